From an optimization exercise on the open Yosys and OpenROAD flow, aimed at small area; shortcuts taken in it are not production practice. Only simulation tests tie the RTL to the original design; equivalence was not proved. Order is by start time. A run may have started before the one above it ended, and the first run may already hold edits. Some runs may be left out. An edit can pass the tests and still lose a function that they never use. No activity file was given, so power comes from the tool's default toggle rates.

==> design/flow/design.v <==
module ptp_ts_queue_ctrl #(
  parameter int DEPTH_LOG2 = 4,
  parameter int OVF_W      = 8
) (
  input  logic                  clk,
  input  logic                  rst,
  input  logic                  int_valid,
  input  logic                  int_sop,
  input  logic                  int_eop,
  input  logic [63:0]           rtc_time,
  input  logic                  ptp_found,
  input  logic [31:0]           ptp_infor,
  input  logic                  q_rd_en,
  input  logic                  q_flush,
  output logic [95:0]           q_data,
  output logic [DEPTH_LOG2:0]   q_cnt,
  output logic                  q_empty,
  output logic                  q_full,
  output logic [OVF_W-1:0]      q_ovf_cnt,
  output logic [1:0]            fsm_state
);
  localparam int DEPTH = 1 << DEPTH_LOG2;
  localparam logic [DEPTH_LOG2:0]   FULL_CNT = (DEPTH_LOG2+1)'(DEPTH);
  localparam logic [DEPTH_LOG2:0]   CNT_ONE  = (DEPTH_LOG2+1)'(1);
  localparam logic [DEPTH_LOG2-1:0] PTR_ONE  = DEPTH_LOG2'(1);
  typedef enum logic [1:0] {
    ST_IDLE  = 2'd0,
    ST_ARMED = 2'd1,
    ST_DONE  = 2'd2
  } state_t;
  state_t state, state_next;
  logic        sop;
  logic        push_req;
  logic [63:0] ts_hold;
  logic        push_pend;
  logic [95:0] push_data;
  logic [95:0]           mem [DEPTH];
  logic [DEPTH_LOG2-1:0] wr_ptr, rd_ptr, rd_next;
  logic [DEPTH_LOG2:0]   cnt_next;
  logic                  pop, wr_en, ovf_hit;
  logic unused_eop;
  assign unused_eop = int_eop;
  assign sop       = int_valid && int_sop;
  assign fsm_state = state;
  always_comb begin
    state_next = state;
    push_req   = 1'b0;
    if (sop) begin
      state_next = ST_ARMED;
    end else if (state == ST_ARMED && ptp_found) begin
      push_req   = 1'b1;
      state_next = ST_DONE;
    end
  end
  always_ff @(posedge clk) begin
    if (rst) begin
      state     <= ST_IDLE;
      ts_hold   <= '0;
      push_pend <= 1'b0;
      push_data <= '0;
    end else begin
      state     <= state_next;
      push_pend <= push_req;
      if (sop) ts_hold <= rtc_time;
      if (push_req) push_data <= {ts_hold, ptp_infor};
    end
  end
  assign q_empty = (q_cnt == '0);
  assign q_full  = (q_cnt == FULL_CNT);
  assign pop     = q_rd_en && !q_empty;
  assign wr_en   = push_pend && (!q_full || pop);
  assign ovf_hit = push_pend && q_full && !pop;
  assign rd_next = pop ? rd_ptr + PTR_ONE : rd_ptr;
  always_comb begin
    cnt_next = q_cnt;
    case ({wr_en, pop})
      2'b10:   cnt_next = q_cnt + CNT_ONE;
      2'b01:   cnt_next = q_cnt - CNT_ONE;
      default: cnt_next = q_cnt;
    endcase
  end
  always_ff @(posedge clk) begin
    if (wr_en && !q_flush && !rst) mem[wr_ptr] <= push_data;
  end
  always_ff @(posedge clk) begin
    if (rst) begin
      wr_ptr    <= '0;
      rd_ptr    <= '0;
      q_cnt     <= '0;
      q_ovf_cnt <= '0;
      q_data    <= '0;
    end else if (q_flush) begin
      wr_ptr    <= '0;
      rd_ptr    <= '0;
      q_cnt     <= '0;
      q_ovf_cnt <= '0;
    end else begin
      if (wr_en) wr_ptr <= wr_ptr + PTR_ONE;
      rd_ptr <= rd_next;
      q_cnt  <= cnt_next;
      if (ovf_hit && q_ovf_cnt != '1) q_ovf_cnt <= q_ovf_cnt + OVF_W'(1);
      if (cnt_next != '0) begin
        if (wr_en && wr_ptr == rd_next) q_data <= push_data;
        else                            q_data <= mem[rd_next];
      end
    end
  end
endmodule
==> design/flow/run.sh <==
#!/bin/bash
# synth_recipe.tcl (not shown) runs the flow's synth.tcl, then flattens the netlist and writes it again
# the make line also repeats each setting of config.mk as NAME=value (left out here)
make -C /OpenROAD-flow-scripts/flow DESIGN_CONFIG=/design/flow/config.mk WORK_HOME=/design/flow/orfs CLKGATE_MAP_FILE= SYNTH_SCRIPT=/design/flow/synth_recipe.tcl finish
==> design/flow/config.mk <==
export PLATFORM = sky130hd
export DESIGN_NAME = ptp_ts_queue_ctrl
export DESIGN_NICKNAME = ptp_ts_queue_ctrl
export VERILOG_FILES = /design/flow/design.v
export SDC_FILE = /design/flow/constraint.sdc
export NUM_CORES = 4
export LEC_CHECK = 0
export CAP_MARGIN = 20
export CORE_MARGIN = 2
export CORE_UTILIZATION = 40
export SLEW_MARGIN = 20
==> design/flow/constraint.sdc <==
create_clock -name core_clock -period 5.0 [get_ports {clk}]
set_input_delay 1.0000 -clock core_clock [delete_from_list [all_inputs] [get_ports {clk}]]
set_output_delay 1.0000 -clock core_clock [all_outputs]
set_load 0.01 [all_outputs]
==> impl_metrics.json, run 1 <==
{
  "holdWs_ns": 0.4487,
  "synth-edff-count": 1536,
  "via_count_of_the_first_global_routing_pass": 50841,
  "timing.critical_path.fanout_max": 50,
  "crit_chain": "or4_4, o21ai_4, nor2_1, xor2_1, ha_1, nor4b_1, a32oi_1, o2bb2ai_1, a21boi_0, a41o_4, buf_4, and2_0, a221o_1",
  "layout_min_cycle_time_ns": 4.559,
  "io_buffers": 215,
  "post_cts_setup_buffers": 0,
  "synth.area.top_cells": "edfxtp_1, dfxtp_1, mux2i_1",
  "worst_relative_slew_slack_pct": 31.37,
  "firstDrtPassIters": 7,
  "placementRows": 159,
  "share_seq_of_total_power_pct": 53.0,
  "run_status": "complete, no violations",
  "ctsRootBufferMaster": "clkbuf_16",
  "hold_violations": 0,
  "power.net_switching_uw": 6480,
  "die-area_mm2": 0.1931,
  "postSynthRegisterBits": 1816,
  "crit_buf_inv": 1,
  "violation_count_after_the_first_detailed_route_iteration": 5561,
  "finalCoreUtilization_pct": 46.70,
  "p_leak_uw": 0.02909,
  "report.final.slew_viol_count": 0,
  "critical_path.startpoint_type": "flip-flop",
  "startpoint_of_the_worst_slack_reg_to_reg_timing_path": "q_cnt[0]",
  "worst_pin_slew_ns": 1.004,
  "synth.largest_area_cell": "edfxtp_1",
  "holdCritStartpoint": "ts_hold[52]",
  "cts-htree-levels": 4,
  "postSynthCellCount": 5584,
  "arrival_time_reported_for_the_critical_path_endpoint_ns": 5.34,
  "powerDensity_mw_per_mm2": 352.0,
  "routed_wire_length_per_instance_um": 28.57,
  "drt_drc_violations_left": 0,
  "synth-warning-count": 1,
  "clock_transition_time_at_the_flip_flop_clock_pins_of_the_worst_setup_and_hold_paths_ns": 0.06,
  "seq_area_mm2": 0.05174,
  "globalplace.congestion": 0.7959,
  "grt_start_max_net_pins": 141,
  "post_synth_instance_area_mm2": 0.07584,
  "drive_above_1_share_pct": 8.245,
  "critical_path_required_ns": 5.78,
  "die_width_um": 439.4,
  "max_freq_mhz": 219.4,
  "synth-async-reset-ratio_pct": 0,
  "multi_input_comb_area_mm2": 0.02236,
  "antennaDiodeCount": 0,
  "final.fill_count": 16276,
  "power_report.internal_total_uw": 24430,
  "timing.setup.critical_path_class": "reg -> reg",
  "clock_tree_from_tritoncts": "built",
  "cts_resized": 0,
  "grt_setup_unrepaired": "false",
  "seq_area_frac_synth_pct": 68.21,
  "final_antenna_violating_net_count": 0,
  "post_synthesis_average_cell_area_um2": 13.58,
  "dpl_cell_area_mm2": 0.08172,
  "io_pins": 217,
  "hpwl_mm": 125.5,
  "ctsLongestPathBuffers": 3,
  "cts_inserted_buffers": 186,
  "post_cts_hold_buffer_count": 0,
  "crit_start": "q_cnt[0]",
  "area_added_between_synthesis_and_finish_pct": 15.77,
  "clock_latency_ns": 0.86,
  "tritoncts_num_sinks": 1816,
  "comb_power_share_pct": 2.2,
  "netlist.area_leader.share_pct": 60.82,
  "globalRouteOverflowTotal": 0,
  "power.clock.fraction_pct": 44.7,
  "nets": 5772,
  "gr-usage-all-layers_pct": 24.02,
  "route.vias.total": 51842,
  "antenna_found_initial": 3,
  "vias_per_cell": 6.233,
  "finalSetupViolations": 0,
  "synth_cell_types": 75,
  "timing.clock.skew_ns": 0.05056,
  "worstHoldPathType": "reg -> reg",
  "fin_crit_sh_pct": 91.18,
  "wl_mm": 237.7,
  "dieHeight_um": 439.4,
  "cpMaxStageDelayCell": "a41o_4",
  "initial_utilization_pct": 40.34,
  "post-route-cell-area_mm2": 0.08780,
  "irDropWorstVdd_mv": 0.4088,
  "core_area_mm2": 0.1880,
  "post_synth_top_flop": "edfxtp_1",
  "critPathTopFamily": "compound AO/OA/AOI/OAI gates",
  "cpPeakStageDelay_ns": 0.92,
  "grt_pass1_wl_mm": 343.2,
  "timing.max_cap.violations": 0,
  "swShare_pct": 20.96,
  "worstSetupEndpointType": "flip-flop"
}
-- final cells by class --
class                   instances  share of cell area [%]
clock inverters                82                   1.005
flip-flops and latches       1816                   58.93
clock buffers                 267                   5.920
well taps                    2495                   3.556
inverters                      12                 0.05700
multi-input cells            3272                   25.46
repair buffers                373                   5.072
-- power by group through the flow --
stage	Sequential (µW)	Combinational [µW]	Clock, µW
floorplan	16700	368	0
global placement	16700	689	0
detailed placement	16700	697	0
CTS	16400	699	14000
global route	16400	743	14600
finish	16400	695	13800
-- final timing paths --
path | cells after the start | endpoint | slack, ns
min | 2 | push_data[84] | 0.45
max reg2reg | 13 | q_data[24] | 0.44
max | 13 | q_data[24] | 0.44
min reg2reg | 2 | push_data[84] | 0.45
-- cells in the final DEF (no fill, tap or decap), types with 19 or more instances in the layout --
cell type / Yosys / layout
a211oi_1: 178 / 178
a21oi_1: 517 / 514
a221o_1: 271 / 271
a221oi_1: 92 / 92
a222oi_1: 85 / 85
and2_0: 71 / 71
and2_1: 30 / 28
buf_12: 0 / 89
buf_4: 15 / 69
clkbuf_1: 339 / 61
clkbuf_16: 0 / 190
clkdlybuf4s50_1: 0 / 214
clkinv_1: 0 / 30
clkinv_2: 0 / 22
dfxtp_1: 280 / 278
edfxtp_1: 1536 / 1536
mux2i_1: 430 / 429
nand2_1: 372 / 370
nand3_1: 19 / 19
nor2_1: 227 / 213
nor2b_1: 108 / 107
nor3_1: 178 / 173
o21ai_0: 89 / 89
o221ai_1: 89 / 89
o22ai_1: 345 / 344
-- cell usage after synthesis (9+ instances only) --
library cell and instances:
a31oi_1 9, a222oi_1 85, o22ai_1 345, clkbuf_1 339, buf_2 82, nor2_1 227, a2111oi_0 9, inv_1 10
nand3_1 19, a22oi_1 15, xnor2_1 9, a221o_1 271, and2_0 71, nor2b_1 108, o21ai_0 89, a32oi_1 11
edfxtp_1 1536, xor2_1 12, buf_6 12, o211ai_1 15, a21oi_1 517, and2_1 30, a211oi_1 178, nand2_1 372
a221oi_1 92, mux2i_1 430, buf_1 36, o221ai_1 89, nor3_1 178, buf_4 15, dfxtp_1 280
-- registers in the layout, summed over array words and instances (netlist names) --
register and count:
mem 1536, push_data 96, push_pend 1, q_cnt 5, q_data 96, q_ovf_cnt 8, rd_ptr 4, state 2
ts_hold 64, wr_ptr 4
-- per-layer routing --
metal,vias up,wire (µm),track usage [%]
li1,22584,-,-
met1,26406,93890,30.62
met2,2371,117300,41.24
met3,481,17510,3.413
met4,0,8929,9.356
met5,-,0,0
-- through the flow --
| stage | worst slack, ns | setup TNS [ns] | total power (µW) | std cells |
|---|---|---|---|---|
| after floorplan | -1.416 | -711.15 | 17040 | 5584 |
| after global placement | 0.2757 | 0 | 17400 | 7967 |
| after detailed placement | 0.1963 | 0 | 17410 | 7968 |
| after CTS | 0.4958 | 0 | 31080 | 8317 |
| after global routing | 0.1906 | 0 | 31760 | 8317 |
| final | 0.4411 | 0 | 30910 | 8317 |
-- tightest hold or removal path: cells and delay by family (launching register included) --
family | cells | cell delay [ns]
AOI/OAI and AO/OA | 1 | 0.05
DFF | 1 | 0.31
and+or+nand+nor | 1 | 0.05
-- cells by family (layout without fill, tap and decap cells) --
| kind of cell | Yosys count | count (layout) | share of synthesized area, % |
|---|---|---|---|
| adder cells (fa/ha/maj) | 7 | 7 | 0.1155 |
| XOR/XNOR | 21 | 21 | 0.2425 |
| buffers and inverters | 496 | 734 | 2.783 |
| AO/OA/AOI/OAI | 1766 | 1766 | 16.49 |
| multiplexers | 436 | 436 | 5.779 |
| AND/OR/NAND/NOR | 1042 | 1042 | 6.377 |
| flip-flops | 1816 | 1816 | 68.21 |
==> run 2: changes to the inputs <==
==> design/flow/design.v (replaced) <==
module ptp_ts_queue_ctrl #(
  parameter int DEPTH_LOG2 = 4,
  parameter int OVF_W      = 8
) (
  input  logic                  clk,
  input  logic                  rst,
  input  logic                  int_valid,
  input  logic                  int_sop,
  input  logic                  int_eop,
  input  logic [63:0]           rtc_time,
  input  logic                  ptp_found,
  input  logic [31:0]           ptp_infor,
  input  logic                  q_rd_en,
  input  logic                  q_flush,
  output logic [95:0]           q_data,
  output logic [DEPTH_LOG2:0]   q_cnt,
  output logic                  q_empty,
  output logic                  q_full,
  output logic [OVF_W-1:0]      q_ovf_cnt,
  output logic [1:0]            fsm_state
);
  localparam int DEPTH = 1 << DEPTH_LOG2;
  logic [1:0]  state;
  logic        sop, push_req;
  logic [63:0] ts_hold;
  logic        push_pend;
  logic [31:0] infor_stg;
  logic [95:0]           mem [DEPTH];
  logic [DEPTH_LOG2-1:0] wr_ptr, rd_ptr;
  logic                  pop, wr_en, ovf_hit;
  logic unused_eop;
  assign unused_eop = int_eop;
  assign sop       = int_valid && int_sop;
  assign push_req  = !sop && state == 2'd1 && ptp_found;
  assign fsm_state = state;
  always_ff @(posedge clk) begin
    if (rst) begin
      state     <= 2'd0;
      push_pend <= 1'b0;
    end else begin
      if (sop)           state <= 2'd1;
      else if (push_req) state <= 2'd2;
      push_pend <= push_req;
    end
  end
  always_ff @(posedge clk) begin
    if (sop) ts_hold <= rtc_time;
    infor_stg <= ptp_infor;
  end
  assign q_empty = (q_cnt == '0);
  assign q_full  = q_cnt[DEPTH_LOG2];
  assign pop     = q_rd_en && !q_empty;
  assign wr_en   = push_pend && (!q_full || pop) && !q_flush;
  assign ovf_hit = push_pend && q_full && !pop;
  always_ff @(posedge clk) begin
    if (wr_en && !rst) mem[wr_ptr] <= {ts_hold, infor_stg};
  end
  always_comb begin
    q_data = '0;
    for (int i = 0; i < DEPTH; i++)
      q_data = q_data | (mem[i] & {96{rd_ptr == DEPTH_LOG2'(i)}});
  end
  always_ff @(posedge clk) begin
    if (rst || q_flush) begin
      wr_ptr    <= '0;
      rd_ptr    <= '0;
      q_cnt     <= '0;
      q_ovf_cnt <= '0;
    end else begin
      if (wr_en) wr_ptr <= wr_ptr + 1'b1;
      if (pop)   rd_ptr <= rd_ptr + 1'b1;
      if (wr_en && !pop) q_cnt <= q_cnt + 1'b1;
      else if (!wr_en && pop) q_cnt <= q_cnt - 1'b1;
      if (ovf_hit && q_ovf_cnt != '1) q_ovf_cnt <= q_ovf_cnt + 1'b1;
    end
  end
endmodule
==> run 2 against run 1 <==
Still clean on timing, DRC and antenna; total power is 9.4% lower; clock power is 12% lower; maximum frequency decreased by 6.3%; area after synthesis down 19%; synthesized cell count shrank 37%; cell area fell by 18%; flip-flop and latch count down 160; sequential power is 5% lower; critical path type is now reg -> out; largest cell class unchanged; highest routed layer is now met5.
==> impl_metrics.json, run 2 <==
{
  "run_status": "complete, no violations",
  "cts-htree-levels": 4,
  "io_buffers": 215,
  "route.vias.total": 35023,
  "placementRows": 143,
  "grtUsageMet1_pct": 29.78,
  "synth.top_cells.by_count": "edfxtp_1, a22oi_1, a21oi_1",
  "final.fill_count": 12773,
  "ctsLongestPathBuffers": 3,
  "globalRouteOverflowTotal": 0,
  "arrival_time_reported_for_the_critical_path_endpoint_ns": 3.86,
  "drive_above_1_share_pct": 11.89,
  "layout_common_cells": "edfxtp_1, a22oi_1, clkdlybuf4s50_1, clkbuf_16, a21oi_1",
  "clock_transition_time_at_the_flip_flop_clock_pins_of_the_worst_setup_and_hold_paths_ns": 0.06,
  "initial_utilization_pct": 40.39,
  "detailedPlace.worstSlack_ns": 0.6623,
  "met2_usage_pct": 34.29,
  "nets": 3880,
  "dieHeight_um": 396.4,
  "layout_commonest_cell": "edfxtp_1",
  "vias_per_cell": 5.902,
  "core_area_mm2": 0.1524,
  "via_count_of_the_first_global_routing_pass": 34116,
  "netlist.area_leader.share_pct": 78.02,
  "firstDrtPassIters": 10,
  "hpwl_mm": 91.43,
  "globalplace.congestion": 0.7512,
  "final_antenna_violating_net_count": 0,
  "synth.largest_area_cell": "edfxtp_1",
  "final.setup.worst_slack_ns": 0.1366,
  "die-area_mm2": 0.1571,
  "grt_setup_unrepaired": "false",
  "crit_buf_inv": 4,
  "worstSetupEndpointType": "output port",
  "clock_tree_from_tritoncts": "built",
  "clock_latency_ns": 0.81,
  "fin_crit_sh_pct": 97.27,
  "crit_start": "rd_ptr[0]",
  "report.final.slew_viol_count": 0,
  "ctsRootBufferMaster": "clkbuf_16",
  "synth-edff-count": 1600,
  "p_leak_uw": 0.02227,
  "worstHoldPathType": "reg -> reg",
  "top_register": "mem",
  "timing.max_cap.violations": 0,
  "max_freq_mhz": 205.6,
  "multi_input_comb_area_mm2": 0.01140,
  "critical_path_required_ns": 4.00,
  "holdCritStartpoint": "state[0]",
  "timing.setup.critical_path_class": "reg -> out",
  "seq_area_frac_synth_pct": 79.85,
  "startpoint_of_the_worst_slack_reg_to_reg_timing_path": "q_cnt[1]",
  "largest_register_ff_count": 1536,
  "grt_pass1_wl_mm": 242.9,
  "timing.critical_path.fanout_max": 56,
  "grt_busiest_layer": "met2",
  "cpPeakStageDelay_ns": 0.61,
  "hold_violations": 0,
  "synth_cell_types": 67,
  "worst_pin_slew_ns": 0.8814,
  "post_synth_instance_area_mm2": 0.06158,
  "reg.largest.list": "mem (1536), ts_hold (64), infor_stg (32)",
  "postSynthCellCount": 3493,
  "routed_wire_length_per_instance_um": 28.41,
  "tritoncts_num_sinks": 1656,
  "cpMaxStageDelayCell": "clkdlybuf4s50_1",
  "irDropWorstVdd_mv": 0.3658,
  "holdWs_ns": 0.4854,
  "drt_drc_violations_left": 0,
  "area_added_between_synthesis_and_finish_pct": 17.53,
  "cts_inserted_buffers": 171,
  "grt_util_met3_pct": 3.617,
  "critPathTopFamily": "buffers and inverters",
  "synth-async-reset-ratio_pct": 0,
  "post_synthesis_average_cell_area_um2": 17.63,
  "synth.area.top_cells": "edfxtp_1, a22oi_1, dfxtp_1",
  "worst_relative_slew_slack_pct": 41.10,
  "crit_chain": "inv_1, ha_4, buf_12, buf_8, a22oi_1, a22o_1, o211ai_1, clkdlybuf4s50_1",
  "post_cts_hold_buffer_count": 0,
  "timing.clock.skew_ns": 0.04404,
  "synth-warning-count": 1,
  "wl_mm": 168.6,
  "violation_count_after_the_first_detailed_route_iteration": 3855,
  "powerDensity_mw_per_mm2": 387.0,
  "io_pins": 217,
  "post-synth-top-count-cell": "edfxtp_1",
  "gr-usage-all-layers_pct": 21.14,
  "critical_path.startpoint_type": "flip-flop",
  "post_synth_top_flop": "edfxtp_1",
  "grt_start_max_net_pins": 90,
  "finalSetupViolations": 0,
  "seq_area_mm2": 0.04918,
  "antenna_found_initial": 6,
  "layout_min_cycle_time_ns": 4.863,
  "postSynthRegisterBits": 1656,
  "die_width_um": 396.4
}
[run 2: changes by cell type in the layout (fill, tap and decap cells not counted), moves of 168 or more]
cell | previous run | this run
a22oi_1 | 15 | 234
a221o_1 | 271 | 21
o22ai_1 | 344 | 29
a21oi_1 | 514 | 164
nand2_1 | 370 | 137
nor3_1 | 173 | 5
dfxtp_1 | 278 | 52
mux2i_1 | 429 | 88
[run 2: repair_timing]
action                     CTS  global route
gates cloned                 0             0
resized for setup            8            13
setup endpoints to repair   44            36
setup buffers                3             0
[run 2: cell families (layout without fill, tap and decap cells)]
kind of cell / after synthesis / in the layout / synth area share [%]
buffers and inverters: 269 / 677 / 2.056
other: 0 / 3 / 0
DFF: 1656 / 1656 / 79.85
AOI/OAI and AO/OA: 964 / 964 / 11.79
xor gates and xnor gates: 9 / 9 / 0.1280
muxes: 133 / 133 / 2.308
and+or+nand+nor: 448 / 448 / 3.576
adders and majority gates: 14 / 14 / 0.2967
[run 2: per-layer routing]
metal	part of all wire (%)	vias to the layer above
li1	-	15038
met4	1.9	2
met1	42	18160
met2	48	1616
met3	8.1	207
met5	0.0077	-
[run 2: area by class of cell]
type | count | area share [%]
clock inverters | 91 | 1.065
repair buffers | 353 | 5.377
inverters | 12 | 0.06397
diodes | 3 | 0.01037
flip-flops and latches | 1656 | 67.95
well taps | 2030 | 3.510
clock buffers | 221 | 6.269
multi-input cells | 1568 | 15.76
[run 2: power breakdown]
group,internal [µW],total (µW),switching [µW]
Clock,6720,12100,5350
Sequential,15300,15500,210
Combinational,200,426,227
Total,22200,28000,5790
[run 2: final timing paths]
kind,slack (ns),end,depth (start not counted)
worst max-delay path,0.14,q_data[75],8
worst min-delay path,0.49,push_pend,2
worst max register to register,1.85,q_cnt[4],9
worst min register to register,0.49,push_pend,2
[run 2: stage by stage]
step | TNS [ns] | area, µm² | std cells | power (µW) | util [%]
3_3_place_gp | 0 | 66940 | 5616 | 16220 | 43.91
5_1_grt | 0 | 72370 | 5933 | 28840 | 47.47
6_report | 0 | 72370 | 5934 | 28010 | 47.48
2_1_floorplan | -1897.94 | 61600 | 3493 | 15880 | -
4_1_cts | 0 | 72320 | 5931 | 28250 | 47.44
3_5_place_dp | 0 | 66940 | 5616 | 16230 | 43.91
[run 2: worst reg2reg max path: stages (launching register included)]
cell and delay [ns]:
dfxtp_1 0.35, or4_1 0.59, o21ai_1 0.60, ha_1 0.29, inv_1 0.12, ha_1 0.35
a21oi_1 0.11, a211o_1 0.33, a211oi_1 0.23, a31o_2 0.13
==> run 3: changes to the inputs <==
--- a/design/flow/design.v
+++ b/design/flow/design.v
@@ -27,5 +27,9 @@
   logic [31:0] infor_stg;
-  logic [95:0]           mem [DEPTH];
-  logic [DEPTH_LOG2-1:0] wr_ptr, rd_ptr;
-  logic                  pop, wr_en, ovf_hit;
+  logic        ph;
+  logic [DEPTH-1:0][95:0] slot;
+  logic [DEPTH:0]   live;                  
+  logic [DEPTH-1:0] s_hold, s_shift, s_load;
+  logic [DEPTH_LOG2:0] tail;
+  logic [95:0]      wdata;
+  logic             pop, wr_en, ovf_hit, clr;
   logic unused_eop;
@@ -39,2 +43,3 @@
       push_pend <= 1'b0;
+      ph        <= 1'b0;
     end else begin
@@ -43,2 +48,3 @@
       push_pend <= push_req;
+      ph        <= !ph;
     end
@@ -54,14 +60,35 @@
   assign ovf_hit = push_pend && q_full && !pop;
-  always_ff @(posedge clk) begin
-    if (wr_en && !rst) mem[wr_ptr] <= {ts_hold, infor_stg};
+  assign clr     = rst || q_flush;
+  assign tail = pop ? q_cnt - 1'b1 : q_cnt;
+  always_comb begin
+    for (int i = 0; i <= DEPTH; i++) live[i] = (i < DEPTH) && (q_cnt > (DEPTH_LOG2+1)'(i));
+    for (int i = 0; i < DEPTH; i++) begin
+      s_hold[i]  = !clr && !pop && live[i];
+      s_shift[i] = !clr &&  pop && live[i+1];
+      s_load[i]  = !rst && wr_en && tail == (DEPTH_LOG2+1)'(i);
+    end
   end
-  always_comb begin
-    q_data = '0;
-    for (int i = 0; i < DEPTH; i++)
-      q_data = q_data | (mem[i] & {96{rd_ptr == DEPTH_LOG2'(i)}});
+  assign wdata = {ts_hold, infor_stg} ^ {96{ph}};
+  logic [DEPTH-1:0][95:0] slot_d;
+  logic [DEPTH:0][95:0]   slot_up;   
+  assign slot_up = {96'd0, slot};
+  for (genvar i = 0; i < DEPTH; i++) begin : g_slot
+    for (genvar b = 0; b < 96; b++) begin : g_bit
+      ptp_slot_bit u_bit (
+        .q     (slot[i][b]),
+        .hold  (s_hold[i]),
+        .nxt   (slot_up[i+1][b]),
+        .shift (s_shift[i]),
+        .wd    (wdata[b]),
+        .load  (s_load[i]),
+        .d     (slot_d[i][b])
+      );
+    end
   end
   always_ff @(posedge clk) begin
-    if (rst || q_flush) begin
-      wr_ptr    <= '0;
-      rd_ptr    <= '0;
+    slot <= slot_d;
+  end
+  assign q_data = slot[0] ^ {96{ph}};
+  always_ff @(posedge clk) begin
+    if (clr) begin
       q_cnt     <= '0;
@@ -69,4 +96,2 @@
     end else begin
-      if (wr_en) wr_ptr <= wr_ptr + 1'b1;
-      if (pop)   rd_ptr <= rd_ptr + 1'b1;
       if (wr_en && !pop) q_cnt <= q_cnt + 1'b1;
@@ -77 +102,12 @@
 endmodule
+module ptp_slot_bit (
+  input  logic q,
+  input  logic hold,
+  input  logic nxt,
+  input  logic shift,
+  input  logic wd,
+  input  logic load,
+  output logic d
+);
+  assign d = ~((q & hold) | (nxt & shift) | (wd & load));
+endmodule
--- a/design/flow/config.mk
+++ b/design/flow/config.mk
@@ -11 +11,2 @@
 export SLEW_MARGIN = 20
+export SYNTH_HIERARCHICAL = 1
==> run 3 against run 2 <==
Via count up 20%; clock-buffer cell count up 29; still clean; first-iteration DRC count up 140%; largest cell class unchanged; maximum frequency up 21%.
==> impl_metrics.json, run 3 <==
{
  "run_status": "complete, no violations",
  "largest_register_ff_count": 1536,
  "postSynthCellCount": 3610,
  "clock_tree_from_tritoncts": "built",
  "synth-edff-count": 64,
  "cts_inserted_buffers": 164,
  "arrival_time_reported_for_the_critical_path_endpoint_ns": 3.01,
  "core_area_mm2": 0.1293,
  "finalCoreUtilization_pct": 50.21,
  "critical_path.startpoint_type": "flip-flop",
  "violation_count_after_the_first_detailed_route_iteration": 9226,
  "grt_start_max_net_pins": 97,
  "dieHeight_um": 364.6,
  "hold_violations": 0,
  "wl_mm": 163.1,
  "post_synth_instance_area_mm2": 0.05202,
  "multi_input_comb_area_mm2": 0.01973,
  "finalSetupViolations": 0,
  "seq_area_frac_synth_pct": 64.69,
  "globalplace.congestion": 0.7557,
  "worstSetupEndpointType": "output port",
  "cpPeakStageDelay_ns": 0.70,
  "timing.max_cap.violations": 0,
  "via_count_of_the_first_global_routing_pass": 40481,
  "synth_cell_types": 48,
  "synth.top_cells.by_count": "dfxtp_1, a222oi_1, xor2_1",
  "p_leak_uw": 0.02300,
  "final.setup.tns_ns": 0,
  "synth.area.top_cells": "dfxtp_1, a222oi_1, edfxtp_1",
  "synth-async-reset-ratio_pct": 0,
  "layout_commonest_cell": "dfxtp_1",
  "io_buffers": 215,
  "post_synth_top_flop": "dfxtp_1",
  "post_cts_setup_buffers": 0,
  "globalRouteOverflowTotal": 0,
  "io_pins": 217,
  "layout_common_cells": "dfxtp_1, a222oi_1, clkdlybuf4s50_1, conb_1, clkbuf_16",
  "grt_pass1_wl_mm": 247.6,
  "top_register": "slot",
  "ctsRootBufferMaster": "clkbuf_16",
  "report.final.slew_viol_count": 0,
  "crit_chain": "buf_12, xor2_1, clkdlybuf4s50_1",
  "gr-usage-all-layers_pct": 23.69,
  "routed_wire_length_per_instance_um": 26.51,
  "hpwl_mm": 80.28,
  "worstHoldPathType": "reg -> reg",
  "cts-htree-levels": 4,
  "post_cts_hold_buffer_count": 0,
  "worst_relative_slew_slack_pct": 26.01,
  "synth.largest_area_cell": "dfxtp_1",
  "postSynthRegisterBits": 1649,
  "drive_above_1_share_pct": 11.41,
  "tritoncts_num_sinks": 1649,
  "fin_crit_sh_pct": 80.11,
  "post-synth-top-count-cell": "dfxtp_1",
  "timing.setup.critical_path_class": "reg -> out",
  "reg.largest.list": "slot (1536), ts_hold (64), infor_stg (32)",
  "layout_min_cycle_time_ns": 4.006,
  "p_total_uw": 27670,
  "grt_setup_unrepaired": "false",
  "vias_per_cell": 6.811,
  "irDropWorstVdd_mv": 0.3309,
  "clock_latency_ns": 0.79,
  "synth-warning-count": 7,
  "ctsLongestPathBuffers": 3,
  "timing.clock.skew_ns": 0.03404,
  "max_freq_mhz": 249.7,
  "drt_drc_violations_left": 0,
  "final.fill_count": 11335,
  "clock_transition_time_at_the_flip_flop_clock_pins_of_the_worst_setup_and_hold_paths_ns": 0.06,
  "firstDrtPassIters": 14,
  "route.vias.total": 41903,
  "cts_resized": 0,
  "netlist.area_leader.share_pct": 60.99,
  "initial_utilization_pct": 40.23,
  "final_antenna_violating_net_count": 0,
  "placementRows": 132,
  "die-area_mm2": 0.1330,
  "seq_area_mm2": 0.03366,
  "area_added_between_synthesis_and_finish_pct": 24.83,
  "nets": 4390,
  "post_synthesis_average_cell_area_um2": 14.41,
  "timing.critical_path.fanout_max": 70,
  "worst_pin_slew_ns": 1.105,
  "die_width_um": 364.6,
  "antenna_found_initial": 2,
  "critical_path_required_ns": 4.00,
  "cpMaxStageDelayCell": "dfxtp_4",
  "powerDensity_mw_per_mm2": 426.0
}
==> run 3: per-layer routing <==
layer | wire, µm | GRT usage (%) | vias to the layer above
met5 | 0 | 0 | -
met4 | 3752 | 7.730 | 0
met3 | 12970 | 3.683 | 241
met2 | 80420 | 41.49 | 1795
met1 | 65920 | 29.69 | 21330
li1 | - | - | 18537
==> run 3: logic make-up after synthesis <==
group	after synthesis	synth area share, %
other	1	0.007208
AOI/OAI and AO/OA	1584	30.14
and+or+nand+nor	120	1.147
adders and majority gates	8	0.1924
xor gates and xnor gates	197	3.317
buffers and inverters	47	0.4353
muxes	4	0.07697
DFF	1649	64.69
==> run 3: area by class of cell <==
class                           count  area share [%]
Antenna cell                        1        0.003854
Clock buffer                      250           7.669
Inverter                            8         0.04624
Clock inverter                     47          0.6802
Multi-Input combinational cell   2105           30.39
Tap cell                         1742           3.356
Sequential cell                  1649           51.83
Timing Repair Buffer              350           6.031
==> run 3: path summary, 6_finish.rpt <==
kind,start,end,slack (ns),cells past startpoint
hold / removal,slot[922],slot[826],0.42,1
hold reg to reg,slot[922],slot[826],0.42,1
setup / recovery,ph,q_data[45],0.99,3
setup reg to reg,q_cnt[0],slot[199],1.20,8
==> run 3: modules after synthesis (local to each module, per instance) <==
module / copies in the design / area (µm²)
ptp_ts_queue_ctrl: 1 / 36650
ptp_slot_bit: 1536 / 10.01
==> run 3: critical path, delay by kind of cell, from the launching register on <==
kind	cells	cell delay, ns
buf+inv	2	1.05
flops	1	0.70
xor+xnor	1	0.29
==> run 3: where the power goes <==
part	internal [µW]	leakage, µW	total (µW)	switching [µW]
registers	13600	0.0135	13800	222
logic	615	0.00683	1600	984
clock network	7130	0.00269	12200	5120
==> run 3: through the flow <==
step	hold WS [ns]	cells	instance area, µm²	setup slack [ns]
finish	0.4223	6152	64940	0.9944
global placement	0.4229	5854	59080	0.6238
floorplan	0.4196	3801	52950	-0.2583
CTS	0.4161	6151	64610	0.9837
detailed placement	0.4290	5854	59190	0.7119
global route	0.4368	6151	64930	0.8714
==> run 4: changes to the inputs <==
--- a/design/flow/config.mk
+++ b/design/flow/config.mk
@@ -10,2 +10,4 @@
 export CORE_UTILIZATION = 40
+export CTS_BUF_LIST = sky130_fd_sc_hd__clkbuf_4 sky130_fd_sc_hd__clkbuf_8
+export CTS_CLUSTER_SIZE = 16
 export SLEW_MARGIN = 20
==> run 4 against run 3 <==
Still clean; first-iteration DRC count decreased by 0.70%; final cell count increased by 2.9%; cell area increased by 0.40%; combinational power about the same; clock power about the same; maximum frequency decreased by 3.7%; sequential power about the same; critical endpoint is now q_data[57]; largest cell class unchanged; largest power group unchanged; highest routed layer unchanged.
==> impl_metrics.json, run 4 <==
{
  "worstSetupEndpointType": "output port",
  "place.detailed.instances": 5854,
  "timing.max_cap.violations": 0,
  "power.clock.fraction_pct": 44.2,
  "area_added_between_synthesis_and_finish_pct": 25.33,
  "detailedPlace.worstSlack_ns": 0.7119,
  "holdCritStartpoint": "slot[1169]",
  "core_area_mm2": 0.1293,
  "vias_per_cell": 6.733,
  "synth.top_cells.by_count": "dfxtp_1, a222oi_1, xor2_1",
  "synth.area.top_cells": "dfxtp_1, a222oi_1, edfxtp_1",
  "grt_start_max_net_pins": 97,
  "tritoncts_num_sinks": 1649,
  "seq_area_mm2": 0.03366,
  "p_leak_uw": 0.02335,
  "comb_power_share_pct": 5.8,
  "layout_min_cycle_time_ns": 4.161,
  "critical_path.startpoint_type": "flip-flop",
  "crit_chain": "buf_12, xor2_1, clkdlybuf4s50_1",
  "reg.largest.list": "slot (1536), ts_hold (64), infor_stg (32)",
  "dieHeight_um": 364.6,
  "timing.setup.critical_path_class": "reg -> out",
  "critical_path_required_ns": 4.00,
  "worst_pin_slew_ns": 1.133,
  "grt_setup_unrepaired": "false",
  "cts-htree-levels": 5,
  "io_buffers": 215,
  "crit_buf_inv": 2,
  "final_antenna_violating_net_count": 0,
  "clock_transition_time_at_the_flip_flop_clock_pins_of_the_worst_setup_and_hold_paths_ns": 0.06,
  "postSynthCellCount": 3610,
  "synth_cell_types": 48,
  "synth-async-reset-ratio_pct": 0,
  "wl_mm": 164.8,
  "clock_latency_ns": 0.97,
  "dpl_cell_area_mm2": 0.05919,
  "layout_common_cells": "dfxtp_1, a222oi_1, clkbuf_8, clkdlybuf4s50_1, conb_1",
  "seq_area_frac_synth_pct": 64.69,
  "post-synth-top-count-cell": "dfxtp_1",
  "drive_above_1_share_pct": 15.73,
  "cpMaxStageDelayCell": "dfxtp_4",
  "crit_start": "ph",
  "swShare_pct": 23.20,
  "globalRouteOverflowTotal": 0,
  "power.net_switching_uw": 6410,
  "timing.clock.skew_ns": 0.05103,
  "layout_commonest_cell": "dfxtp_1",
  "nets": 4512,
  "gr-usage-all-layers_pct": 24.01,
  "post_cts_setup_buffers": 0,
  "largest_register_ff_count": 1536,
  "synth-edff-count": 64,
  "postSynthRegisterBits": 1649,
  "die-area_mm2": 0.1330,
  "final_cell_count_no_fill": 6329,
  "post_synthesis_average_cell_area_um2": 14.41,
  "final.fill_count": 11407,
  "hpwl_mm": 80.28,
  "final.setup.worst_slack_ns": 0.8389,
  "fin_crit_sh_pct": 83.22,
  "startpoint_of_the_worst_slack_reg_to_reg_timing_path": "q_cnt[0]",
  "grt_pass1_wl_mm": 251.4,
  "met3WireLength_mm": 13.84,
  "hold_violations": 0,
  "via_count_of_the_first_global_routing_pass": 41708,
  "multi_input_comb_area_mm2": 0.01974,
  "worstHoldPathType": "reg -> reg",
  "top_register": "slot",
  "wl_met1_mm": 65.92,
  "max_freq_mhz": 240.3,
  "netlist.area_leader.share_pct": 60.99,
  "share_seq_of_total_power_pct": 50.0,
  "holdPathStages": 1,
  "clock_tree_from_tritoncts": "built",
  "route.vias.total": 42613,
  "placementRows": 132,
  "ctsRootBufferMaster": "clkbuf_8",
  "critPathTopFamily": "buffers and inverters",
  "uppermost_layer_routed": "met4",
  "run_status": "complete, no violations",
  "drt_drc_violations_left": 0,
  "globalplace.congestion": 0.7557,
  "reg2reg_depth": 8,
  "post_synth_instance_area_mm2": 0.05202,
  "synth.largest_area_cell": "dfxtp_1",
  "met2_wirelength_mm": 80.51,
  "die_width_um": 364.6,
  "post-route-cell-area_mm2": 0.06520,
  "worstSetupPathDepth": 3,
  "post_synth_top_flop": "dfxtp_1",
  "violation_count_after_the_first_detailed_route_iteration": 9161,
  "ctsLongestPathBuffers": 4,
  "report.final.slew_viol_count": 0,
  "routed_wire_length_per_instance_um": 26.03,
  "synth-warning-count": 7,
  "arrival_time_reported_for_the_critical_path_endpoint_ns": 3.16,
  "power_report.internal_total_uw": 21220,
  "powerDensity_mw_per_mm2": 423.7,
  "irDropWorstVdd_mv": 0.2777,
  "initial_utilization_pct": 40.23,
  "post_cts_hold_buffer_count": 0,
  "cpPeakStageDelay_ns": 0.70,
  "io_pins": 217,
  "firstDrtPassIters": 19,
  "cts_resized": 0,
  "cts_inserted_buffers": 286,
  "worst_relative_slew_slack_pct": 24.10,
  "finalSetupViolations": 0,
  "timing.critical_path.fanout_max": 68,
  "final.setup.tns_ns": 0,
  "antenna_found_initial": 3
}
[run 4: kinds of logic (layout without fill, tap and decap cells)]
kind of cell,after synthesis,after routing,share of synthesized area (%)
AOI/OAI and AO/OA,1584,1584,30.14
other,1,195,0.007208
and+or+nand+nor,120,120,1.147
adders and majority gates,8,8,0.1924
muxes,4,4,0.07697
xor gates and xnor gates,197,197,3.317
buffers and inverters,47,830,0.4353
DFF,1649,1649,64.69
[run 4: worst reg2reg max path, cell delays in order (launching register included)]
cell      delay, ns
dfxtp_1        0.66
inv_1          0.23
ha_1           0.33
and4bb_1       0.25
a2111o_1       0.68
buf_4          0.36
nor3_4         0.38
buf_4          0.47
a222oi_1       0.20
[run 4: path summary, 6_finish.rpt]
path,end,slack (ns)
min reg2reg,slot[1073],0.39
max,q_data[57],0.84
max reg2reg,slot[206],1.22
min,slot[1073],0.39
[run 4: per-stage QoR]
| step | total power, µW | util [%] | hold WS, ns |
|---|---|---|---|
| after floorplan | 14940 | - | 0.4196 |
| after global placement | 15630 | 45.68 | 0.4229 |
| after detailed placement | 15670 | 45.77 | 0.4290 |
| after CTS | 27850 | 50.16 | 0.3972 |
| after global routing | 28680 | 50.42 | 0.4178 |
| final | 27630 | 50.42 | 0.3903 |
[run 4: layout make-up]
| cell class | count | share of cell area, % |
|---|---|---|
| Antenna cell | 3 | 0.01151 |
| Inverter | 8 | 0.04606 |
| Clock inverter | 26 | 0.3090 |
| Timing Repair Buffer | 350 | 6.007 |
| Tap cell | 1742 | 3.343 |
| Multi-Input combinational cell | 2105 | 30.27 |
| Sequential cell | 1649 | 51.62 |
| Clock buffer | 446 | 8.388 |
[run 4: Yosys stat by module (local to each module, per instance)]
| module | cells | flops+latches |
|---|---|---|
| ptp_slot_bit | 1 | 0 |
| ptp_ts_queue_ctrl | 2074 | 1649 |
[run 4: power by group through the flow]
stage / Sequential (µW) / Combinational (µW) / Clock [µW]
5_1_grt: 13900 / 1740 / 13100
2_1_floorplan: 14000 / 908 / 0
4_1_cts: 13800 / 1570 / 12500
6_report: 13800 / 1600 / 12200
3_5_place_dp: 14100 / 1570 / 0
3_3_place_gp: 14100 / 1540 / 0
[run 4: metal layers]
layer  vias to the layer above  global-route usage [%]
met4                         0                   9.383
li1                      18788                       -
met3                       331                   4.529
met2                      1992                   41.46
met5                         -                       0
met1                     21502                   29.49
==> run 5: changes to the inputs <==
--- a/design/flow/design.v
+++ b/design/flow/design.v
@@ -27,3 +27,2 @@
   logic [31:0] infor_stg;
-  logic        ph;
   logic [DEPTH-1:0][95:0] slot;
@@ -43,3 +42,2 @@
       push_pend <= 1'b0;
-      ph        <= 1'b0;
     end else begin
@@ -48,3 +46,2 @@
       push_pend <= push_req;
-      ph        <= !ph;
     end
@@ -70,7 +67,5 @@
   end
-  assign wdata = {ts_hold, infor_stg} ^ {96{ph}};
+  assign wdata = {ts_hold, infor_stg};
   logic [DEPTH-1:0][95:0] slot_d;
-  logic [DEPTH:0][95:0]   slot_up;   
-  assign slot_up = {96'd0, slot};
-  for (genvar i = 0; i < DEPTH; i++) begin : g_slot
+  for (genvar i = 0; i < DEPTH - 1; i++) begin : g_slot
     for (genvar b = 0; b < 96; b++) begin : g_bit
@@ -79,3 +74,3 @@
         .hold  (s_hold[i]),
-        .nxt   (slot_up[i+1][b]),
+        .nxt   (slot[i+1][b]),
         .shift (s_shift[i]),
@@ -87,6 +82,15 @@
   end
+  assign slot_d[DEPTH-1] = ~((slot[DEPTH-1] & {96{s_hold[DEPTH-1]}}) | (wdata & {96{s_load[DEPTH-1]}}));
+  logic [DEPTH-1:0] pol, pol_d;
+  logic [DEPTH:0]   pol_up;
+  assign pol_up = {1'b0, pol};
+  always_comb begin
+    for (int i = 0; i < DEPTH; i++)
+      pol_d[i] = ~((pol[i] & s_hold[i]) | (pol_up[i+1] & s_shift[i]));
+  end
   always_ff @(posedge clk) begin
     slot <= slot_d;
+    pol  <= pol_d;
   end
-  assign q_data = slot[0] ^ {96{ph}};
+  assign q_data = slot[0] ^ {96{pol[0]}};
   always_ff @(posedge clk) begin
--- a/design/flow/config.mk
+++ b/design/flow/config.mk
@@ -10,4 +10,4 @@
 export CORE_UTILIZATION = 40
-export CTS_BUF_LIST = sky130_fd_sc_hd__clkbuf_4 sky130_fd_sc_hd__clkbuf_8
-export CTS_CLUSTER_SIZE = 16
+export CTS_CLUSTER_DIAMETER = 80
+export CTS_CLUSTER_SIZE = 24
 export SLEW_MARGIN = 20
==> run 5 against run 4 <==
Maximum frequency shrank 2.9%; combinational power shrank 43%; sequential share of layout area grew 5.0 points; cell area shrank 8.1%; first-iteration DRC count shrank 3.7%; synthesized cell count is essentially flat; critical path depth grew 2; area after synthesis shrank 0.34%; worst hold slack gained 0.017 ns; die area shrank 0.34%; via count shrank 3.7%; critical endpoint is now q_empty; largest cell class unchanged.
==> impl_metrics.json, run 5 <==
{
  "finalSetupViolations": 0,
  "wl_met1_mm": 69.20,
  "ctsLongestPathBuffers": 3,
  "synth.largest_area_cell": "dfxtp_1",
  "top_register": "slot",
  "globalplace.congestion": 0.7323,
  "postSynthRegisterBits": 1664,
  "critical_path_required_ns": 4.00,
  "uppermost_layer_routed": "met4",
  "holdWs_ns": 0.4072,
  "final_cell_count_no_fill": 5707,
  "reg2reg_to": "slot[1531]",
  "clock_latency_ns": 0.71,
  "post_synth_top_flop": "dfxtp_1",
  "worst-r2r-setup-slack_ns": 0.80,
  "area_added_between_synthesis_and_finish_pct": 15.63,
  "post-synth-top-count-cell": "dfxtp_1",
  "layout_common_cells": "dfxtp_1, a222oi_1, clkdlybuf4s50_1, xor2_1, a32oi_1",
  "core_area_mm2": 0.1290,
  "synth-warning-count": 7,
  "die_width_um": 364.0,
  "io_buffers": 215,
  "place.detailed.instances": 5586,
  "arrival_time_reported_for_the_critical_path_endpoint_ns": 3.28,
  "worst_pin_slew_ns": 1.176,
  "io_pins": 217,
  "post_cts_hold_buffer_count": 0,
  "synth.top_cells.by_count": "dfxtp_1, a222oi_1, xor2_1",
  "p_leak_uw": 0.01983,
  "layout_min_cycle_time_ns": 4.285,
  "cts_inserted_buffers": 83,
  "fin_crit_sh_pct": 85.69,
  "post_cts_setup_buffers": 0,
  "final_antenna_violating_net_count": 0,
  "drive_above_1_share_pct": 6.507,
  "largest_register_ff_count": 1536,
  "worstSetupEndpointType": "output port",
  "worst_relative_slew_slack_pct": 21.61,
  "synth_cell_types": 60,
  "worstHoldPathType": "reg -> reg",
  "dieHeight_um": 364.0,
  "post_synth_instance_area_mm2": 0.05184,
  "antenna_found_initial": 0,
  "clock_transition_time_at_the_flip_flop_clock_pins_of_the_worst_setup_and_hold_paths_ns": 0.10,
  "vias_per_cell": 7.191,
  "max_freq_mhz": 233.4,
  "clock_tree_from_tritoncts": "built",
  "tritoncts_num_sinks": 1664,
  "timing.max_cap.violations": 0,
  "wl_mm": 161.0,
  "die-area_mm2": 0.1325,
  "antennaDiodeCount": 0,
  "layout_commonest_cell": "dfxtp_1",
  "route.vias.total": 41040,
  "irDropWorstVdd_mv": 0.2464,
  "p_total_uw": 22570,
  "drt_drc_violations_left": 0,
  "timing.critical_path.fanout_max": 23,
  "netlist.area_leader.share_pct": 61.78,
  "critical_path.startpoint_type": "flip-flop",
  "cts-htree-levels": 3,
  "violation_count_after_the_first_detailed_route_iteration": 8826,
  "gr-usage-all-layers_pct": 23.39,
  "setup.worst_path.end": "q_empty",
  "run_status": "complete, no violations",
  "crit_start": "q_cnt[0]",
  "globalRouteOverflowTotal": 0,
  "synth-edff-count": 64,
  "reg.largest.list": "slot (1536), ts_hold (64), infor_stg (32)",
  "final.fill_count": 11709,
  "timing.setup.critical_path_class": "reg -> out",
  "grt_start_max_net_pins": 97,
  "startpoint_of_the_worst_slack_reg_to_reg_timing_path": "q_cnt[0]",
  "finalCoreUtilization_pct": 46.48,
  "hpwl_mm": 79.60,
  "postSynthCellCount": 3608,
  "met2_wirelength_mm": 73.87,
  "synth-async-reset-ratio_pct": 0,
  "grt_pass1_wl_mm": 245.6,
  "post_synthesis_average_cell_area_um2": 14.37,
  "ctsRootBufferMaster": "clkbuf_16",
  "grt_setup_unrepaired": "false",
  "synth.area.top_cells": "dfxtp_1, a222oi_1, edfxtp_1",
  "nets": 4041,
  "seq_area_frac_synth_pct": 65.49,
  "via_count_of_the_first_global_routing_pass": 39405,
  "initial_utilization_pct": 40.19,
  "final.setup.tns_ns": 0,
  "met3WireLength_mm": 13.84,
  "powerDensity_mw_per_mm2": 376.5,
  "firstDrtPassIters": 17,
  "routed_wire_length_per_instance_um": 28.21,
  "holdCritStartpoint": "slot[1104]",
  "cts_resized": 0,
  "hold_violations": 0,
  "timing.clock.skew_ns": 0.03684,
  "report.final.slew_viol_count": 0,
  "placementRows": 132,
  "reg2reg_depth": 7
}
run 5: changes by cell type in the layout (fill, tap and decap cells not counted), moves of 34 or more:
cell       change
xor2_1        -36
clkbuf_16     +84
conb_1       -192
a222oi_1      -96
xor2_2        -59
clkbuf_4     -107
buf_4         -34
a32oi_1      +100
clkbuf_8     -337
run 5: final cells by class:
class | count | area, µm² | share of cell area [%]
clock buffer | 102 | 2190 | 3.652
clock inverter | 19 | 222.7 | 0.3715
inverter | 10 | 38.79 | 0.06470
multi-input combinational | 1866 | 17940 | 29.93
sequential | 1664 | 33960 | 56.64
tap | 1742 | 2180 | 3.636
timing repair buffer | 304 | 3421 | 5.706
run 5: how the worst min path moves through the flow:
stage / to / slack (ns) / cells after the start
floorplan: pol[15] / 0.38 / 1
global placement: pol[15] / 0.39 / 1
detailed placement: pol[15] / 0.40 / 1
CTS: slot[966] / 0.42 / 1
global route: slot[1008] / 0.43 / 1
finish: slot[1008] / 0.41 / 1
run 5: stage by stage:
stage	setup slack, ns	area (µm²)
after floorplan	-0.3309	51960
after global placement	0.7634	57540
after detailed placement	0.7582	57540
after CTS	0.6642	59950
after global routing	0.5482	59950
final	0.7153	59950
run 5: cells by family (layout without fill, tap and decap cells):
family,count (synthesis),after routing,synth area share [%]
XOR/XNOR,102,102,1.723
AND/OR/NAND/NOR,140,140,1.436
multiplexers,3,3,0.05792
flip-flops,1664,1664,65.49
buffers and inverters,78,435,0.6806
adder cells (fa/ha/maj),8,8,0.1931
AO/OA/AOI/OAI,1613,1613,30.42
run 5: worst max-delay path, stage by stage (launching register included):
cell and delay [ns]:
dfxtp_1 0.90, inv_1 0.33, ha_1 0.30, or4b_4 0.29, clkinv_2 0.20, clkdlybuf4s50_1 0.56
run 5: where the power goes:
group	total [µW]	switching (µW)	leakage [µW]	internal [µW]
combinational	916	452	0.00506	465
clock	7540	4310	0.00118	3230
sequential	14100	423	0.0136	13700
run 5: modules after synthesis (local to each module, per instance):
module / cell area [µm²] / copies in the design
ptp_slot_bit: 10.01 / 1440
ptp_ts_queue_ctrl: 37430 / 1
run 5: per-layer routing:
| metal | track usage, % | vias up |
|---|---|---|
| met4 | 6.830 | 0 |
| met3 | 3.339 | 219 |
| met2 | 38.32 | 1936 |
| li1 | - | 17946 |
| met5 | 0 | - |
| met1 | 32.08 | 20939 |
==> run 6: changes to the inputs <==
==> design/flow/flow/run.sh (new file) <==
#!/bin/bash
# The standard layout (standard.sh, unchanged synthesis) with two knobs
# that ORFS reads from the environment:
# - port buffers use the smallest buffer cell instead of clkdlybuf4s50_1;
# - clock tree synthesis clusters up to 24 sinks per leaf buffer and adds no
#   dummy loads.
# ORFS's own per-step logs stay under orfs/logs; make's output goes to
# standard.log here.
set -euo pipefail
export BUFFER_PORTS_ARGS="-buffer_cell sky130_fd_sc_hd__buf_1"
export CTS_ARGS="-sink_clustering_enable -repair_clock_nets -dont_use_dummy_load -sink_clustering_size 24 -sink_clustering_max_diameter 80"
bash standard.sh > standard.log 2>&1
==> design/flow/standard.sh (new file) <==
#!/bin/bash
# synth_recipe.tcl (not shown) runs the flow's synth.tcl, then flattens the netlist and writes it again
# the make line also repeats each setting of config.mk as NAME=value (left out here)
make -C /OpenROAD-flow-scripts/flow DESIGN_CONFIG=/design/flow/config.mk WORK_HOME=/design/flow/orfs CLKGATE_MAP_FILE= SYNTH_SCRIPT=/design/flow/synth_recipe.tcl "${@:-finish}"
removed: design/flow/run.sh
==> run 6 against run 5 <==
Non-clock buffer count unchanged; largest power group unchanged; still clean; combinational power down 15%; total power down 2.4%; final cell count down 0.61%; clock power down 5.2%; die area unchanged; critical path type is now reg -> reg; critical endpoint is now slot[952]; global-route usage down 0.28 points; flip-flop and latch count unchanged; via count down 0.78%; worst hold slack worse by 0.044 ns.
==> impl_metrics.json, run 6 <==
{
  "run_status": "complete, no violations",
  "final_antenna_violating_net_count": 0,
  "die-area_mm2": 0.1325,
  "share_seq_of_total_power_pct": 64.0,
  "crit_start": "q_cnt[0]",
  "largest_register_ff_count": 1536,
  "drive_above_1_share_pct": 6.107,
  "holdCritStartpoint": "slot[1099]",
  "finalCoreUtilization_pct": 45.28,
  "worst_pin_slew_ns": 1.051,
  "post_synth_instance_area_mm2": 0.05184,
  "worstSetupEndpointType": "flip-flop",
  "max_freq_mhz": 247.4,
  "timing.clock.skew_ns": 0.1108,
  "synth-edff-count": 64,
  "die_width_um": 364.0,
  "gr-usage-all-layers_pct": 23.11,
  "layout_common_cells": "dfxtp_1, a222oi_1, buf_1, xor2_1, a32oi_1",
  "globalplace.congestion": 0.7533,
  "holdWs_ns": 0.3631,
  "violation_count_after_the_first_detailed_route_iteration": 8977,
  "reg.largest.list": "slot (1536), ts_hold (64), infor_stg (32)",
  "clock_transition_time_at_the_flip_flop_clock_pins_of_the_worst_setup_and_hold_paths_ns": 0.09,
  "worst_relative_slew_slack_pct": 29.96,
  "timing.critical_path.fanout_max": 23,
  "hpwl_mm": 79.73,
  "dieHeight_um": 364.0,
  "arrival_time_reported_for_the_critical_path_endpoint_ns": 4.57,
  "critical_path.startpoint_type": "flip-flop",
  "seq_area_frac_synth_pct": 65.49,
  "postSynthRegisterBits": 1664,
  "post_cts_hold_buffer_count": 0,
  "layout_min_cycle_time_ns": 4.042,
  "synth.largest_area_cell": "dfxtp_1",
  "hold_violations": 0,
  "post_synth_top_flop": "dfxtp_1",
  "placementRows": 132,
  "finalSetupViolations": 0,
  "post-route-cell-area_mm2": 0.05841,
  "synth_comb_area_leader": "compound AO/OA/AOI/OAI gates",
  "post_synthesis_average_cell_area_um2": 14.37,
  "timing.setup.critical_path_class": "reg -> reg",
  "yosys.area_share.adder_pct": 0.1931,
  "area_added_between_synthesis_and_finish_pct": 12.67,
  "power_report.internal_total_uw": 17080,
  "synth-async-reset-ratio_pct": 0,
  "critical_path_required_ns": 5.53,
  "wl_mm": 158.1,
  "netlist.area_leader.share_pct": 61.78,
  "comb_power_share_pct": 3.5,
  "via_count_of_the_first_global_routing_pass": 38957,
  "clock_tree_from_tritoncts": "built",
  "io_pins": 217,
  "cts_inserted_buffers": 86,
  "cts_resized": 0,
  "postSynthCellCount": 3608,
  "route.vias.total": 40718,
  "clock_latency_ns": 0.75,
  "grt_setup_unrepaired": "false",
  "power.clock.fraction_pct": 32.4,
  "report.final.slew_viol_count": 0,
  "grt_start_max_net_pins": 97,
  "synthXorXnorAreaFrac_pct": 1.723,
  "grt_pass1_wl_mm": 243.0,
  "crit_chain": "inv_1, ha_1, nor4bb_1, mux2i_1, o211ai_1, a21oi_4, buf_4, a222oi_1",
  "p_leak_uw": 0.01918,
  "timing.max_cap.violations": 0,
  "synth_compound_area_share_pct": 30.42,
  "globalRouteOverflowTotal": 0,
  "cpMaxStageDelayCell": "dfxtp_1",
  "antennaDiodeCount": 0,
  "ctsLongestPathBuffers": 3,
  "power.net_switching_uw": 4959,
  "startpoint_of_the_worst_slack_reg_to_reg_timing_path": "q_cnt[0]",
  "synth_simple_gate_area_share_pct": 1.436,
  "synth.top_cells.by_count": "dfxtp_1, a222oi_1, xor2_1",
  "initial_utilization_pct": 40.19,
  "worstHoldPathType": "reg -> reg",
  "drt_drc_violations_left": 0,
  "nets": 4044,
  "tritoncts_num_sinks": 1664,
  "io_buffers": 215,
  "ctsRootBufferMaster": "clkbuf_16",
  "synth-warning-count": 7,
  "cpPeakStageDelay_ns": 0.86,
  "synth.area.top_cells": "dfxtp_1, a222oi_1, edfxtp_1",
  "synth.area.mux_share_pct": 0.05792,
  "cts-htree-levels": 3,
  "top_register": "slot",
  "vias_per_cell": 7.179,
  "post_cts_setup_buffers": 0,
  "routed_wire_length_per_instance_um": 27.88,
  "firstDrtPassIters": 17,
  "antenna_found_initial": 3,
  "layout_commonest_cell": "dfxtp_1",
  "synth_cell_types": 60,
  "core_area_mm2": 0.1290,
  "post-synth-top-count-cell": "dfxtp_1",
  "powerDensity_mw_per_mm2": 377.3,
  "fin_crit_sh_pct": 80.85,
  "irDropWorstVdd_mv": 0.2605,
  "dpl_cell_area_mm2": 0.05625,
  "swShare_pct": 22.50
}
## run 6: cell counts after synthesis
No cell type changed its count.
## run 6: final timing paths
kind	to	slack (ns)	cells after the start
worst min-delay path	slot[1003]	0.36	1
worst max register to register	slot[952]	0.96	8
worst min register to register	slot[1003]	0.36	1
worst max-delay path	slot[952]	0.96	8
## run 6: layout make-up
| cell class | instances | area, µm² |
|---|---|---|
| sequential | 1664 | 33960 |
| timing repair buffer | 304 | 2138 |
| fill | 11781 | 70580 |
| tap | 1742 | 2180 |
| inverter | 10 | 38.79 |
| multi-input combinational | 1866 | 17950 |
| clock buffer | 86 | 2152 |
## run 6: logic make-up after synthesis
kind of cell	Yosys count
and+or+nand+nor	140
adders and majority gates	8
xor gates and xnor gates	102
muxes	3
AOI/OAI and AO/OA	1613
DFF	1664
buffers and inverters	78
## run 6: modules after synthesis (local to each module, per instance)
| module | cells inside | flops+latches | area (µm²) |
|---|---|---|---|
| ptp_ts_queue_ctrl | 2168 | 1664 | 37430 |
| ptp_slot_bit | 1 | 0 | 10.01 |
## run 6: routing by layer
layer,vias to the layer above,wire (µm),GRT usage (%)
met5,-,0,0
li1,17919,-,-
met1,20769,67960,31.43
met2,1818,71380,36.95
met4,0,4071,7.090
met3,212,14720,4.687
## run 6: power groups by stage
stage | Combinational (µW) | Clock [µW] | Sequential, µW
final | 779 | 7150 | 14100
after global routing | 850 | 7850 | 14200
after CTS | 783 | 7370 | 14100
after detailed placement | 781 | 0 | 14400
after global placement | 765 | 0 | 14400
after floorplan | 524 | 0 | 14300
## run 6: metrics by stage
step                instances  total power, µW  setup WS, ns  setup TNS (ns)
CTS                      5672            22260        0.9880               0
global route             5672            22880        0.7014               0
detailed placement       5586            15190         1.002               0
finish                   5672            22040        0.9576               0
global placement         5586            15160         1.048               0
floorplan                3608            14790       -0.3309         -367.14
## run 6: worst max-delay path: cells and delay by family (launching register included)
kind	cells	cell delay (ns)
AO/OA/AOI/OAI	3	1.36
flip-flops	1	0.86
buffers and inverters	2	0.65
adder cells (fa/ha/maj)	1	0.43
multiplexers	1	0.40
AND/OR/NAND/NOR	1	0.20
==> run 7: changes to the inputs <==
--- a/design/flow/design.v
+++ b/design/flow/design.v
@@ -64,3 +64,3 @@
       s_shift[i] = !clr &&  pop && live[i+1];
-      s_load[i]  = !rst && wr_en && tail == (DEPTH_LOG2+1)'(i);
+      s_load[i]  = wr_en && tail == (DEPTH_LOG2+1)'(i);
     end
--- a/design/flow/config.mk
+++ b/design/flow/config.mk
@@ -9,5 +9,3 @@
 export CORE_MARGIN = 2
-export CORE_UTILIZATION = 40
-export CTS_CLUSTER_DIAMETER = 80
-export CTS_CLUSTER_SIZE = 24
+export CORE_UTILIZATION = 60
 export SLEW_MARGIN = 20
==> run 7 against run 6 <==
Flip-flop and latch count unchanged; worst hold slack improved by 0.037 ns; maximum frequency decreased by 5.6%; cell area decreased by 1.7%; critical path type unchanged; critical endpoint is now slot[740]; largest cell class unchanged; largest power group unchanged; highest routed layer unchanged.
==> impl_metrics.json, run 7 <==
{
  "initial_utilization_pct": 60.70,
  "antennaDiodeCount": 0,
  "routed_wire_length_per_instance_um": 33.20,
  "synth.area.mux_share_pct": 0.05792,
  "vias_per_cell": 8.500,
  "powerDensity_mw_per_mm2": 378.3,
  "clock_tree_from_tritoncts": "built",
  "io_pins": 217,
  "top_register": "slot",
  "grt_start_max_net_pins": 99,
  "report.final.slew_viol_count": 0,
  "postSynthRegisterBits": 1664,
  "worstHoldPathType": "reg -> reg",
  "grt_setup_unrepaired": "false",
  "gr-usage-all-layers_pct": 35.94,
  "timing.clock.skew_ns": 0.05394,
  "share_seq_of_total_power_pct": 65.0,
  "layout_common_cells": "dfxtp_1, a222oi_1, buf_1, xor2_1, a32oi_1",
  "power.clock.fraction_pct": 31.4,
  "postSynthCellCount": 3605,
  "timing.max_cap.violations": 0,
  "hold_violations": 0,
  "synth.top_cells.by_count": "dfxtp_1, a222oi_1, xor2_1",
  "cts_resized": 0,
  "wl_mm": 168.5,
  "post-synth-top-count-cell": "dfxtp_1",
  "synth_simple_gate_area_share_pct": 1.393,
  "post_synth_instance_area_mm2": 0.05184,
  "finalSetupViolations": 0,
  "placementRows": 107,
  "drive_above_1_share_pct": 6.156,
  "final.setup.tns_ns": 0,
  "seq_area_frac_synth_pct": 65.49,
  "final_cell_count_no_fill": 5075,
  "grt_pass1_wl_mm": 254.1,
  "reg.largest.list": "slot (1536), ts_hold (64), infor_stg (32)",
  "final_antenna_violating_net_count": 0,
  "largest_register_ff_count": 1536,
  "synth-warning-count": 7,
  "synth.largest_area_cell": "dfxtp_1",
  "ctsRootBufferMaster": "clkbuf_16",
  "core_area_mm2": 0.08541,
  "violation_count_after_the_first_detailed_route_iteration": 10364,
  "final.fill_count": 6251,
  "p_leak_uw": 0.01908,
  "netlist.area_leader.share_pct": 61.78,
  "clock_transition_time_at_the_flip_flop_clock_pins_of_the_worst_setup_and_hold_paths_ns": 0.09,
  "max_freq_mhz": 233.5,
  "die_width_um": 298.0,
  "post_synthesis_average_cell_area_um2": 14.38,
  "area_added_between_synthesis_and_finish_pct": 10.73,
  "via_count_of_the_first_global_routing_pass": 42408,
  "post_cts_setup_buffers": 0,
  "worst_relative_slew_slack_pct": 20.01,
  "synth-async-reset-ratio_pct": 0,
  "yosys.area_share.adder_pct": 0.1931,
  "power.net_switching_uw": 4864,
  "comb_power_share_pct": 3.6,
  "dpl_cell_area_mm2": 0.05541,
  "synthXorXnorAreaFrac_pct": 1.706,
  "run_status": "complete, no violations",
  "globalRouteOverflowTotal": 0,
  "worst_pin_slew_ns": 1.200,
  "route.vias.total": 43137,
  "place.detailed.instances": 4995,
  "swShare_pct": 22.40,
  "ctsLongestPathBuffers": 3,
  "globalplace.congestion": 0.8490,
  "synth.area.top_cells": "dfxtp_1, a222oi_1, edfxtp_1",
  "cts_inserted_buffers": 79,
  "post_synth_top_flop": "dfxtp_1",
  "drt_drc_violations_left": 0,
  "worstSetupEndpointType": "flip-flop",
  "arrival_time_reported_for_the_critical_path_endpoint_ns": 4.76,
  "antenna_found_initial": 0,
  "dieHeight_um": 298.0,
  "synth_compound_area_share_pct": 30.43,
  "post-route-cell-area_mm2": 0.05741,
  "tritoncts_num_sinks": 1664,
  "cts-htree-levels": 3,
  "post_cts_hold_buffer_count": 0,
  "hpwl_mm": 84.63,
  "io_buffers": 215,
  "synth-edff-count": 64,
  "detailedPlace.worstSlack_ns": 0.6394,
  "irDropWorstVdd_mv": 0.3111,
  "clock_latency_ns": 0.67,
  "synth_cell_types": 57,
  "synth_comb_area_leader": "compound AO/OA/AOI/OAI gates",
  "critical_path.startpoint_type": "flip-flop",
  "power_report.internal_total_uw": 16850,
  "timing.critical_path.fanout_max": 98,
  "firstDrtPassIters": 13,
  "fin_crit_sh_pct": 85.64,
  "critical_path_required_ns": 5.48,
  "layout_min_cycle_time_ns": 4.282,
  "timing.setup.critical_path_class": "reg -> reg",
  "die-area_mm2": 0.08877,
  "nets": 4045,
  "final.setup.worst_slack_ns": 0.7182,
  "layout_commonest_cell": "dfxtp_1",
  "finalCoreUtilization_pct": 67.21
}
==> run 7: cell type report <==
| cell class | count | area [µm²] | share of cell area [%] |
|---|---|---|---|
| Inverter | 10 | 38.79 | 0.06756 |
| Sequential cell | 1664 | 33960 | 59.15 |
| Clock buffer | 79 | 1977 | 3.443 |
| Timing Repair Buffer | 316 | 2088 | 3.637 |
| Multi-Input combinational cell | 1862 | 17920 | 31.21 |
| Tap cell | 1144 | 1431 | 2.493 |
==> run 7: path summary, 6_finish.rpt <==
| check | startpoint | endpoint | slack [ns] | cells past startpoint |
|---|---|---|---|---|
| worst max register to register | q_cnt[0] | slot[740] | 0.72 | 10 |
| worst min-delay path | pol[15] | pol[15] | 0.40 | 1 |
| worst min register to register | pol[15] | pol[15] | 0.40 | 1 |
| worst max-delay path | q_cnt[0] | slot[740] | 0.72 | 10 |
==> run 7: Yosys stat by module (local to each module, per instance) <==
| module | cells inside | area (µm²) |
|---|---|---|
| ptp_ts_queue_ctrl | 2165 | 37430 |
| ptp_slot_bit | 1 | 10.01 |
==> run 7: critical path: stages, from the launching register on <==
cell and delay, ns:
dfxtp_1 0.81, inv_1 0.31, ha_1 0.30, or4b_4 0.30, clkinv_2 0.21, nor4_1 0.32
o211a_4 0.25, buf_12 0.47, nor2b_4 0.29, buf_12 0.54, a222oi_1 0.20
==> run 7: power by group through the flow <==
| stage | Combinational (µW) | Sequential, µW | Clock (µW) |
|---|---|---|---|
| finish | 777 | 14100 | 6820 |
| global route | 825 | 14200 | 7340 |
| CTS | 764 | 14100 | 6900 |
| detailed placement | 762 | 14400 | 0 |
| global placement | 732 | 14400 | 0 |
| floorplan | 528 | 14300 | 0 |
==> run 7: metrics by stage <==
stage	total power (µW)	hold WS [ns]
after global routing	22350	0.3975
after floorplan	14800	0.3581
after CTS	21770	0.3975
final	21720	0.4006
after global placement	15110	0.3697
after detailed placement	15170	0.3797
==> run 7: cells by family after synthesis <==
logic type | Yosys count
AOI/OAI and AO/OA | 1612
xor gates and xnor gates | 101
adders and majority gates | 8
DFF | 1664
muxes | 3
and+or+nand+nor | 138
buffers and inverters | 79
==> run 7: routing by layer <==
layer | GRT usage [%] | share of wire [%] | vias up
met4 | 15.78 | 4.2 | 0
met2 | 57.88 | 46 | 3049
met1 | 47.30 | 38 | 21718
met3 | 6.891 | 12 | 482
met5 | 0 | 0 | -
li1 | - | - | 17888
==> run 8: changes to the inputs <==
--- a/design/flow/config.mk
+++ b/design/flow/config.mk
@@ -9,3 +9,4 @@
 export CORE_MARGIN = 2
-export CORE_UTILIZATION = 60
+export CORE_UTILIZATION = 40
+export PLACE_DENSITY = 0.8
 export SLEW_MARGIN = 20
==> run 8 against run 7 <==
Still clean; core utilization is 22 points lower; final cell count is 12% higher; die area is 49% higher; register-to-register slack better by 0.39 ns; non-clock buffer count is 13 lower; largest cell class unchanged.
==> impl_metrics.json, run 8 <==
{
  "run_status": "complete, no violations",
  "top_register": "slot",
  "layout_min_cycle_time_ns": 3.896,
  "holdPathStages": 1,
  "timing.critical_path.fanout_max": 34,
  "synth-async-reset-ratio_pct": 0,
  "tritoncts_num_sinks": 1664,
  "fin_crit_sh_pct": 77.91,
  "reg2reg_to": "slot[892]",
  "max_freq_mhz": 256.7,
  "globalRouteOverflowTotal": 0,
  "timing.max_cap.violations": 0,
  "layout_common_cells": "dfxtp_1, a222oi_1, buf_1, xor2_1, a32oi_1",
  "final_antenna_violating_net_count": 0,
  "timing.setup.critical_path_class": "reg -> reg",
  "share_seq_of_total_power_pct": 64.5,
  "nets": 4037,
  "hold_violations": 0,
  "powerDensity_mw_per_mm2": 377.1,
  "routed_wire_length_per_instance_um": 27.69,
  "clock_tree_from_tritoncts": "built",
  "cts_resized": 0,
  "layout_commonest_cell": "dfxtp_1",
  "critical_path.startpoint_type": "flip-flop",
  "startpoint_of_the_worst_slack_reg_to_reg_timing_path": "q_cnt[0]",
  "grt_start_max_net_pins": 98,
  "synth-warning-count": 7,
  "synth.area.top_cells": "dfxtp_1, a222oi_1, edfxtp_1",
  "ctsRootBufferMaster": "clkbuf_16",
  "worst_pin_slew_ns": 1.171,
  "dieHeight_um": 364.0,
  "firstDrtPassIters": 22,
  "power.net_switching_uw": 4881,
  "post_synth_instance_area_mm2": 0.05184,
  "postSynthCellCount": 3605,
  "netlist.area_leader.share_pct": 61.78,
  "hpwl_mm": 82.61,
  "final.fill_count": 11535,
  "comb_power_share_pct": 3.6,
  "worstHoldPathType": "reg -> reg",
  "reg2reg_depth": 9,
  "critical_path_required_ns": 5.44,
  "antenna_found_initial": 0,
  "vias_per_cell": 7.431,
  "cts-htree-levels": 3,
  "clock_latency_ns": 0.70,
  "io_buffers": 215,
  "initial_utilization_pct": 40.19,
  "finalCoreUtilization_pct": 45.01,
  "worstSetupEndpointType": "flip-flop",
  "reg.largest.list": "slot (1536), ts_hold (64), infor_stg (32)",
  "finalSetupViolations": 0,
  "placementRows": 132,
  "worst-r2r-setup-slack_ns": 1.10,
  "seq_area_frac_synth_pct": 65.49,
  "post-synth-top-count-cell": "dfxtp_1",
  "synth-edff-count": 64,
  "grt_pass1_wl_mm": 238.3,
  "die-area_mm2": 0.1325,
  "globalplace.congestion": 0.8139,
  "grt_setup_unrepaired": "false",
  "clock_transition_time_at_the_flip_flop_clock_pins_of_the_worst_setup_and_hold_paths_ns": 0.09,
  "ctsLongestPathBuffers": 3,
  "worst_relative_slew_slack_pct": 21.76,
  "p_leak_uw": 0.01904,
  "die_width_um": 364.0,
  "irDropWorstVdd_mv": 0.2796,
  "timing.clock.skew_ns": 0.08613,
  "holdPathEnd": "slot[990]",
  "core_area_mm2": 0.1290,
  "swShare_pct": 22.29,
  "post_cts_setup_buffers": 0,
  "arrival_time_reported_for_the_critical_path_endpoint_ns": 4.33,
  "cts_inserted_buffers": 84,
  "drive_above_1_share_pct": 6.016,
  "drt_drc_violations_left": 0,
  "via_count_of_the_first_global_routing_pass": 40872,
  "post_synthesis_average_cell_area_um2": 14.38,
  "violation_count_after_the_first_detailed_route_iteration": 10401,
  "holdWs_ns": 0.3826,
  "io_pins": 217,
  "post_synth_top_flop": "dfxtp_1",
  "postSynthRegisterBits": 1664,
  "synth_cell_types": 57,
  "gr-usage-all-layers_pct": 22.35,
  "power_report.internal_total_uw": 17020,
  "power.clock.fraction_pct": 31.9,
  "report.final.slew_viol_count": 0,
  "synth.largest_area_cell": "dfxtp_1",
  "antennaDiodeCount": 0,
  "wl_mm": 156.8,
  "holdCritStartpoint": "slot[1086]",
  "route.vias.total": 42097,
  "area_added_between_synthesis_and_finish_pct": 11.99,
  "synth.top_cells.by_count": "dfxtp_1, a222oi_1, xor2_1",
  "post_cts_hold_buffer_count": 0,
  "largest_register_ff_count": 1536
}
## run 8: cell counts after synthesis
No cell type changed its count.
## run 8: worst max path at each step
| stage | startpoint | to | slack, ns | cells after the start |
|---|---|---|---|---|
| 6_report | q_cnt[0] | slot[892] | 1.10 | 9 |
| 5_1_grt | q_cnt[0] | slot[892] | 1.04 | 9 |
| 4_1_cts | pol[0] | q_data[26] | 1.13 | 3 |
| 3_5_place_dp | q_rd_en | slot[893] | 0.74 | 7 |
| 3_3_place_gp | q_rd_en | slot[894] | 0.82 | 7 |
| 2_1_floorplan | q_cnt[0] | slot[1344] | -0.23 | 9 |
## run 8: power by group through the flow
stage / Combinational, µW / Clock, µW / Sequential, µW
after floorplan: 528 / 0 / 14300
after global placement: 763 / 0 / 14400
after detailed placement: 784 / 0 / 14400
after CTS: 789 / 7070 / 14100
after global routing: 854 / 7560 / 14200
final: 792 / 6990 / 14100
## run 8: per-module statistics from Yosys, one instance, submodules excluded
| module | area [µm²] | cells |
|---|---|---|
| ptp_ts_queue_ctrl | 37430 | 2165 |
| ptp_slot_bit | 10.01 | 1 |
## run 8: stage by stage
| step | TNS, ns | instances | power [µW] | instance area [µm²] | setup slack, ns |
|---|---|---|---|---|---|
| finish | 0 | 5665 | 21900 | 58060 | 1.104 |
| global route | 0 | 5665 | 22580 | 58060 | 1.044 |
| CTS | 0 | 5664 | 21960 | 58020 | 1.130 |
| detailed placement | 0 | 5580 | 15200 | 55920 | 0.7388 |
| global placement | 0 | 5580 | 15150 | 55900 | 0.8246 |
| floorplan | -225.79 | 3605 | 14800 | 51940 | -0.2284 |
## run 8: logic make-up after synthesis
kind of cell,share of synthesized area [%]
simple gates,1.393
mux,0.05792
buf+inv,0.7337
fa+ha+maj,0.1931
compound gates,30.43
xor+xnor,1.706
flops,65.49
## run 8: cell type report
| cell class | instances | area (µm²) | share of cell area, % |
|---|---|---|---|
| clock buffer | 84 | 2102 | 3.620 |
| sequential | 1664 | 33960 | 58.48 |
| inverter | 10 | 38.79 | 0.06680 |
| multi-input combinational | 1862 | 17930 | 30.88 |
| timing repair buffer | 303 | 1853 | 3.191 |
| tap | 1742 | 2180 | 3.754 |
## run 8: layer usage
layer	global-route usage (%)	up-vias	share of wire, %
met1	28.09	20969	38
met4	9.172	0	3.5
li1	-	17846	-
met3	4.638	371	12
met2	37.37	2911	47
met5	0	-	0
## run 8: critical path, cell delays in order (launching register included)
cell	delay, ns
dfxtp_1	0.30
buf_4	0.20
inv_1	0.24
ha_1	0.37
nor4bb_1	0.31
mux2i_1	0.44
o211ai_1	0.47
a21oi_4	0.89
buf_12	0.31
a222oi_1	0.13
==> run 9: changes to the inputs <==
==> design/flow/flow/run.sh (replaced) <==
#!/bin/bash
# The standard layout (standard.sh, unchanged synthesis) with two knobs
# that ORFS reads from the environment:
# - port buffers use the smallest buffer cell instead of clkdlybuf4s50_1;
# - clock tree synthesis clusters up to 24 sinks (150 um across) per leaf buffer and adds no
#   dummy loads.
# ORFS's own per-step logs stay under orfs/logs; make's output goes to
# standard.log here.
set -euo pipefail
export BUFFER_PORTS_ARGS="-buffer_cell sky130_fd_sc_hd__buf_1"
export CTS_ARGS="-sink_clustering_enable -repair_clock_nets -dont_use_dummy_load -sink_clustering_size 24 -sink_clustering_max_diameter 150"
bash standard.sh > standard.log 2>&1
--- a/design/flow/config.mk
+++ b/design/flow/config.mk
@@ -9,4 +9,3 @@
 export CORE_MARGIN = 2
-export CORE_UTILIZATION = 40
-export PLACE_DENSITY = 0.8
+export CORE_UTILIZATION = 65
 export SLEW_MARGIN = 20
==> run 9 against run 8 <==
Still clean on timing, DRC and antenna; final cell count decreased by 12%; worst hold slack improved by 0.0014 ns; global-route usage grew 16 points; flip-flop and latch count stayed put; sequential power barely moved; maximum frequency down 2.6%; routed wire length increased by 5.5%; clock power decreased by 3.3%; first-iteration DRC count rose by 1.6%; via count rose by 2.2%.
==> impl_metrics.json, run 9 <==
{
  "run_status": "complete, no violations",
  "timing.setup.critical_path_class": "in -> reg",
  "antenna_found_initial": 2,
  "worstHoldPathType": "reg -> reg",
  "route.vias.total": 43011,
  "core_area_mm2": 0.07900,
  "final.setup.tns_ns": 0,
  "critical_path.startpoint_type": "input port",
  "post_cts_hold_buffer_count": 0,
  "io_pins": 217,
  "seq_area_frac_synth_pct": 65.49,
  "area_added_between_synthesis_and_finish_pct": 10.36,
  "via_count_of_the_first_global_routing_pass": 43294,
  "clock_transition_time_at_the_flip_flop_clock_pins_of_the_worst_setup_and_hold_paths_ns": 0.09,
  "timing.clock.skew_ns": 0.07217,
  "timing.critical_path.fanout_max": 73,
  "wl_mm": 165.5,
  "report.final.slew_viol_count": 0,
  "worstSetupEndpointType": "flip-flop",
  "die-area_mm2": 0.08204,
  "arrival_time_reported_for_the_critical_path_endpoint_ns": 4.46,
  "cpPeakStageDelay_ns": 0.80,
  "holdWs_ns": 0.3840,
  "synth.largest_area_cell": "dfxtp_1",
  "synth.top_cells.by_count": "dfxtp_1, a222oi_1, xor2_1",
  "cpMaxStageDelayCell": "nor2b_4",
  "layout_commonest_cell": "dfxtp_1",
  "holdPathStages": 1,
  "cts_inserted_buffers": 79,
  "cts-htree-levels": 3,
  "vias_per_cell": 8.656,
  "grt_setup_unrepaired": "false",
  "clock_tree_from_tritoncts": "built",
  "worst-r2r-setup-slack_ns": 1.02,
  "post-synth-top-count-cell": "dfxtp_1",
  "nets": 4033,
  "grt_pass1_wl_mm": 251.3,
  "globalRouteOverflowTotal": 0,
  "p_leak_uw": 0.01901,
  "reg2reg_to": "slot[696]",
  "timing.max_cap.violations": 0,
  "post_synth_top_flop": "dfxtp_1",
  "cts_resized": 0,
  "synth_cell_types": 57,
  "worst_pin_slew_ns": 1.146,
  "hpwl_mm": 78.74,
  "critical_path_required_ns": 5.46,
  "ctsLongestPathBuffers": 3,
  "violation_count_after_the_first_detailed_route_iteration": 10569,
  "irDropWorstVdd_mv": 0.3079,
  "top_register": "slot",
  "ctsRootBufferMaster": "clkbuf_16",
  "post_synth_instance_area_mm2": 0.05184,
  "tritoncts_num_sinks": 1664,
  "grt_start_max_net_pins": 99,
  "synth-warning-count": 7,
  "crit_chain": "buf_1, nor4bb_1, mux2i_1, o211a_4, nor2b_4, buf_12, a222oi_1",
  "holdPathEnd": "pol[15]",
  "layout_common_cells": "dfxtp_1, a222oi_1, buf_1, xor2_1, a32oi_1",
  "dpl_cell_area_mm2": 0.05524,
  "io_buffers": 215,
  "fin_crit_sh_pct": 79.97,
  "synth.area.top_cells": "dfxtp_1, a222oi_1, edfxtp_1",
  "post_cts_setup_buffers": 0,
  "globalplace.congestion": 0.8145,
  "routed_wire_length_per_instance_um": 33.31,
  "drive_above_1_share_pct": 5.869,
  "reg.largest.list": "slot (1536), ts_hold (64), infor_stg (32)",
  "antennaDiodeCount": 0,
  "largest_register_ff_count": 1536,
  "dieHeight_um": 286.4,
  "placementRows": 103,
  "drt_drc_violations_left": 0,
  "worst_relative_slew_slack_pct": 23.59,
  "post_synthesis_average_cell_area_um2": 14.38,
  "synth-edff-count": 64,
  "firstDrtPassIters": 14,
  "holdCritStartpoint": "pol[15]",
  "final_antenna_violating_net_count": 0,
  "gr-usage-all-layers_pct": 38.70,
  "layout_min_cycle_time_ns": 3.999,
  "max_freq_mhz": 250.1,
  "postSynthCellCount": 3605,
  "netlist.area_leader.share_pct": 61.78,
  "hold_violations": 0,
  "powerDensity_mw_per_mm2": 378.6,
  "synth-async-reset-ratio_pct": 0,
  "finalSetupViolations": 0,
  "reg2reg_depth": 7,
  "initial_utilization_pct": 65.63,
  "startpoint_of_the_worst_slack_reg_to_reg_timing_path": "q_cnt[4]",
  "post-route-cell-area_mm2": 0.05722,
  "postSynthRegisterBits": 1664,
  "clock_latency_ns": 0.65,
  "die_width_um": 286.4
}
-- run 9: where the power goes --
part / internal (µW) / switching, µW
registers: 13700 / 413
logic: 327 / 471
clock network: 2830 / 3930
total: 16900 / 4810
-- run 9: metrics by stage --
stage	utilization [%]	power (µW)	setup slack (ns)	instances
after global placement	69.93	15110	0.6327	4890
after CTS	72.43	21680	1.150	4969
after detailed placement	69.93	15170	0.4615	4890
final	72.43	21660	1.001	4969
after global routing	72.43	22250	0.8273	4969
after floorplan	-	14800	-0.2284	3605
-- run 9: how the worst max path moves through the flow --
stage | start | to | slack, ns | cells after the start
final | q_rd_en | slot[696] | 1.00 | 7
after global routing | q_cnt[0] | slot[689] | 0.83 | 8
after CTS | q_cnt[0] | slot[696] | 1.15 | 8
after detailed placement | q_rd_en | slot[740] | 0.46 | 7
after global placement | q_rd_en | slot[673] | 0.63 | 7
after floorplan | q_cnt[0] | slot[1344] | -0.23 | 9
-- run 9: routing by layer --
metal | global-route usage (%) | vias up | wire, µm
met5 | 0.3488 | - | 41
met4 | 18.27 | 2 | 6477
met3 | 7.369 | 527 | 21330
met2 | 63.65 | 3246 | 78010
met1 | 49.42 | 21376 | 59680
li1 | - | 17860 | -
-- run 9: final cells by class --
type	count	area, µm²
Multi-Input combinational cell	1862	17920
Inverter	10	38.79
Sequential cell	1664	33960
Tap cell	1050	1314
Timing Repair Buffer	304	2013
Fill cell	5364	21780
Clock buffer	79	1977
-- run 9: Yosys stat by module (local to each module, per instance) --
module,cells inside,flops+latches
ptp_ts_queue_ctrl,2165,1664
ptp_slot_bit,1,0
-- run 9: worst max-delay path: cells and delay by family --
family	cells	cell delay, ns
AO/OA/AOI/OAI	2	0.72
buffers and inverters	2	0.94
multiplexers	1	0.40
AND/OR/NAND/NOR	2	1.22
-- run 9: cell families (layout without fill, tap and decap cells) --
logic type	Yosys count	in the layout	share of synthesized area, %
flops	1664	1664	65.49
compound gates	1612	1612	30.43
simple gates	138	138	1.393
xor+xnor	101	101	1.706
buf+inv	79	393	0.7337
fa+ha+maj	8	8	0.1931
mux	3	3	0.05792
==> run 10: changes to the inputs <==
==> design/flow/flow/run.sh (replaced) <==
#!/bin/bash
# The standard layout (standard.sh, unchanged synthesis) with two knobs
# that ORFS reads from the environment:
# - port buffers use the smallest buffer cell instead of clkdlybuf4s50_1;
# - clock tree synthesis clusters up to 24 sinks per leaf buffer and adds no
#   dummy loads.
# ORFS's own per-step logs stay under orfs/logs; make's output goes to
# standard.log here.
set -euo pipefail
export BUFFER_PORTS_ARGS="-buffer_cell sky130_fd_sc_hd__buf_1"
export CTS_ARGS="-sink_clustering_enable -repair_clock_nets -dont_use_dummy_load -sink_clustering_size 24 -sink_clustering_max_diameter 80"
bash standard.sh > standard.log 2>&1
--- a/design/flow/config.mk
+++ b/design/flow/config.mk
@@ -9,3 +9,4 @@
 export CORE_MARGIN = 2
-export CORE_UTILIZATION = 65
+export CORE_UTILIZATION = 60
+export PLACE_DENSITY = 0.85
 export SLEW_MARGIN = 20
==> run 10 against run 9 <==
Highest routed layer is now met4; clock skew fell by 0.0022 ns; largest power group unchanged; non-clock buffer count fell by 5; still clean; combinational power fell by 2.6%; worst hold slack got worse by 0.016 ns.
==> impl_metrics.json, run 10 <==
{
  "ctsLongestPathBuffers": 3,
  "tritoncts_num_sinks": 1664,
  "netlist.area_leader.share_pct": 61.78,
  "timing.clock.skew_ns": 0.06996,
  "reg.largest.list": "slot (1536), ts_hold (64), infor_stg (32)",
  "timing.max_cap.violations": 0,
  "worstSetupEndpointType": "flip-flop",
  "placementRows": 107,
  "ctsRootBufferMaster": "clkbuf_16",
  "dieHeight_um": 298.0,
  "route.vias.total": 42238,
  "arrival_time_reported_for_the_critical_path_endpoint_ns": 4.25,
  "globalplace.congestion": 0.7965,
  "postSynthCellCount": 3605,
  "post_synthesis_average_cell_area_um2": 14.38,
  "timing.setup.critical_path_class": "reg -> reg",
  "p_total_uw": 21720,
  "io_pins": 217,
  "drt_drc_violations_left": 0,
  "gr-usage-all-layers_pct": 32.24,
  "area_added_between_synthesis_and_finish_pct": 10.57,
  "seq_area_frac_synth_pct": 65.49,
  "clock_latency_ns": 0.68,
  "powerDensity_mw_per_mm2": 378.9,
  "final.setup.tns_ns": 0,
  "worstHoldPathType": "reg -> reg",
  "final_antenna_violating_net_count": 0,
  "io_buffers": 215,
  "clock_tree_from_tritoncts": "built",
  "post-synth-top-count-cell": "dfxtp_1",
  "synth.largest_area_cell": "dfxtp_1",
  "report.final.slew_viol_count": 0,
  "worst_relative_slew_slack_pct": 24.11,
  "vias_per_cell": 8.347,
  "synth-warning-count": 7,
  "nets": 4030,
  "finalSetupViolations": 0,
  "critical_path.startpoint_type": "flip-flop",
  "grt_start_max_net_pins": 98,
  "final_cell_count_no_fill": 5060,
  "wl_mm": 150.5,
  "layout_common_cells": "dfxtp_1, a222oi_1, buf_1, xor2_1, a32oi_1",
  "synth-edff-count": 64,
  "post_cts_hold_buffer_count": 0,
  "postSynthRegisterBits": 1664,
  "routed_wire_length_per_instance_um": 29.73,
  "initial_utilization_pct": 60.70,
  "max_freq_mhz": 265.2,
  "violation_count_after_the_first_detailed_route_iteration": 10992,
  "hold_violations": 0,
  "firstDrtPassIters": 20,
  "die-area_mm2": 0.08877,
  "fin_crit_sh_pct": 75.40,
  "die_width_um": 298.0,
  "cts_inserted_buffers": 81,
  "drive_above_1_share_pct": 5.822,
  "layout_commonest_cell": "dfxtp_1",
  "grt_pass1_wl_mm": 233.3,
  "layout_min_cycle_time_ns": 3.770,
  "hpwl_mm": 75.84,
  "cts_resized": 0,
  "post_synth_top_flop": "dfxtp_1",
  "p_leak_uw": 0.01901,
  "synth-async-reset-ratio_pct": 0,
  "irDropWorstVdd_mv": 0.3071,
  "synth_cell_types": 57,
  "core_area_mm2": 0.08541,
  "clock_transition_time_at_the_flip_flop_clock_pins_of_the_worst_setup_and_hold_paths_ns": 0.09,
  "antennaDiodeCount": 0,
  "post_synth_instance_area_mm2": 0.05184,
  "synth.top_cells.by_count": "dfxtp_1, a222oi_1, xor2_1",
  "timing.critical_path.fanout_max": 70,
  "cts-htree-levels": 3,
  "grt_setup_unrepaired": "false",
  "critical_path_required_ns": 5.48,
  "antenna_found_initial": 0,
  "top_register": "slot",
  "run_status": "complete, no violations",
  "worst_pin_slew_ns": 1.136,
  "via_count_of_the_first_global_routing_pass": 41530,
  "place.detailed.instances": 4976,
  "post_cts_setup_buffers": 0,
  "largest_register_ff_count": 1536,
  "synth.area.top_cells": "dfxtp_1, a222oi_1, edfxtp_1",
  "globalRouteOverflowTotal": 0
}
==> run 10: layer usage <==
metal / GRT usage, % / share of wire [%] / vias to the layer above
met1: 41.67 / 37 / 20737
met4: 14.54 / 4.3 / 0
met2: 52.12 / 46 / 3098
met5: 0 / 0 / -
met3: 6.855 / 13 / 542
li1: - / - / 17861
==> run 10: cell families (layout without fill, tap and decap cells) <==
family	after synthesis	count (layout)	share of synthesized area (%)
DFF	1664	1664	65.49
AOI/OAI and AO/OA	1612	1612	30.43
and+or+nand+nor	138	138	1.393
xor gates and xnor gates	101	101	1.706
buffers and inverters	79	390	0.7337
adders and majority gates	8	8	0.1931
muxes	3	3	0.05792
==> run 10: through the flow <==
stage	util, %	worst slack, ns	hold slack (ns)	area, µm²
2_1_floorplan	-	-0.2284	0.3581	51940
3_3_place_gp	64.63	1.264	0.3679	55200
6_report	67.12	1.230	0.3678	57330
5_1_grt	67.12	1.086	0.3910	57330
3_5_place_dp	64.65	1.161	0.3785	55220
4_1_cts	67.03	1.139	0.3873	57250
==> run 10: modules after synthesis (local to each module, per instance) <==
module             cells  cell area (µm²)  flip-flops and latches  times used
ptp_ts_queue_ctrl   2165            37430                    1664           1
ptp_slot_bit           1            10.01                       0        1440
==> run 10: power by group <==
part / switching, µW / internal (µW) / leakage, µW
Clock: 3920 / 2900 / 0.000998
Sequential: 431 / 13700 / 0.0136
Combinational: 450 / 328 / 0.00442
==> run 10: cell type report <==
cell class,instances,area [µm²]
tap,1144,1431
timing repair buffer,299,1948
clock buffer,81,2027
multi-input combinational,1862,17920
sequential,1664,33960
fill,6071,28090
inverter,10,38.79
==> run 10: final timing paths <==
path,from,cells after the start,endpoint,slack (ns)
worst max-delay path,q_cnt[1],10,slot[1071],1.23
worst min-delay path,slot[866],1,slot[770],0.37
worst max register to register,q_cnt[1],10,slot[1071],1.23
worst min register to register,slot[866],1,slot[770],0.37
==> run 10: critical path: stages (launching register included) <==
cell	delay, ns
dfxtp_1	0.30
buf_4	0.20
inv_1	0.17
ha_1	0.19
or4b_4	0.56
clkinv_2	0.19
o21ai_4	0.22
buf_4	0.27
nor2_4	0.77
buf_12	0.37
a222oi_1	0.20

port drivers added, routing unchanged:
No port has a modelled driver above. Below, the same layouts with a new extraction and two added sets of constraints.
Step 1 assumes that a clkbuf_16 drives the clock port and a buf_2 every other input.
Step 2, shift: input delay + t, output delay - t, t = (earliest + latest rising clock arrival at the registers) / 2. This alone moves slack from input paths to output paths.
a / b / c = no drivers / after step 1 / after step 2; a / b = the first two.
| run | t, ns | setup WS [ns] | worst hold slack (ns) |
|---|---|---|---|
| run 1 | 0.917 | 0.441 / 0.441 / 0.096 | 0.449 / 0.449 / 0.449 |
| run 2 | 0.865 | 0.137 / 0.058 / 0.872 | 0.485 / 0.485 / 0.485 |
| run 3 | 0.853 | 0.994 / 0.915 / 0.638 | 0.422 / 0.422 / 0.422 |
| run 4 | 1.021 | 0.839 / 0.762 / 0.627 | 0.390 / 0.390 / 0.390 |
| run 5 | 0.764 | 0.715 / 0.639 / 0.698 | 0.407 / 0.407 / 0.407 |
| run 6 | 0.771 | 0.958 / 0.958 / 0.958 | 0.363 / 0.309 / 0.363 |
| run 7 | 0.718 | 0.718 / 0.718 / 0.506 | 0.401 / 0.380 / 0.401 |
| run 8 | 0.735 | 1.104 / 1.104 / 0.540 | 0.383 / 0.371 / 0.383 |
| run 9 | 0.693 | 1.001 / 1.023 / 0.349 | 0.384 / 0.376 / 0.384 |
| run 10 | 0.706 | 1.230 / 1.230 / 1.123 | 0.368 / 0.368 / 0.368 |
After both steps every run listed still meets setup and hold. For run 9, which loses most, drivers alone change the setup slack by +0.022 ns; drivers and shift together by -0.652 ns.
